Context: an optimization exercise on an open-source flow, tuned for small area, a short achievable clock period and few clock cycles per item. The choices shown serve that exercise and are no tape-out recipe.
RTL that was checked went through simulation tests only; none was proved equivalent to the original.
Order is by start time. A run may have started before the one above it ended, and the first run may already hold edits.
Some runs may be left out. An edit can pass the tests and still lose a function that they never use.
Function not checked in run 1: the RTL went through the layout flow alone.
Power and IR drop assume default switching activity.

--- run.sh ---
#!/bin/bash
# synth_recipe.tcl (not shown) runs the flow's synth.tcl, then flattens the netlist and writes it again
# the make line also repeats each setting of config.mk as NAME=value (left out here)
make -C /OpenROAD-flow-scripts/flow DESIGN_CONFIG=/design/flow/config.mk WORK_HOME=/design/flow/orfs CLKGATE_MAP_FILE= SYNTH_SCRIPT=/design/flow/synth_recipe.tcl finish
--- config.mk ---
export PLATFORM = sky130hd
export DESIGN_NAME = mvu_top
export DESIGN_NICKNAME = mvu_top
export VERILOG_FILES = /design/flow/design.v
export SDC_FILE = /design/flow/constraint.sdc
export NUM_CORES = 4
export LEC_CHECK = 0
export ABC_CLOCK_PERIOD_IN_PS = 3000
export CAP_MARGIN = 20
export CORE_MARGIN = 2
export CORE_UTILIZATION = 60
export SETUP_SLACK_MARGIN = 2.0
export SLEW_MARGIN = 20
--- constraint.sdc ---
create_clock -name core_clock -period 5.5 [get_ports {clk}]
set_input_delay 1.1000 -clock core_clock [delete_from_list [all_inputs] [get_ports {clk}]]
set_output_delay 1.1000 -clock core_clock [all_outputs]
set_load 0.01 [all_outputs]
--- design.v ---
package mvu_cfg_pkg;
    typedef logic [6-1:0] bank_addr_t;    
    typedef logic [4-1:0]   prec_t;         
    typedef logic [10-1:0] cntdwn_t;       
    typedef struct packed {
        bank_addr_t ibaseaddr;       
        bank_addr_t wbaseaddr;       
        bank_addr_t istride;         
        bank_addr_t wstride;         
        prec_t      iprecision;      
        prec_t      wprecision;      
        logic       d_signed;        
        logic       w_signed;        
        cntdwn_t    countdown;       
    } job_cfg_t;
endpackage
package mvu_data_pkg;
    typedef logic [4-1:0] data_word_t;
    typedef logic [4*4-1:0] weight_word_t;
    typedef logic signed [32-1:0] acc_t;      
    typedef logic [4*32-1:0] acc_vec_t;
endpackage
`timescale 1ns/1ps
module mvu_top (
    input  logic         clk,
    input  logic         rst_n,
    input  logic         start,
    input  mvu_cfg_pkg::bank_addr_t   ibaseaddr,
    input  mvu_cfg_pkg::bank_addr_t   wbaseaddr,
    input  mvu_cfg_pkg::bank_addr_t   istride,
    input  mvu_cfg_pkg::bank_addr_t   wstride,
    input  mvu_cfg_pkg::prec_t        iprecision,
    input  mvu_cfg_pkg::prec_t        wprecision,
    input  logic         d_signed,
    input  logic         w_signed,
    input  mvu_cfg_pkg::cntdwn_t      countdown,
    input  logic         wrc_en,
    input  mvu_cfg_pkg::bank_addr_t   wrc_addr,
    input  mvu_data_pkg::data_word_t   wrc_word,
    output logic         wrc_grnt,
    input  logic         rdc_en,
    input  mvu_cfg_pkg::bank_addr_t   rdc_addr,
    output mvu_data_pkg::data_word_t   rdc_word,
    output logic         rdc_grnt,
    input  logic         wrw_en,
    input  mvu_cfg_pkg::bank_addr_t   wrw_addr,
    input  mvu_data_pkg::weight_word_t wrw_word,
    output logic         done,
    output logic         irq,
    output mvu_data_pkg::acc_t         result_0,
    output mvu_data_pkg::acc_t         result_1,
    output mvu_data_pkg::acc_t         result_2,
    output mvu_data_pkg::acc_t         result_3
);
    localparam int NDP = 8;          
    localparam int DW  = 17;         
    localparam int W   = 32;
    logic [64*4-1:0]  dmem;          
    logic [64*16-1:0] wmem;          
    always_ff @(posedge clk) begin
        for (int i = 0; i < 64; i++) begin
            if (wrc_en && wrc_addr == 6'(i)) dmem[4*i +: 4]   <= wrc_word;
            if (wrw_en && wrw_addr == 6'(i)) wmem[16*i +: 16] <= wrw_word;
        end
    end
    function automatic logic [3:0] rd_d(input logic [64*4-1:0] m, input logic [5:0] a);
        logic [63:0] oh;
        oh   = 64'd1 << a;
        rd_d = '0;
        for (int i = 0; i < 64; i++) rd_d = rd_d | (m[4*i +: 4] & {4{oh[i]}});
    endfunction
    function automatic logic [15:0] rd_w(input logic [64*16-1:0] m, input logic [5:0] a);
        logic [63:0] oh;
        oh   = 64'd1 << a;
        rd_w = '0;
        for (int i = 0; i < 64; i++) rd_w = rd_w | (m[16*i +: 16] & {16{oh[i]}});
    endfunction
    logic          ph2;              
    logic [2:0]    g;                
    logic          neg_l, neg_h;     
    logic [5:0]    ib8_q, istride_q;    
    logic [5:0]    isa_q;            
    logic [3:0]    ip_q;
    logic          ds_q;
    logic [5:0]    ws2_q;            
    logic [5:0]    nal, nah;         
    logic [15:0]   wl, wh;           
    logic [DW-1:0] dv [4];           
    logic [W-1:0]  acc [4];
    logic          done_q, irq_q;
    logic [5:0] da [NDP];
    logic [3:0] dw [NDP];
    logic [2:0] m7;
    assign m7 = (iprecision >= 4'd7) ? 3'd7 : iprecision[2:0];
    for (genvar p = 0; p < NDP; p++) begin : g_dport
        logic [5:0] a1, a2;
        if (p < NDP - 1) begin : g_plain
            assign a1 = ibaseaddr + 6'(p) * istride;
            assign a2 = ib8_q + 6'(p) * istride_q;
        end else begin : g_sign
            assign a1 = ibaseaddr + 6'(m7) * istride;
            assign a2 = isa_q;
        end
        if (p == 0) begin : g_p0
            assign da[p] = ph2 ? a2 : (start ? a1 : rdc_addr);
        end else begin : g_pn
            assign da[p] = ph2 ? a2 : a1;
        end
        assign dw[p] = rd_d(dmem, da[p]);
    end
    logic [5:0] tal, tah;
    logic [15:0] rwl, rwh;
    assign tal = wbaseaddr + {wprecision[3:1], 1'b0} * wstride;
    assign tah = wbaseaddr + {wprecision[3:1], 1'b1} * wstride;
    assign rwl = rd_w(wmem, start ? tal : nal);
    assign rwh = rd_w(wmem, start ? tah : nah);
    logic       wv;                  
    logic       wfirst;              
    logic       xv, xfirst, xlast;   
    logic       advance;
    assign advance = wv & ~ph2;
    always_ff @(posedge clk) begin
        if (!rst_n) begin
            wv     <= 1'b0;
            xv     <= 1'b0;
            ph2    <= 1'b0;
            done_q <= 1'b0;
            irq_q  <= 1'b0;
        end else begin
            done_q <= xv & xlast;
            xv     <= advance & ~start;
            if (start) begin
                wv    <= 1'b1;
                ph2   <= iprecision[3];
                irq_q <= 1'b0;
            end else begin
                ph2 <= 1'b0;
                if (advance && g == 3'd0) wv <= 1'b0;
                if (xv && xlast) irq_q <= 1'b1;
            end
        end
    end
    always_ff @(posedge clk) begin
        if (start) begin
            ib8_q     <= ibaseaddr + {istride[2:0], 3'b000};
            isa_q     <= ibaseaddr + iprecision * istride;
            istride_q <= istride;
            ip_q      <= iprecision;
            ds_q      <= d_signed;
            ws2_q     <= {wstride[4:0], 1'b0};
            g         <= wprecision[3:1];
            wfirst    <= 1'b1;
            nal       <= tal - {wstride[4:0], 1'b0};
            nah       <= tah - {wstride[4:0], 1'b0};
            wl        <= rwl;
            wh        <= rwh & {16{wprecision[0]}};    
            neg_l     <= w_signed & ~wprecision[0];
            neg_h     <= w_signed & wprecision[0];
        end else if (advance && g != 3'd0) begin
            g      <= g - 3'd1;
            wfirst <= 1'b0;
            nal    <= nal - ws2_q;
            nah    <= nah - ws2_q;
            wl     <= rwl;
            wh     <= rwh;
            neg_l  <= 1'b0;
            neg_h  <= 1'b0;
        end
    end
    always_ff @(posedge clk) begin
        xfirst <= wfirst;            
        xlast  <= (g == 3'd0);
    end
    for (genvar k = 0; k < 4; k++) begin : g_del
        always_ff @(posedge clk) begin
            if (start) begin
                for (int b = 0; b < NDP - 1; b++)
                    dv[k][b] <= (4'(b) <= iprecision) ? dw[b][k] : (d_signed & dw[NDP-1][k]);
                dv[k][NDP-1] <= dw[NDP-1][k] & (iprecision >= 4'(NDP - 1) | d_signed);
                for (int b = NDP; b < DW; b++)
                    dv[k][b] <= d_signed & dw[NDP-1][k];
            end else begin
                if (rdc_en) dv[k][0] <= dw[0][k];
                if (ph2) begin
                    for (int b = 0; b < NDP - 1; b++)
                        dv[k][NDP+b] <= (4'(NDP + b) <= ip_q) ? dw[b][k] : (ds_q & dw[NDP-1][k]);
                    dv[k][2*NDP-1] <= dw[NDP-1][k] & ((ip_q == 4'd15) | ds_q);
                    dv[k][2*NDP]   <= ds_q & dw[NDP-1][k];
                end
            end
        end
    end
    localparam int XW = 22;
    localparam logic [W-1:0] KOFF = W'(12) << 16;
    function automatic logic [2*XW-1:0] csa(input logic [XW-1:0] a, input logic [XW-1:0] b,
                                            input logic [XW-1:0] c);
        logic [XW-1:0] s, cy;
        s  = a ^ b ^ c;
        cy = ((a & b) | (a & c) | (b & c)) << 1;
        csa = {cy, s};
    endfunction
    logic [DW-1:0] dnl [4];          
    logic [DW-1:0] dnh [4];          
    for (genvar k = 0; k < 4; k++) begin : g_dn
        assign dnl[k] = dv[k] ^ {DW{neg_l}};
        assign dnh[k] = dv[k] ^ {DW{neg_h}};
    end
    for (genvar j = 0; j < 4; j++) begin : g_lane
        logic [XW-1:0] op [9];
        logic [XW-1:0] s1, c1, s2, c2, s3, c3, s4, c4, s5, c5, s6, c6, s7, c7;
        logic [XW-1:0] xs, xc;       
        logic [W-1:0]  base;
        logic [3:0] cl, ch;
        for (genvar k = 0; k < 4; k++) begin : g_t
            logic [DW-1:0] vl, vh;
            assign vl = wl[4*j+k] ? dnl[k] : '0;
            assign vh = wh[4*j+k] ? dnh[k] : '0;
            assign op[k]     = XW'(vl ^ (DW'(1) << (DW-1)));
            assign op[4 + k] = XW'(vh ^ (DW'(1) << (DW-1))) << 1;
        end
        assign cl = wl[4*j +: 4] & {4{neg_l}};
        assign ch = wh[4*j +: 4] & {4{neg_h}};
        assign op[8] = XW'(cl[0] + cl[1] + cl[2] + cl[3]) + (XW'(ch[0] + ch[1] + ch[2] + ch[3]) << 1);
        assign {c1, s1} = csa(op[0], op[1], op[2]);
        assign {c2, s2} = csa(op[3], op[4], op[5]);
        assign {c3, s3} = csa(op[6], op[7], op[8]);
        assign {c4, s4} = csa(s1, c1, s2);
        assign {c5, s5} = csa(c2, s3, c3);
        assign {c6, s6} = csa(s4, c4, s5);
        assign {c7, s7} = csa(s6, c6, c5);
        always_ff @(posedge clk) begin
            xs <= s7;                
            xc <= c7;
        end
        assign base = xfirst ? '0 : (acc[j] << 2);
        always_ff @(posedge clk) begin
            if (!rst_n)  acc[j] <= '0;
            else if (xv) acc[j] <= base + W'(xs) + W'(xc) - KOFF;
        end
    end
    assign result_0 = acc[0];
    assign result_1 = acc[1];
    assign result_2 = acc[2];
    assign result_3 = acc[3];
    assign done     = done_q;
    assign irq      = irq_q;
    assign wrc_grnt = 1'b1;
    assign rdc_grnt = 1'b1;
    assign rdc_word = {dv[3][0], dv[2][0], dv[1][0], dv[0][0]};
endmodule
==> impl_metrics.tcl, run 1 <==
set metrics [dict create \
    status "did not finish" \
    haltStage "global routing (5_1_grt)" \
    error_message "[ERROR GRT-0116] Global routing finished with congestion. Check the congestion regions in the DRC Viewer." \
    port-buffer-count 211 \
    dieHeight_um 437 \
    netlist_instances 10300 \
    netlist_area_um2 112000 \
    yosysSeqAreaShare_pct 43.3 \
    grt_usage_pct 84.6 \
    dpl-instance-area_um2 132000 \
    numCtsBuffers 176 \
    ctsHtreeMaxLevel 4 \
    ys_types 92 \
    ios 224 \
    die_w_um 437 \
    ys_warn_count 11 \
    synth_seq_cells 1717 \
    cts.root.buffer_cell "clkbuf_16" \
    hpwl_mm 503 \
    start_util_pct 60.5 \
    grt_max_degree 74 \
    syn_area_per_cell_um2 10.9 \
    clkSinkCount 1717 \
    ys.flop_type "edfxtp_1" \
    synth.top_cell.area_share_pct 38.1 \
    grt_pass1_wl_mm 1130 \
    async_reset_ff_share_pct 0 \
    synth_top_area_cell "edfxtp_1" \
    clock_path_buffers 3 \
    num_rows 158 \
    synth_area_leaders "edfxtp_1, fa_1, dfxtp_1" \
    gp_congestion 1.46 \
    grt_pass1_vias 133000 \
    synth_edf_count 1425 \
    grt_overflow 692 \
]
-- synthesized netlist by cell type, types with 54 or more instances --
cell and number:
a32oi_1 57, edfxtp_1 1425, dfxtp_1 292, a211oi_1 54, inv_1 641, nand2b_1 76
a21oi_1 274, a31oi_1 107, fa_1 556, nor2b_1 202, and2_1 552, buf_1 146
nand3_1 295, a21o_1 92, xnor2_1 141, a222oi_1 178, nor3_1 173, nand4_1 197
nand2_1 583, clkbuf_1 577, mux2i_1 153, a22o_1 370, a22oi_1 710, o21ai_0 152
xor2_1 185, ha_1 439, and3_1 71, a221oi_1 383, nor2_1 417
-- worst max path at each step --
stage	startpoint	depth (start not counted)	end	slack, ns
floorplan	iprecision[3]	18	dv[2][10]$_DFFE_PP_	-0.11
global placement	wprecision[3]	21	wl[9]$_DFFE_PN_	-1.35
detailed placement	wprecision[3]	19	wh[0]$_DFFE_PN_	-1.25
CTS	wstride[1]	18	wh[0]$_DFFE_PN_	0.22
-- cell families after synthesis --
group                    count (synthesis)  synth area share, %
buffers and inverters                 1445                 4.95
AND/OR/NAND/NOR                       2770                 12.9
multiplexers                           190                 1.73
adder cells (fa/ha/maj)                995                 14.8
flip-flops                            1717                 43.3
other                                    1              0.00334
XOR/XNOR                               334                 2.70
AO/OA/AOI/OAI                         2836                 19.7
-- per-layer routing --
metal	GRT usage, %	GRT overflow
met5	56.6	15
met4	77.5	209
met3	77.7	93
met2	94.3	282
met1	86.1	93
-- through the flow --
stage	worst slack (ns)	setup TNS (ns)	hold slack, ns	instances
floorplan	-0.105	-1.94	0.331	10300
global placement	-1.35	-98.82	0.331	13800
detailed placement	-1.25	-100.42	0.337	13800
CTS	0.216	0	0.352	14300
-- what timing repair did --
action                                  CTS
hold buffers                              0
gates resized for setup                 362
gates cloned                              9
hold endpoints to repair                  0
pin swaps                               146
endpoints found under the setup margin  347
setup buffers                           124
==> run 2, diff against run 1 <==
--- a/design.v
+++ b/design.v
@@ -22,2 +22,10 @@
 endpackage
+`timescale 1ns/1ps
+module mvu_add32 (
+    input  logic [31:0] a,
+    input  logic [31:0] b,
+    output logic [31:0] y
+);
+    assign y = a + b;
+endmodule
 `timescale 1ns/1ps
@@ -66,14 +74,17 @@
     function automatic logic [3:0] rd_d(input logic [64*4-1:0] m, input logic [5:0] a);
-        logic [63:0] oh;
-        oh   = 64'd1 << a;
-        rd_d = '0;
-        for (int i = 0; i < 64; i++) rd_d = rd_d | (m[4*i +: 4] & {4{oh[i]}});
+        rd_d = m[4*a +: 4];
     endfunction
     function automatic logic [15:0] rd_w(input logic [64*16-1:0] m, input logic [5:0] a);
-        logic [63:0] oh;
-        oh   = 64'd1 << a;
-        rd_w = '0;
-        for (int i = 0; i < 64; i++) rd_w = rd_w | (m[16*i +: 16] & {16{oh[i]}});
+        rd_w = m[16*a +: 16];
+    endfunction
+    function automatic logic [5:0] add3(input logic [5:0] a, input logic [5:0] b,
+                                       input logic [5:0] c, input logic cin);
+        logic [5:0] s, cy;
+        s    = a ^ b ^ c;
+        cy   = {((a[4:0] & b[4:0]) | (a[4:0] & c[4:0]) | (b[4:0] & c[4:0])), cin};
+        add3 = s + cy;
     endfunction
     logic          ph2;              
+    logic          wv;               
+    logic          wfirst;           
     logic [2:0]    g;                
@@ -88,21 +99,33 @@
     logic [DW-1:0] dv [4];           
+    logic [W-1:0]  acs [4];          
     logic [W-1:0]  acc [4];
     logic          done_q, irq_q;
+    logic [5:0] s1, s2, s3, s4, s8, sn;
+    assign s1 = istride;
+    assign s2 = {istride[4:0], 1'b0};
+    assign s4 = {istride[3:0], 2'b0};
+    assign s8 = {istride[2:0], 3'b0};
+    assign sn = ~istride;
+    logic [5:0] da1 [NDP];           
+    assign da1[0] = ibaseaddr;
+    assign da1[1] = ibaseaddr + s1;
+    assign da1[2] = ibaseaddr + s2;
+    assign da1[3] = add3(ibaseaddr, s1, s2, 1'b0);
+    assign da1[4] = ibaseaddr + s4;
+    assign da1[5] = add3(ibaseaddr, s1, s4, 1'b0);
+    assign da1[6] = add3(ibaseaddr, s2, s4, 1'b0);
+    assign da1[7] = add3(ibaseaddr, s8, sn, 1'b1);
     logic [5:0] da [NDP];
     logic [3:0] dw [NDP];
-    logic [2:0] m7;
-    assign m7 = (iprecision >= 4'd7) ? 3'd7 : iprecision[2:0];
     for (genvar p = 0; p < NDP; p++) begin : g_dport
-        logic [5:0] a1, a2;
+        logic [5:0] a2;
         if (p < NDP - 1) begin : g_plain
-            assign a1 = ibaseaddr + 6'(p) * istride;
             assign a2 = ib8_q + 6'(p) * istride_q;
         end else begin : g_sign
-            assign a1 = ibaseaddr + 6'(m7) * istride;
-            assign a2 = isa_q;
+            assign a2 = isa_q;           
         end
         if (p == 0) begin : g_p0
-            assign da[p] = ph2 ? a2 : (start ? a1 : rdc_addr);
+            assign da[p] = ph2 ? a2 : (start ? da1[p] : rdc_addr);
         end else begin : g_pn
-            assign da[p] = ph2 ? a2 : a1;
+            assign da[p] = ph2 ? a2 : da1[p];
         end
@@ -110,13 +133,45 @@
     end
+    logic [3:0] dsw;
+    assign dsw = dw[iprecision[2:0]];
+    logic [5:0] t1, t2, t4, t8, t16;
+    assign t1  = wstride;
+    assign t2  = {wstride[4:0], 1'b0};
+    assign t4  = {wstride[3:0], 2'b0};
+    assign t8  = {wstride[2:0], 3'b0};
+    assign t16 = {wstride[1:0], 4'b0};
+    function automatic logic [5:0] add4(input logic [5:0] a, input logic [5:0] b,
+                                       input logic [5:0] c, input logic [5:0] d);
+        logic [5:0] s, cy;
+        s    = a ^ b ^ c;
+        cy   = {((a[4:0] & b[4:0]) | (a[4:0] & c[4:0]) | (b[4:0] & c[4:0])), 1'b0};
+        add4 = add3(s, cy, d, 1'b0);
+    endfunction
+    logic [5:0] wcl [8];              
+    logic [5:0] wch [8];              
+    assign wcl[0] = wbaseaddr;
+    assign wcl[1] = wbaseaddr + t2;
+    assign wcl[2] = wbaseaddr + t4;
+    assign wcl[3] = add3(wbaseaddr, t2, t4, 1'b0);
+    assign wcl[4] = wbaseaddr + t8;
+    assign wcl[5] = add3(wbaseaddr, t2, t8, 1'b0);
+    assign wcl[6] = add3(wbaseaddr, t4, t8, 1'b0);
+    assign wcl[7] = add3(wbaseaddr, t16, ~t2, 1'b1);
+    assign wch[0] = wbaseaddr + t1;
+    assign wch[1] = add3(wbaseaddr, t1, t2, 1'b0);
+    assign wch[2] = add3(wbaseaddr, t1, t4, 1'b0);
+    assign wch[3] = add3(wbaseaddr, t8, ~t1, 1'b1);
+    assign wch[4] = add3(wbaseaddr, t1, t8, 1'b0);
+    assign wch[5] = add4(wbaseaddr, t1, t2, t8);
+    assign wch[6] = add4(wbaseaddr, t1, t4, t8);
+    assign wch[7] = add3(wbaseaddr, t16, ~t1, 1'b1);
     logic [5:0] tal, tah;
+    assign tal = wcl[wprecision[3:1]];
+    assign tah = wch[wprecision[3:1]];
     logic [15:0] rwl, rwh;
-    assign tal = wbaseaddr + {wprecision[3:1], 1'b0} * wstride;
-    assign tah = wbaseaddr + {wprecision[3:1], 1'b1} * wstride;
     assign rwl = rd_w(wmem, start ? tal : nal);
     assign rwh = rd_w(wmem, start ? tah : nah);
-    logic       wv;                  
-    logic       wfirst;              
-    logic       xv, xfirst, xlast;   
-    logic       advance;
+    logic advance;                   
+    logic wlast;
     assign advance = wv & ~ph2;
+    assign wlast   = (g == 3'd0);
     always_ff @(posedge clk) begin
@@ -124,3 +179,2 @@
             wv     <= 1'b0;
-            xv     <= 1'b0;
             ph2    <= 1'b0;
@@ -129,4 +183,3 @@
         end else begin
-            done_q <= xv & xlast;
-            xv     <= advance & ~start;
+            done_q <= advance & wlast & ~start;
             if (start) begin
@@ -137,4 +190,6 @@
                 ph2 <= 1'b0;
-                if (advance && g == 3'd0) wv <= 1'b0;
-                if (xv && xlast) irq_q <= 1'b1;
+                if (advance && wlast) begin
+                    wv    <= 1'b0;
+                    irq_q <= 1'b1;
+                end
             end
@@ -144,3 +199,3 @@
         if (start) begin
-            ib8_q     <= ibaseaddr + {istride[2:0], 3'b000};
+            ib8_q     <= ibaseaddr + s8;
             isa_q     <= ibaseaddr + iprecision * istride;
@@ -149,7 +204,7 @@
             ds_q      <= d_signed;
-            ws2_q     <= {wstride[4:0], 1'b0};
+            ws2_q     <= t2;
             g         <= wprecision[3:1];
             wfirst    <= 1'b1;
-            nal       <= tal - {wstride[4:0], 1'b0};
-            nah       <= tah - {wstride[4:0], 1'b0};
+            nal       <= tal - t2;
+            nah       <= tah - t2;
             wl        <= rwl;
@@ -158,3 +213,3 @@
             neg_h     <= w_signed & wprecision[0];
-        end else if (advance && g != 3'd0) begin
+        end else if (advance && !wlast) begin
             g      <= g - 3'd1;
@@ -169,6 +224,2 @@
     end
-    always_ff @(posedge clk) begin
-        xfirst <= wfirst;            
-        xlast  <= (g == 3'd0);
-    end
     for (genvar k = 0; k < 4; k++) begin : g_del
@@ -176,7 +227,6 @@
             if (start) begin
-                for (int b = 0; b < NDP - 1; b++)
-                    dv[k][b] <= (4'(b) <= iprecision) ? dw[b][k] : (d_signed & dw[NDP-1][k]);
-                dv[k][NDP-1] <= dw[NDP-1][k] & (iprecision >= 4'(NDP - 1) | d_signed);
+                for (int b = 0; b < NDP; b++)
+                    dv[k][b] <= (4'(b) <= iprecision) ? dw[b][k] : (d_signed & dsw[k]);
                 for (int b = NDP; b < DW; b++)
-                    dv[k][b] <= d_signed & dw[NDP-1][k];
+                    dv[k][b] <= d_signed & dsw[k];
             end else begin
@@ -192,9 +242,8 @@
     end
-    localparam int XW = 22;
-    localparam logic [W-1:0] KOFF = W'(12) << 16;
-    function automatic logic [2*XW-1:0] csa(input logic [XW-1:0] a, input logic [XW-1:0] b,
-                                            input logic [XW-1:0] c);
-        logic [XW-1:0] s, cy;
-        s  = a ^ b ^ c;
-        cy = ((a & b) | (a & c) | (b & c)) << 1;
+    localparam logic [W-1:0] BIAS4 = -(W'(1) << 20);
+    function automatic logic [2*W-1:0] csa(input logic [W-1:0] a, input logic [W-1:0] b,
+                                           input logic [W-1:0] c);
+        logic [W-1:0] s, cy;
+        s   = a ^ b ^ c;
+        cy  = ((a & b) | (a & c) | (b & c)) << 1;
         csa = {cy, s};
@@ -208,7 +257,6 @@
     for (genvar j = 0; j < 4; j++) begin : g_lane
-        logic [XW-1:0] op [9];
-        logic [XW-1:0] s1, c1, s2, c2, s3, c3, s4, c4, s5, c5, s6, c6, s7, c7;
-        logic [XW-1:0] xs, xc;       
-        logic [W-1:0]  base;
-        logic [3:0] cl, ch;
+        logic [W-1:0] op [10];
+        logic [W-1:0] r0;
+        logic [W-1:0] s1, c1, s2, c2, s3, c3, s4, c4, s5, c5, s6, c6, s7, c7, s8, c8;
+        logic [3:0]   cl, ch, corr;
         for (genvar k = 0; k < 4; k++) begin : g_t
@@ -217,4 +265,4 @@
             assign vh = wh[4*j+k] ? dnh[k] : '0;
-            assign op[k]     = XW'(vl ^ (DW'(1) << (DW-1)));
-            assign op[4 + k] = XW'(vh ^ (DW'(1) << (DW-1))) << 1;
+            assign op[k]     = W'(vl ^ (DW'(1) << (DW-1)));
+            assign op[4 + k] = W'(vh ^ (DW'(1) << (DW-1))) << 1;
         end
@@ -222,4 +270,7 @@
         assign ch = wh[4*j +: 4] & {4{neg_h}};
-        assign op[8] = XW'(cl[0] + cl[1] + cl[2] + cl[3]) + (XW'(ch[0] + ch[1] + ch[2] + ch[3]) << 1);
-        assign {c1, s1} = csa(op[0], op[1], op[2]);
+        assign corr = 4'(cl[0] + cl[1] + cl[2] + cl[3]) + (4'(ch[0] + ch[1] + ch[2] + ch[3]) << 1);
+        assign r0 = op[0] | (W'(wlast) << 18);
+        assign op[8] = wfirst ? (BIAS4 | W'(corr)) : (acs[j] << 2);
+        assign op[9] = wfirst ? '0 : (acc[j] << 2);
+        assign {c1, s1} = csa(r0, op[1], op[2]);
         assign {c2, s2} = csa(op[3], op[4], op[5]);
@@ -228,18 +279,19 @@
         assign {c5, s5} = csa(c2, s3, c3);
-        assign {c6, s6} = csa(s4, c4, s5);
-        assign {c7, s7} = csa(s6, c6, c5);
+        assign {c6, s6} = csa(op[9], s4, c4);
+        assign {c7, s7} = csa(s5, c5, s6);
+        assign {c8, s8} = csa(s7, c7, c6);
         always_ff @(posedge clk) begin
-            xs <= s7;                
-            xc <= c7;
-        end
-        assign base = xfirst ? '0 : (acc[j] << 2);
-        always_ff @(posedge clk) begin
-            if (!rst_n)  acc[j] <= '0;
-            else if (xv) acc[j] <= base + W'(xs) + W'(xc) - KOFF;
-        end
-    end
-    assign result_0 = acc[0];
-    assign result_1 = acc[1];
-    assign result_2 = acc[2];
-    assign result_3 = acc[3];
+            if (!rst_n) begin
+                acs[j] <= '0;
+                acc[j] <= '0;
+            end else if (advance) begin
+                acs[j] <= s8;
+                acc[j] <= c8;
+            end
+        end
+    end
+    mvu_add32 u_res0 (.a(acs[0]), .b(acc[0]), .y(result_0));
+    mvu_add32 u_res1 (.a(acs[1]), .b(acc[1]), .y(result_1));
+    mvu_add32 u_res2 (.a(acs[2]), .b(acc[2]), .y(result_2));
+    mvu_add32 u_res3 (.a(acs[3]), .b(acc[3]), .y(result_3));
     assign done     = done_q;
--- a/config.mk
+++ b/config.mk
@@ -7,7 +7,8 @@
 export LEC_CHECK = 0
-export ABC_CLOCK_PERIOD_IN_PS = 3000
+export ABC_CLOCK_PERIOD_IN_PS = 1800
 export CAP_MARGIN = 20
 export CORE_MARGIN = 2
-export CORE_UTILIZATION = 60
-export SETUP_SLACK_MARGIN = 2.0
+export CORE_UTILIZATION = 50
+export SETUP_SLACK_MARGIN = 1.0
 export SLEW_MARGIN = 20
+export SYNTH_HIERARCHICAL = 1
==> impl_metrics.tcl, run 2 <==
set metrics [dict create \
    ir_worst_vdd_mv 0.772 \
    first_pass_iters 8 \
    async_reset_ff_share_pct 0 \
    seqCellArea_um2 48000 \
    synth_area_leaders "edfxtp_1, fa_1, mux4_2" \
    final_antenna_net_count 0 \
    tightestPinTransition_ns 1.19 \
    setup_tns_ns 0 \
    clk_latency_ns 0.93 \
    clkSinkCount 1678 \
    area_delta_synth_final_pct 24.7 \
    drc 0 \
    ctsHtreeMaxLevel 4 \
    antenna_found_initial 37 \
    fin_crit_sh_pct 90.0 \
    startpoint_type "primary input" \
    vias 105000 \
    wl_mm 522 \
    timing.slew.headroom_pct 20.0 \
    tritoncts "built" \
    grt_usage_pct 40.4 \
    skew_ns 0.103 \
    num_rows 183 \
    ys.flop_type "edfxtp_1" \
    regMostFlops "wmem" \
    reg_top3 "wmem x1024, dmem x256, acs x128" \
    grt_max_degree 149 \
    vias_per_cell 6.43 \
    start_util_pct 50.2 \
    dieHeight_um 503 \
    max_freq_ghz 0.202 \
    hold_viol_final 0 \
    synth_edf_count 1425 \
    holdCritPathClass "reg2reg" \
    holdBufCountCts 0 \
    cp_max_fo 8 \
    dieArea_um2 253000 \
    synthMostInstantiatedCell "nand2_1" \
    netlist_area_um2 125000 \
    synth.top_cell.area_share_pct 34.3 \
    p_per_area_nw_per_um2 529 \
    grt_setup_unrepaired "true" \
    coreArea_um2 248000 \
    ios 224 \
    ys_warn_count 35 \
    nFillCells 19700 \
    numCtsBuffers 184 \
    gp_congestion 1.05 \
    cp.required_ns 6.06 \
    fin_nets 14000 \
    die_w_um 503 \
    largest_reg_flops 1024 \
    status "no timing/DRC/antenna violations" \
    yosysSeqAreaShare_pct 38.4 \
    clock_path_buffers 3 \
    place_ws_ns -0.733 \
    hold_slack_ns 0.458 \
    grt_pass1_wl_mm 733 \
    port-buffer-count 211 \
    ys_types 106 \
    p_leak_uw 0.0606 \
    syn_area_per_cell_um2 10.7 \
    netlist_instances 11600 \
    cp_data_arrival_time_ns 5.51 \
    grt_pass1_vias 103000 \
    synth_seq_cells 1678 \
    final_common_cell "nand2_1" \
    slew_violations 0 \
    synth_top_area_cell "edfxtp_1" \
    clk_pin_slew_ns 0.07 \
    worstSetupEndpointType "register" \
    cts.root.buffer_cell "clkbuf_16" \
    drt_iter0_drc 13500 \
    grt_overflow 0 \
    setup_ws_ns 0.551 \
    multiInputGateArea_um2 76500 \
    most-common-layout-cells "nand2_1, edfxtp_1, buf_4, inv_1, and2_1" \
    hpwl_mm 379 \
    setup_viol 0 \
    synthTopCellsByCount "nand2_1, edfxtp_1, inv_1" \
    drv_cap 0 \
    final_layout_size_suffix_gt1_share_pct 29.7 \
    crit_type "in2reg" \
    detail_route.wl_per_cell_um 31.9 \
    finalCriticalPeriod_ns 4.95 \
]
==> run 2: final cells by class <==
cell class / instances / area share, %
clock buffers: 220 / 3.09
well taps: 3330 / 2.68
clock inverters: 113 / 0.837
flip-flops and latches: 1678 / 30.9
repair buffers: 1812 / 11.5
multi-input cells: 8406 / 49.2
diodes: 20 / 0.0322
inverters: 757 / 1.85
==> run 2: through the flow <==
| stage | cell area [um2] | util, % | total power [uW] | cells |
|---|---|---|---|---|
| 2_1_floorplan | 125000 | - | 43200 | 11600 |
| 3_3_place_gp | 140000 | 56.4 | 61200 | 15700 |
| 3_5_place_dp | 140000 | 56.4 | 61900 | 15700 |
| 4_1_cts | 152000 | 61.2 | 77700 | 16200 |
| 5_1_grt | 155000 | 62.6 | 88000 | 16300 |
| 6_report | 156000 | 62.7 | 82400 | 16300 |
==> run 2: what timing repair did <==
item                                    4_1_cts  5_1_grt
resized for setup                           986      719
gates cloned                                 24       12
pin swaps                                   435      419
setup buffers                               156      104
endpoints found under the setup margin      313      264
==> run 2: report_power, final <==
part	internal [uW]	total [uW]	switching [uW]
clock network	6970	12600	5590
logic	23100	54000	30900
registers	14700	15800	1120
total	44700	82400	37600
==> run 2: routing by layer <==
layer / up-vias / wire length (um) / global-route usage (%)
li1: 44200 / - / -
met1: 53100 / 198000 / 52.8
met2: 6307 / 229000 / 61.1
met3: 1403 / 56300 / 10.5
met4: 18 / 37600 / 23.3
met5: - / 269 / 0.381
==> run 2: critical path, cell delays in order <==
cell,delay (ns)
clkdlybuf4s15_1,0.20
buf_6,0.13
fa_1,0.51
ha_2,0.20
inv_2,0.04
fa_2,0.38
xor2_2,0.17
mux2i_4,0.17
buf_12,0.17
buf_12,0.11
buf_16,0.12
mux2_4,0.31
nor2_4,0.13
a2111oi_4,0.05
nor3_4,0.46
buf_4,0.20
a221o_1,0.24
or3_4,0.17
a31oi_4,0.09
buf_6,0.15
o211ai_4,0.25
o21ai_1,0.13
==> run 2: path summary, 6_finish.rpt <==
path / from / slack (ns) / cells after the start / endpoint
setup / recovery: ibaseaddr[1] / 0.55 / 22 / dv[2][11]$_DFFE_PP_
hold reg to reg: acc[3][30]$_SDFFE_PN0P_ / 0.46 / 2 / acc[3][30]$_SDFFE_PN0P_
setup reg to reg: istride_q[1]$_DFFE_PP_ / 0.57 / 21 / dv[2][11]$_DFFE_PP_
hold / removal: acc[3][30]$_SDFFE_PN0P_ / 0.46 / 2 / acc[3][30]$_SDFFE_PN0P_
==> run 2: logic make-up (layout without fill, tap and decap cells) <==
| logic type | after synthesis | in the layout | share of synthesized area [%] |
|---|---|---|---|
| and+or+nand+nor | 3789 | 3789 | 14.2 |
| AOI/OAI and AO/OA | 2108 | 2111 | 11.4 |
| DFF | 1678 | 1678 | 38.4 |
| buffers and inverters | 1532 | 2902 | 4.97 |
| muxes | 1055 | 1057 | 13.9 |
| adders and majority gates | 1046 | 1046 | 14.3 |
| xor gates and xnor gates | 389 | 389 | 2.76 |
| other | 2 | 34 | 0.00602 |
==> run 2: modules after synthesis, one instance, submodules excluded <==
module | cells inside | area, um2 | copies in the design
mvu_top | 10600 | 118000 | 1
mvu_add32 | 241 | 1740 | 4
Testbench counts for the RTL of run 2, summed over its fixed seeds: cycles 3,367, jobs 960.
==> run 3, diff against run 2 <==
--- a/design.v
+++ b/design.v
@@ -91,3 +91,3 @@
     logic          neg_l, neg_h;     
-    logic [5:0]    ib8_q, istride_q;    
+    logic [5:0]    a2_q [NDP-1];     
     logic [5:0]    isa_q;            
@@ -122,3 +122,3 @@
         if (p < NDP - 1) begin : g_plain
-            assign a2 = ib8_q + 6'(p) * istride_q;
+            assign a2 = a2_q[p];
         end else begin : g_sign
@@ -199,5 +199,4 @@
         if (start) begin
-            ib8_q     <= ibaseaddr + s8;
+            for (int p = 0; p < NDP - 1; p++) a2_q[p] <= ibaseaddr + 6'(p + 8) * istride;
             isa_q     <= ibaseaddr + iprecision * istride;
-            istride_q <= istride;
             ip_q      <= iprecision;
@@ -250,8 +249,7 @@
     endfunction
-    logic [DW-1:0] dnl [4];          
-    logic [DW-1:0] dnh [4];          
-    for (genvar k = 0; k < 4; k++) begin : g_dn
-        assign dnl[k] = dv[k] ^ {DW{neg_l}};
-        assign dnh[k] = dv[k] ^ {DW{neg_h}};
-    end
+    logic [15:0] wlp, wln, whp, whn;
+    assign wlp = wl & {16{~neg_l}};
+    assign wln = wl & {16{neg_l}};
+    assign whp = wh & {16{~neg_h}};
+    assign whn = wh & {16{neg_h}};
     for (genvar j = 0; j < 4; j++) begin : g_lane
@@ -260,16 +258,16 @@
         logic [W-1:0] s1, c1, s2, c2, s3, c3, s4, c4, s5, c5, s6, c6, s7, c7, s8, c8;
-        logic [3:0]   cl, ch, corr;
+        logic [3:0]   cl, ch;
         for (genvar k = 0; k < 4; k++) begin : g_t
             logic [DW-1:0] vl, vh;
-            assign vl = wl[4*j+k] ? dnl[k] : '0;
-            assign vh = wh[4*j+k] ? dnh[k] : '0;
+            assign vl = ({DW{wlp[4*j+k]}} & dv[k]) | ({DW{wln[4*j+k]}} & ~dv[k]);
+            assign vh = ({DW{whp[4*j+k]}} & dv[k]) | ({DW{whn[4*j+k]}} & ~dv[k]);
             assign op[k]     = W'(vl ^ (DW'(1) << (DW-1)));
-            assign op[4 + k] = W'(vh ^ (DW'(1) << (DW-1))) << 1;
+            assign op[4 + k] = (W'(vh ^ (DW'(1) << (DW-1))) << 1) | W'(cl[k]);
         end
-        assign cl = wl[4*j +: 4] & {4{neg_l}};
-        assign ch = wh[4*j +: 4] & {4{neg_h}};
-        assign corr = 4'(cl[0] + cl[1] + cl[2] + cl[3]) + (4'(ch[0] + ch[1] + ch[2] + ch[3]) << 1);
+        assign cl = wln[4*j +: 4];
+        assign ch = whn[4*j +: 4];
         assign r0 = op[0] | (W'(wlast) << 18);
-        assign op[8] = wfirst ? (BIAS4 | W'(corr)) : (acs[j] << 2);
-        assign op[9] = wfirst ? '0 : (acc[j] << 2);
+        assign op[8] = wfirst ? (BIAS4 | W'({ch[0] & ch[1], ch[0] ^ ch[1], 1'b0}))
+                              : (acs[j] << 2);
+        assign op[9] = wfirst ? W'({ch[2] & ch[3], ch[2] ^ ch[3], 1'b0}) : (acc[j] << 2);
         assign {c1, s1} = csa(r0, op[1], op[2]);
==> impl_metrics.tcl, run 3 <==
set metrics [dict create \
    port-buffer-count 211 \
    cp_data_arrival_time_ns 5.60 \
    die_w_um 508 \
    first_pass_iters 8 \
    setup_tns_ns 0 \
    clk_latency_ns 0.92 \
    grt_usage_pct 41.8 \
    netlist_instances 12100 \
    startpoint_type "primary input" \
    crit_type "in2reg" \
    setup_viol 0 \
    antenna_found_initial 26 \
    grt_pass1_wl_mm 773 \
    ys_warn_count 33 \
    wl_mm 562 \
    ys_types 118 \
    cp_max_fo 9 \
    multiInputGateArea_um2 77300 \
    pwr-share-clk_pct 16.6 \
    clkSinkCount 1700 \
    finalPower_uw 81300 \
    synth.top_cell.area_share_pct 34.2 \
    skew_ns 0.105 \
    detail_route.wl_per_cell_um 33.4 \
    drc 0 \
    drv_cap 0 \
    p_leak_uw 0.0626 \
    max_freq_ghz 0.200 \
    ff2ff_path_depth 16 \
    hpwl_mm 412 \
    grt_overflow 0 \
    fin_crit_sh_pct 90.8 \
    min_path_cells 2 \
    synth_seq_cells 1700 \
    num_rows 185 \
    worstSetupEndpointType "register" \
    gp_congestion 1.10 \
    grt_pass1_vias 105000 \
    fin_nets 14500 \
    start_util_pct 50.1 \
    reg_top3 "wmem x1024, dmem x256, acs x128" \
    numCtsBuffers 195 \
    yosysSeqAreaShare_pct 38.2 \
    ios 224 \
    grt_max_degree 136 \
    synthTopCellsByCount "nand2_1, edfxtp_1, inv_1" \
    cts.root.buffer_cell "clkbuf_16" \
    cp.required_ns 6.11 \
    dieArea_um2 258000 \
    seqCellArea_um2 48600 \
    synthMostInstantiatedCell "nand2_1" \
    dieHeight_um 508 \
    synth_edf_count 1447 \
    syn_area_per_cell_um2 10.5 \
    seqPwrFrac_pct 20.4 \
    tritoncts "built" \
    largest_reg_flops 1024 \
    slew_violations 0 \
    final_layout_size_suffix_gt1_share_pct 26.6 \
    final_antenna_net_count 0 \
    async_reset_ff_share_pct 0 \
    status "no timing/DRC/antenna violations" \
    power.internal_uw 44300 \
    grt_setup_unrepaired "true" \
    netlist_area_um2 127000 \
    drt_iter0_drc 15600 \
    hold_viol_final 0 \
    ys.flop_type "edfxtp_1" \
    ir_worst_vdd_mv 0.457 \
    vias_per_cell 6.54 \
    regMostFlops "wmem" \
    ctsHtreeMaxLevel 4 \
    p_comb_share_pct 63.1 \
    clock_path_buffers 4 \
    tightestPinTransition_ns 1.29 \
    clk_pin_slew_ns 0.06 \
    p_switching_uw 37000 \
    area_delta_synth_final_pct 24.1 \
    p_per_area_nw_per_um2 516 \
    final_common_cell "nand2_1" \
    synth_top_area_cell "edfxtp_1" \
    vias 110000 \
    coreArea_um2 253000 \
    nFillCells 20200 \
    timing.slew.headroom_pct 13.8 \
    holdCritPathClass "reg2reg" \
    finalCriticalPeriod_ns 4.99 \
    most-common-layout-cells "nand2_1, edfxtp_1, buf_4, inv_1, fa_1" \
    synth_area_leaders "edfxtp_1, fa_1, mux4_2" \
    swShare_pct 45.5 \
]
==> run 3: cell count changes after synthesis, sizes merged, moves of 54 or more <==
| cell | previous run | this run |
|---|---|---|
| and2 | 669 | 471 |
| nand3 | 234 | 507 |
| nand2 | 1984 | 2428 |
| mux2 | 52 | 122 |
| a211oi | 398 | 122 |
| a21oi | 657 | 587 |
| mux2i | 469 | 378 |
| a311oi | 160 | 226 |
| nor3 | 39 | 93 |
==> run 3: per-layer routing <==
layer,up-vias,share of wire [%],track usage [%]
met5,-,0.031,0
met4,12,7.5,24.3
met3,1623,12,11.9
met2,7759,43,62.0
met1,55100,37,54.9
li1,45700,-,-
==> run 3: cells by family (layout without fill, tap and decap cells) <==
family / after synthesis / in the layout / share of synthesized area (%)
AND/OR/NAND/NOR: 4488 / 4489 / 16.2
AO/OA/AOI/OAI: 1842 / 1842 / 10.1
flip-flops: 1700 / 1700 / 38.2
buffers and inverters: 1596 / 2952 / 5.24
adder cells (fa/ha/maj): 1047 / 1047 / 14.1
multiplexers: 1025 / 1027 / 13.4
XOR/XNOR: 403 / 403 / 2.78
other: 2 / 31 / 0.00591
==> run 3: worst paths after layout <==
check | start | endpoint | slack (ns)
max | istride[0] | dv[1][9]$_DFFE_PP_ | 0.51
min reg2reg | acc[0][30]$_SDFFE_PN0P_ | acc[0][30]$_SDFFE_PN0P_ | 0.46
max reg2reg | ph2$_SDFF_PN0_ | dv[1][9]$_DFFE_PP_ | 0.77
min | acc[0][30]$_SDFFE_PN0P_ | acc[0][30]$_SDFFE_PN0P_ | 0.46
==> run 3: area by class of cell <==
cell class	count	share of cell area [%]
clock buffers	232	3.25
repair buffers	1815	11.4
well taps	3366	2.67
multi-input cells	8822	49.0
flip-flops and latches	1700	30.8
diodes	17	0.0270
clock inverters	120	0.854
inverters	785	1.89
==> run 3: repair_timing <==
| action | in CTS | in global routing |
|---|---|---|
| setup endpoints to repair | 255 | 307 |
| pin swaps | 65 | 303 |
| gates resized for setup | 257 | 988 |
| cloned | 3 | 22 |
| hold endpoints to repair | 0 | 0 |
| hold buffers | 0 | 0 |
| setup buffers | 52 | 205 |
==> run 3: power groups by stage <==
stage,Clock [uW],Sequential [uW],Combinational [uW]
global placement,0,16800,45000
global route,14000,16500,55900
detailed placement,0,16800,45700
CTS,13600,16600,46700
finish,13500,16600,51200
floorplan,0,15600,28300
==> run 3: metrics by stage <==
stage	worst slack [ns]	util, %	cell area [um2]	cells	hold WS [ns]
floorplan	0.567	-	128000	12100	0.440
detailed placement	-1.29	56.3	143000	16200	0.458
global route	0.477	62.2	158000	16800	0.489
CTS	0.648	59.5	151000	16600	0.468
global placement	-1.24	56.3	143000	16200	0.451
finish	0.507	62.2	158000	16900	0.464
==> run 3: per-module statistics from Yosys, one instance, submodules excluded <==
module / times used / flip-flops and latches
mvu_top: 1 / 1700
mvu_add32: 4 / 0
==> run 3: worst max-delay path, stage by stage <==
cell,delay [ns]
buf_8,0.10
fa_2,0.63
ha_4,0.15
inv_1,0.05
fa_2,0.47
nand2b_4,0.16
buf_6,0.16
nand2_2,0.10
buf_12,0.18
buf_4,0.15
a211oi_1,0.35
a311oi_2,0.09
nor3_1,0.21
buf_4,0.19
a2111oi_2,0.04
a211o_1,0.37
a2111oi_4,0.43
a31oi_4,0.20
buf_12,0.19
mux2_4,0.26
Testbench counts for the RTL of run 3, summed over its fixed seeds: cycles 3,367, jobs 960.
==> run 4, diff against run 3 <==
--- a/design.v
+++ b/design.v
@@ -73,14 +73,34 @@
     end
-    function automatic logic [3:0] rd_d(input logic [64*4-1:0] m, input logic [5:0] a);
-        rd_d = m[4*a +: 4];
+    function automatic logic [3:0] rd_d(input logic [64*4-1:0] m, input logic [63:0] oh);
+        rd_d = '0;
+        for (int i = 0; i < 64; i++) rd_d = rd_d | (m[4*i +: 4] & {4{oh[i]}});
     endfunction
-    function automatic logic [15:0] rd_w(input logic [64*16-1:0] m, input logic [5:0] a);
-        rd_w = m[16*a +: 16];
+    function automatic logic [15:0] rd_w(input logic [64*16-1:0] m, input logic [63:0] oh);
+        rd_w = '0;
+        for (int i = 0; i < 64; i++) rd_w = rd_w | (m[16*i +: 16] & {16{oh[i]}});
     endfunction
-    function automatic logic [5:0] add3(input logic [5:0] a, input logic [5:0] b,
-                                       input logic [5:0] c, input logic cin);
-        logic [5:0] s, cy;
-        s    = a ^ b ^ c;
-        cy   = {((a[4:0] & b[4:0]) | (a[4:0] & c[4:0]) | (b[4:0] & c[4:0])), cin};
-        add3 = s + cy;
+    function automatic logic [63:0] dec(input logic [5:0] a);
+        dec = 64'd1 << a;
+    endfunction
+    function automatic logic [63:0] sad(input logic [5:0] a, input logic [5:0] b);
+        logic [5:0] x, g, p;
+        logic [1:0] e0;
+        logic [3:0] e [6];           
+        logic [7:0]  lo;
+        logic [15:0] hi;
+        x = a ^ b;
+        g = a & b;
+        p = a | b;
+        e0 = {x[0], ~x[0]};
+        for (int j = 1; j < 6; j++) begin
+            e[j][0] = ~(x[j] ^ p[j-1]);
+            e[j][1] = ~(x[j] ^ g[j-1]);
+            e[j][2] =  (x[j] ^ p[j-1]);
+            e[j][3] =  (x[j] ^ g[j-1]);
+        end
+        for (int k = 0; k < 8; k++)
+            lo[k] = e0[k & 1] & e[1][k & 3] & e[2][(k >> 1) & 3];
+        for (int k = 0; k < 16; k++)
+            hi[k] = e[3][k & 3] & e[4][(k >> 1) & 3] & e[5][(k >> 2) & 3];
+        for (int i = 0; i < 64; i++) sad[i] = lo[i & 7] & hi[i >> 2];
     endfunction
@@ -108,15 +128,23 @@
     assign sn = ~istride;
-    logic [5:0] da1 [NDP];           
-    assign da1[0] = ibaseaddr;
-    assign da1[1] = ibaseaddr + s1;
-    assign da1[2] = ibaseaddr + s2;
-    assign da1[3] = add3(ibaseaddr, s1, s2, 1'b0);
-    assign da1[4] = ibaseaddr + s4;
-    assign da1[5] = add3(ibaseaddr, s1, s4, 1'b0);
-    assign da1[6] = add3(ibaseaddr, s2, s4, 1'b0);
-    assign da1[7] = add3(ibaseaddr, s8, sn, 1'b1);
-    logic [5:0] da [NDP];
+    function automatic logic [11:0] csa6(input logic [5:0] a, input logic [5:0] b,
+                                         input logic [5:0] c, input logic cin);
+        logic [5:0] sm, cy;
+        sm   = a ^ b ^ c;
+        cy   = {((a[4:0] & b[4:0]) | (a[4:0] & c[4:0]) | (b[4:0] & c[4:0])), cin};
+        csa6 = {cy, sm};
+    endfunction
+    logic [5:0] dx [NDP];
+    logic [5:0] dy [NDP];
+    assign {dy[0], dx[0]} = {6'd0, ibaseaddr};
+    assign {dy[1], dx[1]} = {s1, ibaseaddr};
+    assign {dy[2], dx[2]} = {s2, ibaseaddr};
+    assign {dy[3], dx[3]} = csa6(ibaseaddr, s1, s2, 1'b0);
+    assign {dy[4], dx[4]} = {s4, ibaseaddr};
+    assign {dy[5], dx[5]} = csa6(ibaseaddr, s1, s4, 1'b0);
+    assign {dy[6], dx[6]} = csa6(ibaseaddr, s2, s4, 1'b0);
+    assign {dy[7], dx[7]} = csa6(ibaseaddr, s8, sn, 1'b1);
     logic [3:0] dw [NDP];
     for (genvar p = 0; p < NDP; p++) begin : g_dport
-        logic [5:0] a2;
+        logic [5:0]  a2;
+        logic [63:0] oh1, oh2, oh;
         if (p < NDP - 1) begin : g_plain
@@ -126,8 +154,10 @@
         end
+        assign oh1 = sad(dx[p], dy[p]);
         if (p == 0) begin : g_p0
-            assign da[p] = ph2 ? a2 : (start ? da1[p] : rdc_addr);
+            assign oh2 = dec(ph2 ? a2 : rdc_addr);
         end else begin : g_pn
-            assign da[p] = ph2 ? a2 : da1[p];
+            assign oh2 = dec(a2);
         end
-        assign dw[p] = rd_d(dmem, da[p]);
+        assign oh    = start ? oh1 : oh2;
+        assign dw[p] = rd_d(dmem, oh);
     end
@@ -141,33 +171,19 @@
     assign t16 = {wstride[1:0], 4'b0};
-    function automatic logic [5:0] add4(input logic [5:0] a, input logic [5:0] b,
-                                       input logic [5:0] c, input logic [5:0] d);
-        logic [5:0] s, cy;
-        s    = a ^ b ^ c;
-        cy   = {((a[4:0] & b[4:0]) | (a[4:0] & c[4:0]) | (b[4:0] & c[4:0])), 1'b0};
-        add4 = add3(s, cy, d, 1'b0);
-    endfunction
-    logic [5:0] wcl [8];              
-    logic [5:0] wch [8];              
-    assign wcl[0] = wbaseaddr;
-    assign wcl[1] = wbaseaddr + t2;
-    assign wcl[2] = wbaseaddr + t4;
-    assign wcl[3] = add3(wbaseaddr, t2, t4, 1'b0);
-    assign wcl[4] = wbaseaddr + t8;
-    assign wcl[5] = add3(wbaseaddr, t2, t8, 1'b0);
-    assign wcl[6] = add3(wbaseaddr, t4, t8, 1'b0);
-    assign wcl[7] = add3(wbaseaddr, t16, ~t2, 1'b1);
-    assign wch[0] = wbaseaddr + t1;
-    assign wch[1] = add3(wbaseaddr, t1, t2, 1'b0);
-    assign wch[2] = add3(wbaseaddr, t1, t4, 1'b0);
-    assign wch[3] = add3(wbaseaddr, t8, ~t1, 1'b1);
-    assign wch[4] = add3(wbaseaddr, t1, t8, 1'b0);
-    assign wch[5] = add4(wbaseaddr, t1, t2, t8);
-    assign wch[6] = add4(wbaseaddr, t1, t4, t8);
-    assign wch[7] = add3(wbaseaddr, t16, ~t1, 1'b1);
-    logic [5:0] tal, tah;
-    assign tal = wcl[wprecision[3:1]];
-    assign tah = wch[wprecision[3:1]];
+    logic [5:0] om [8];
+    assign om[0] = '0;
+    assign om[1] = t2;
+    assign om[2] = t4;
+    assign om[3] = t2 + t4;
+    assign om[4] = t8;
+    assign om[5] = t2 + t8;
+    assign om[6] = t4 + t8;
+    assign om[7] = t16 - t2;
+    logic [5:0]  wo, hx, hy, tal, tah;
     logic [15:0] rwl, rwh;
-    assign rwl = rd_w(wmem, start ? tal : nal);
-    assign rwh = rd_w(wmem, start ? tah : nah);
+    assign wo         = om[wprecision[3:1]];
+    assign {hy, hx}   = csa6(wbaseaddr, wo, t1, 1'b0);
+    assign tal        = wbaseaddr + wo;
+    assign tah        = tal + t1;
+    assign rwl = rd_w(wmem, start ? sad(wbaseaddr, wo) : dec(nal));
+    assign rwh = rd_w(wmem, start ? sad(hx, hy) : dec(nah));
     logic advance;                   
==> impl_metrics.tcl, run 4 <==
set metrics [dict create \
    synth_seq_cells 1700 \
    syn_area_per_cell_um2 9.55 \
    clkSinkCount 1700 \
    netlist_area_um2 135000 \
    synthTopCellsByCount "nand2_1, edfxtp_1, a22oi_1" \
    ys.flop_type "edfxtp_1" \
    gp_congestion 1.53 \
    cts.root.buffer_cell "clkbuf_16" \
    numCtsBuffers 190 \
    port-buffer-count 211 \
    status "did not finish" \
    dieHeight_um 523 \
    haltStage "global routing (5_1_grt)" \
    synthMostInstantiatedCell "nand2_1" \
    hpwl_mm 828 \
    start_util_pct 50.3 \
    grt_overflow 4356 \
    holdBufCountCts 0 \
    ys_warn_count 51 \
    async_reset_ff_share_pct 0 \
    netlist_instances 14100 \
    yosysSeqAreaShare_pct 36.0 \
    die_w_um 523 \
    num_rows 190 \
    ys_types 108 \
    synth_area_leaders "edfxtp_1, fa_1, a22oi_1" \
    synth_edf_count 1447 \
    grt_pass1_vias 195000 \
    ctsHtreeMaxLevel 4 \
    dp_cells 19400 \
    grt_usage_pct 92.7 \
    grt_pass1_wl_mm 1800 \
    clock_path_buffers 4 \
    synth.top_cell.area_share_pct 32.2 \
    ios 224 \
    grt_max_degree 189 \
    error_message "[ERROR GRT-0116] Global routing finished with congestion. Check the congestion regions in the DRC Viewer." \
    synth_top_area_cell "edfxtp_1" \
    dpl-instance-area_um2 162000 \
]
## run 4: cell count changes after synthesis, moves of 285 or more
cell	previous run	this run
a221oi_1	18	485
a222oi_1	1	286
a22o_1	19	484
a22oi_1	65	1040
clkbuf_1	520	869
mux2i_1	372	68
mux4_2	524	2
nand2_1	2423	1662
nand4_1	68	415
## run 4: Yosys stat by module (local to each module, per instance)
module	area [um2]	times used	cells inside	flip-flops and latches
mvu_top	128000	1	13200	1700
mvu_add32	1740	4	241	0
## run 4: worst min-delay path by stage
stage / cells past startpoint / endpoint / from / slack (ns)
floorplan: 2 / acc[0][30]$_SDFFE_PN0P_ / acc[0][30]$_SDFFE_PN0P_ / 0.44
global placement: 2 / acs[1][31]$_SDFFE_PN0P_ / acs[1][31]$_SDFFE_PN0P_ / 0.45
detailed placement: 2 / acs[0][31]$_SDFFE_PN0P_ / acs[0][31]$_SDFFE_PN0P_ / 0.46
CTS: 2 / acs[0][31]$_SDFFE_PN0P_ / acs[0][31]$_SDFFE_PN0P_ / 0.46
## run 4: layer usage
metal	track usage, %	GRT overflow
met3	88.4	776
met4	88.1	1025
met5	76.3	158
met2	98.9	1667
met1	93.4	730
## run 4: cells by family after synthesis
logic type	synth area share, %
xor+xnor	3.47
simple gates	16.5
buf+inv	5.24
mux	0.806
other cells	0.00557
compound gates	25.2
flops	36.0
fa+ha+maj	12.8
## run 4: metrics by stage
stage                     setup slack [ns]  hold WS, ns
after CTS                           -0.203        0.463
after global placement               -2.09        0.450
after detailed placement             -2.21        0.456
after floorplan                     -0.456        0.440
## run 4: repair_timing
| item | 4_1_cts |
|---|---|
| cloned | 3 |
| pin swaps | 308 |
| setup endpoints to repair | 292 |
| endpoints found under the hold margin | 0 |
| resized for setup | 757 |
| setup buffers | 169 |
Testbench counts for the RTL of run 4, summed over its fixed seeds: cycles 3,367, jobs 960.
==> run 5, diff against run 4 <==
--- a/design.v
+++ b/design.v
@@ -73,34 +73,14 @@
     end
-    function automatic logic [3:0] rd_d(input logic [64*4-1:0] m, input logic [63:0] oh);
-        rd_d = '0;
-        for (int i = 0; i < 64; i++) rd_d = rd_d | (m[4*i +: 4] & {4{oh[i]}});
+    function automatic logic [3:0] rd_d(input logic [64*4-1:0] m, input logic [5:0] a);
+        rd_d = m[4*a +: 4];
     endfunction
-    function automatic logic [15:0] rd_w(input logic [64*16-1:0] m, input logic [63:0] oh);
-        rd_w = '0;
-        for (int i = 0; i < 64; i++) rd_w = rd_w | (m[16*i +: 16] & {16{oh[i]}});
+    function automatic logic [15:0] rd_w(input logic [64*16-1:0] m, input logic [5:0] a);
+        rd_w = m[16*a +: 16];
     endfunction
-    function automatic logic [63:0] dec(input logic [5:0] a);
-        dec = 64'd1 << a;
-    endfunction
-    function automatic logic [63:0] sad(input logic [5:0] a, input logic [5:0] b);
-        logic [5:0] x, g, p;
-        logic [1:0] e0;
-        logic [3:0] e [6];           
-        logic [7:0]  lo;
-        logic [15:0] hi;
-        x = a ^ b;
-        g = a & b;
-        p = a | b;
-        e0 = {x[0], ~x[0]};
-        for (int j = 1; j < 6; j++) begin
-            e[j][0] = ~(x[j] ^ p[j-1]);
-            e[j][1] = ~(x[j] ^ g[j-1]);
-            e[j][2] =  (x[j] ^ p[j-1]);
-            e[j][3] =  (x[j] ^ g[j-1]);
-        end
-        for (int k = 0; k < 8; k++)
-            lo[k] = e0[k & 1] & e[1][k & 3] & e[2][(k >> 1) & 3];
-        for (int k = 0; k < 16; k++)
-            hi[k] = e[3][k & 3] & e[4][(k >> 1) & 3] & e[5][(k >> 2) & 3];
-        for (int i = 0; i < 64; i++) sad[i] = lo[i & 7] & hi[i >> 2];
+    function automatic logic [5:0] add3(input logic [5:0] a, input logic [5:0] b,
+                                       input logic [5:0] c, input logic cin);
+        logic [5:0] s, cy;
+        s    = a ^ b ^ c;
+        cy   = {((a[4:0] & b[4:0]) | (a[4:0] & c[4:0]) | (b[4:0] & c[4:0])), cin};
+        add3 = s + cy;
     endfunction
@@ -128,23 +108,17 @@
     assign sn = ~istride;
-    function automatic logic [11:0] csa6(input logic [5:0] a, input logic [5:0] b,
-                                         input logic [5:0] c, input logic cin);
-        logic [5:0] sm, cy;
-        sm   = a ^ b ^ c;
-        cy   = {((a[4:0] & b[4:0]) | (a[4:0] & c[4:0]) | (b[4:0] & c[4:0])), cin};
-        csa6 = {cy, sm};
-    endfunction
-    logic [5:0] dx [NDP];
-    logic [5:0] dy [NDP];
-    assign {dy[0], dx[0]} = {6'd0, ibaseaddr};
-    assign {dy[1], dx[1]} = {s1, ibaseaddr};
-    assign {dy[2], dx[2]} = {s2, ibaseaddr};
-    assign {dy[3], dx[3]} = csa6(ibaseaddr, s1, s2, 1'b0);
-    assign {dy[4], dx[4]} = {s4, ibaseaddr};
-    assign {dy[5], dx[5]} = csa6(ibaseaddr, s1, s4, 1'b0);
-    assign {dy[6], dx[6]} = csa6(ibaseaddr, s2, s4, 1'b0);
-    assign {dy[7], dx[7]} = csa6(ibaseaddr, s8, sn, 1'b1);
+    logic [5:0] da1 [NDP];           
+    assign da1[0] = ibaseaddr;
+    assign da1[1] = ibaseaddr + s1;
+    assign da1[2] = ibaseaddr + s2;
+    assign da1[3] = add3(ibaseaddr, s1, s2, 1'b0);
+    assign da1[4] = ibaseaddr + s4;
+    assign da1[5] = add3(ibaseaddr, s1, s4, 1'b0);
+    assign da1[6] = add3(ibaseaddr, s2, s4, 1'b0);
+    assign da1[7] = add3(ibaseaddr, s8, sn, 1'b1);
+    logic [5:0] da1s;
+    assign da1s = da1[iprecision[3] ? 3'(NDP - 1) : iprecision[2:0]];
+    logic [5:0] da [NDP];
     logic [3:0] dw [NDP];
     for (genvar p = 0; p < NDP; p++) begin : g_dport
-        logic [5:0]  a2;
-        logic [63:0] oh1, oh2, oh;
+        logic [5:0] a2;
         if (p < NDP - 1) begin : g_plain
@@ -154,13 +128,13 @@
         end
-        assign oh1 = sad(dx[p], dy[p]);
         if (p == 0) begin : g_p0
-            assign oh2 = dec(ph2 ? a2 : rdc_addr);
-        end else begin : g_pn
-            assign oh2 = dec(a2);
+            assign da[p] = ph2 ? a2 : (start ? da1[p] : rdc_addr);
+        end else if (p < NDP - 1) begin : g_pn
+            assign da[p] = ph2 ? a2 : da1[p];
+        end else begin : g_ps
+            assign da[p] = ph2 ? a2 : da1s;
         end
-        assign oh    = start ? oh1 : oh2;
-        assign dw[p] = rd_d(dmem, oh);
+        assign dw[p] = rd_d(dmem, da[p]);
     end
     logic [3:0] dsw;
-    assign dsw = dw[iprecision[2:0]];
+    assign dsw = dw[NDP-1];
     logic [5:0] t1, t2, t4, t8, t16;
@@ -171,19 +145,33 @@
     assign t16 = {wstride[1:0], 4'b0};
-    logic [5:0] om [8];
-    assign om[0] = '0;
-    assign om[1] = t2;
-    assign om[2] = t4;
-    assign om[3] = t2 + t4;
-    assign om[4] = t8;
-    assign om[5] = t2 + t8;
-    assign om[6] = t4 + t8;
-    assign om[7] = t16 - t2;
-    logic [5:0]  wo, hx, hy, tal, tah;
+    function automatic logic [5:0] add4(input logic [5:0] a, input logic [5:0] b,
+                                       input logic [5:0] c, input logic [5:0] d);
+        logic [5:0] s, cy;
+        s    = a ^ b ^ c;
+        cy   = {((a[4:0] & b[4:0]) | (a[4:0] & c[4:0]) | (b[4:0] & c[4:0])), 1'b0};
+        add4 = add3(s, cy, d, 1'b0);
+    endfunction
+    logic [5:0] wcl [8];              
+    logic [5:0] wch [8];              
+    assign wcl[0] = wbaseaddr;
+    assign wcl[1] = wbaseaddr + t2;
+    assign wcl[2] = wbaseaddr + t4;
+    assign wcl[3] = add3(wbaseaddr, t2, t4, 1'b0);
+    assign wcl[4] = wbaseaddr + t8;
+    assign wcl[5] = add3(wbaseaddr, t2, t8, 1'b0);
+    assign wcl[6] = add3(wbaseaddr, t4, t8, 1'b0);
+    assign wcl[7] = add3(wbaseaddr, t16, ~t2, 1'b1);
+    assign wch[0] = wbaseaddr + t1;
+    assign wch[1] = add3(wbaseaddr, t1, t2, 1'b0);
+    assign wch[2] = add3(wbaseaddr, t1, t4, 1'b0);
+    assign wch[3] = add3(wbaseaddr, t8, ~t1, 1'b1);
+    assign wch[4] = add3(wbaseaddr, t1, t8, 1'b0);
+    assign wch[5] = add4(wbaseaddr, t1, t2, t8);
+    assign wch[6] = add4(wbaseaddr, t1, t4, t8);
+    assign wch[7] = add3(wbaseaddr, t16, ~t1, 1'b1);
+    logic [5:0] tal, tah;
+    assign tal = wcl[wprecision[3:1]];
+    assign tah = wch[wprecision[3:1]];
     logic [15:0] rwl, rwh;
-    assign wo         = om[wprecision[3:1]];
-    assign {hy, hx}   = csa6(wbaseaddr, wo, t1, 1'b0);
-    assign tal        = wbaseaddr + wo;
-    assign tah        = tal + t1;
-    assign rwl = rd_w(wmem, start ? sad(wbaseaddr, wo) : dec(nal));
-    assign rwh = rd_w(wmem, start ? sad(hx, hy) : dec(nah));
+    assign rwl = rd_w(wmem, start ? tal : nal);
+    assign rwh = rd_w(wmem, start ? tah : nah);
     logic advance;                   
@@ -242,4 +230,5 @@
             if (start) begin
-                for (int b = 0; b < NDP; b++)
+                for (int b = 0; b < NDP - 1; b++)
                     dv[k][b] <= (4'(b) <= iprecision) ? dw[b][k] : (d_signed & dsw[k]);
+                dv[k][NDP-1] <= dsw[k] & ((iprecision >= 4'(NDP - 1)) | d_signed);
                 for (int b = NDP; b < DW; b++)
--- a/config.mk
+++ b/config.mk
@@ -7,3 +7,2 @@
 export LEC_CHECK = 0
-export ABC_CLOCK_PERIOD_IN_PS = 1800
 export CAP_MARGIN = 20
@@ -11,3 +10,3 @@
 export CORE_UTILIZATION = 50
-export SETUP_SLACK_MARGIN = 1.0
+export SETUP_SLACK_MARGIN = 1.3
 export SLEW_MARGIN = 20
==> impl_metrics.tcl, run 5 <==
set metrics [dict create \
    cp.required_ns 6.13 \
    holdBufCountCts 0 \
    nFillCells 18400 \
    finalCriticalPeriod_ns 4.68 \
    start_util_pct 50.2 \
    regMostFlops "wmem" \
    most-common-layout-cells "nand2_1, edfxtp_1, buf_4, mux4_2, inv_1" \
    place_ws_ns -0.725 \
    wl_mm 464 \
    synth_top_area_cell "edfxtp_1" \
    ctsHtreeMaxLevel 4 \
    first_pass_iters 8 \
    multiInputGateArea_um2 76400 \
    port-buffer-count 211 \
    hold_slack_ns 0.461 \
    clock_path_buffers 3 \
    drv_cap 0 \
    die_w_um 498 \
    holdCritPathClass "reg2reg" \
    ys_types 92 \
    final_common_cell "nand2_1" \
    worstSetupEndpointType "register" \
    vias_per_cell 6.37 \
    area_delta_synth_final_pct 26.6 \
    netlist_instances 10500 \
    slew_violations 0 \
    ios 224 \
    gp_congestion 1.02 \
    cp_data_arrival_time_ns 5.31 \
    clkSinkCount 1700 \
    async_reset_ff_share_pct 0 \
    setup_viol 0 \
    num_rows 181 \
    grt_setup_unrepaired "true" \
    ys.flop_type "edfxtp_1" \
    grt_usage_pct 36.7 \
    cts.root.buffer_cell "clkbuf_16" \
    detail_route.wl_per_cell_um 31.0 \
    syn_area_per_cell_um2 11.6 \
    setup_ws_ns 0.821 \
    netlist_area_um2 122000 \
    crit_type "in2reg" \
    fin_nets 12800 \
    status "no timing/DRC/antenna violations" \
    skew_ns 0.0703 \
    synth_seq_cells 1700 \
    vias 95500 \
    final_layout_size_suffix_gt1_share_pct 35.0 \
    dieArea_um2 248000 \
    synth_edf_count 1447 \
    hold_viol_final 0 \
    ys_warn_count 33 \
    antenna_found_initial 26 \
    largest_reg_flops 1024 \
    grt_overflow 0 \
    seqCellArea_um2 48700 \
    startpoint_type "primary input" \
    grt_pass1_wl_mm 662 \
    p_leak_uw 0.0596 \
    tightestPinTransition_ns 1.24 \
    hpwl_mm 322 \
    final_antenna_net_count 0 \
    drc 0 \
    numCtsBuffers 189 \
    yosysSeqAreaShare_pct 39.7 \
    cp_max_fo 8 \
    timing.slew.headroom_pct 17.2 \
    clk_latency_ns 0.91 \
    grt_pass1_vias 95400 \
    synth_area_leaders "edfxtp_1, mux4_2, fa_1" \
    grt_max_degree 167 \
    synth.top_cell.area_share_pct 35.6 \
    synthMostInstantiatedCell "nand2_1" \
    fin_crit_sh_pct 85.1 \
    drt_iter0_drc 11800 \
    reg_top3 "wmem x1024, dmem x256, acs x128" \
    ir_worst_vdd_mv 0.509 \
    max_freq_ghz 0.214 \
    clk_pin_slew_ns 0.06 \
    tritoncts "built" \
    synthTopCellsByCount "nand2_1, edfxtp_1, inv_1" \
    dieHeight_um 498 \
    p_per_area_nw_per_um2 515 \
    coreArea_um2 243000 \
]
-- run 5: metrics by stage --
step                cell area (um2)  power [uW]  instances  setup TNS [ns]  utilization, %
global placement             135000       57100      14200          -34.27            55.5
CTS                          151000       75400      14800               0            62.0
detailed placement           135000       57500      14200          -38.35            55.5
finish                       155000       79600      15000               0            63.6
floorplan                    123000       42000      10500               0               -
global route                 155000       84900      15000               0            63.6
-- run 5: report_power, final --
group          total [uW]  internal, uW  switching [uW]
clock               13200          7520            5710
sequential          16500         15000            1580
combinational       49800         22000           27800
-- run 5: path summary, 6_finish.rpt --
check	end	depth (start not counted)	from	slack, ns
setup / recovery	dv[1][5]$_DFFE_PP_	19	istride[0]	0.82
hold / removal	acc[3][30]$_SDFFE_PN0P_	2	acc[3][30]$_SDFFE_PN0P_	0.46
setup reg to reg	acs[2][6]$_SDFFE_PN0P_	18	neg_l$_SDFFCE_PN0N_	0.86
hold reg to reg	acc[3][30]$_SDFFE_PN0P_	2	acc[3][30]$_SDFFE_PN0P_	0.46
-- run 5: modules after synthesis, one instance, submodules excluded --
module     times used  cells inside  area, um2
mvu_top             1          9559     115000
mvu_add32           4           241       1740
-- run 5: metal layers --
| metal | vias up | track usage (%) | wire length [um] |
|---|---|---|---|
| met5 | - | 0 | 114 |
| li1 | 40000 | - | - |
| met4 | 16 | 21.0 | 31900 |
| met1 | 48700 | 47.5 | 172000 |
| met3 | 1245 | 8.34 | 48100 |
| met2 | 5603 | 56.9 | 212000 |
-- run 5: cell type report --
class / count / area share, %
Antenna cell: 17 / 0.0275
Clock buffer: 226 / 3.16
Clock inverter: 117 / 0.942
Tap cell: 3202 / 2.59
Inverter: 764 / 1.87
Timing Repair Buffer: 1565 / 10.5
Multi-Input combinational cell: 7405 / 49.4
Sequential cell: 1700 / 31.5
-- run 5: timing repair --
action | 4_1_cts | 5_1_grt
gates resized for setup | 1554 | 721
cloned | 37 | 8
pin swaps | 487 | 472
setup buffers | 305 | 133
endpoints found under the setup margin | 333 | 304
-- run 5: cell families after synthesis --
| logic type | share of synthesized area, % |
|---|---|
| buf+inv | 4.62 |
| other cells | 0.00615 |
| mux | 17.9 |
| fa+ha+maj | 14.7 |
| simple gates | 12.3 |
| flops | 39.7 |
| xor+xnor | 2.93 |
| compound gates | 7.87 |
-- run 5: critical path, stage by stage --
cell	delay, ns
buf_6	0.09
buf_6	0.12
fa_1	0.51
ha_1	0.34
nor2b_4	0.13
mux4_2	0.48
a221o_4	0.44
buf_6	0.14
buf_12	0.15
buf_8	0.15
nand3_2	0.08
nand2_2	0.06
o21ai_2	0.10
o211ai_1	0.32
a311oi_4	0.43
buf_12	0.17
nor3b_2	0.04
buf_4	0.17
mux2_2	0.26
Testbench counts for the RTL of run 5, summed over its fixed seeds: cycles 3,367, jobs 960.
==> run 6, diff against run 5 <==
--- a/design.v
+++ b/design.v
@@ -87,6 +87,7 @@
     logic          ph2;              
+    localparam int PW = 4;           
     logic          wv;               
     logic          wfirst;           
-    logic [2:0]    g;                
-    logic          neg_l, neg_h;     
+    logic [1:0]    g;                
+    logic [PW-1:0] negq;             
     logic [5:0]    a2_q [NDP-1];     
@@ -95,5 +96,5 @@
     logic          ds_q;
-    logic [5:0]    ws2_q;            
-    logic [5:0]    nal, nah;         
-    logic [15:0]   wl, wh;           
+    logic [5:0]    ws4_q;            
+    logic [5:0]    na [PW];          
+    logic [15:0]   wq [PW];          
     logic [DW-1:0] dv [4];           
@@ -139,39 +140,26 @@
     assign dsw = dw[NDP-1];
-    logic [5:0] t1, t2, t4, t8, t16;
+    logic [5:0] t1, t2, t3, t4, t8, t12, tb;
     assign t1  = wstride;
     assign t2  = {wstride[4:0], 1'b0};
+    assign t3  = t1 + t2;
     assign t4  = {wstride[3:0], 2'b0};
     assign t8  = {wstride[2:0], 3'b0};
-    assign t16 = {wstride[1:0], 4'b0};
-    function automatic logic [5:0] add4(input logic [5:0] a, input logic [5:0] b,
-                                       input logic [5:0] c, input logic [5:0] d);
-        logic [5:0] s, cy;
-        s    = a ^ b ^ c;
-        cy   = {((a[4:0] & b[4:0]) | (a[4:0] & c[4:0]) | (b[4:0] & c[4:0])), 1'b0};
-        add4 = add3(s, cy, d, 1'b0);
-    endfunction
-    logic [5:0] wcl [8];              
-    logic [5:0] wch [8];              
-    assign wcl[0] = wbaseaddr;
-    assign wcl[1] = wbaseaddr + t2;
-    assign wcl[2] = wbaseaddr + t4;
-    assign wcl[3] = add3(wbaseaddr, t2, t4, 1'b0);
-    assign wcl[4] = wbaseaddr + t8;
-    assign wcl[5] = add3(wbaseaddr, t2, t8, 1'b0);
-    assign wcl[6] = add3(wbaseaddr, t4, t8, 1'b0);
-    assign wcl[7] = add3(wbaseaddr, t16, ~t2, 1'b1);
-    assign wch[0] = wbaseaddr + t1;
-    assign wch[1] = add3(wbaseaddr, t1, t2, 1'b0);
-    assign wch[2] = add3(wbaseaddr, t1, t4, 1'b0);
-    assign wch[3] = add3(wbaseaddr, t8, ~t1, 1'b1);
-    assign wch[4] = add3(wbaseaddr, t1, t8, 1'b0);
-    assign wch[5] = add4(wbaseaddr, t1, t2, t8);
-    assign wch[6] = add4(wbaseaddr, t1, t4, t8);
-    assign wch[7] = add3(wbaseaddr, t16, ~t1, 1'b1);
-    logic [5:0] tal, tah;
-    assign tal = wcl[wprecision[3:1]];
-    assign tah = wch[wprecision[3:1]];
-    logic [15:0] rwl, rwh;
-    assign rwl = rd_w(wmem, start ? tal : nal);
-    assign rwh = rd_w(wmem, start ? tah : nah);
+    assign t12 = t4 + t8;
+    always_comb begin
+        case (wprecision[3:2])
+            2'd0: tb = '0;
+            2'd1: tb = t4;
+            2'd2: tb = t8;
+            default: tb = t12;
+        endcase
+    end
+    logic [5:0]  ta [PW];
+    logic [15:0] rw [PW];
+    assign ta[0] = wbaseaddr + tb;
+    assign ta[1] = add3(wbaseaddr, tb, t1, 1'b0);
+    assign ta[2] = add3(wbaseaddr, tb, t2, 1'b0);
+    assign ta[3] = add3(wbaseaddr, tb, t3, 1'b0);
+    for (genvar i = 0; i < PW; i++) begin : g_wport
+        assign rw[i] = rd_w(wmem, start ? ta[i] : na[i]);
+    end
     logic advance;                   
@@ -179,3 +167,3 @@
     assign advance = wv & ~ph2;
-    assign wlast   = (g == 3'd0);
+    assign wlast   = (g == 2'd0);
     always_ff @(posedge clk) begin
@@ -207,20 +195,18 @@
             ds_q      <= d_signed;
-            ws2_q     <= t2;
-            g         <= wprecision[3:1];
+            ws4_q     <= t4;
+            g         <= wprecision[3:2];
             wfirst    <= 1'b1;
-            nal       <= tal - t2;
-            nah       <= tah - t2;
-            wl        <= rwl;
-            wh        <= rwh & {16{wprecision[0]}};    
-            neg_l     <= w_signed & ~wprecision[0];
-            neg_h     <= w_signed & wprecision[0];
+            for (int i = 0; i < PW; i++) begin
+                na[i]   <= ta[i] - t4;
+                wq[i]   <= rw[i] & {16{2'(i) <= wprecision[1:0]}};
+                negq[i] <= w_signed & (2'(i) == wprecision[1:0]);
+            end
         end else if (advance && !wlast) begin
-            g      <= g - 3'd1;
+            g      <= g - 2'd1;
             wfirst <= 1'b0;
-            nal    <= nal - ws2_q;
-            nah    <= nah - ws2_q;
-            wl     <= rwl;
-            wh     <= rwh;
-            neg_l  <= 1'b0;
-            neg_h  <= 1'b0;
+            for (int i = 0; i < PW; i++) begin
+                na[i]   <= na[i] - ws4_q;
+                wq[i]   <= rw[i];
+                negq[i] <= 1'b0;
+            end
         end
@@ -246,3 +232,3 @@
     end
-    localparam logic [W-1:0] BIAS4 = -(W'(1) << 20);
+    localparam logic [W-1:0] BIAS16 = -(W'(1) << 22);
     function automatic logic [2*W-1:0] csa(input logic [W-1:0] a, input logic [W-1:0] b,
@@ -254,33 +240,51 @@
     endfunction
-    logic [15:0] wlp, wln, whp, whn;
-    assign wlp = wl & {16{~neg_l}};
-    assign wln = wl & {16{neg_l}};
-    assign whp = wh & {16{~neg_h}};
-    assign whn = wh & {16{neg_h}};
+    logic [15:0] wp_ [PW];
+    logic [15:0] wn_ [PW];
+    for (genvar i = 0; i < PW; i++) begin : g_wsplit
+        assign wp_[i] = wq[i] & {16{~negq[i]}};
+        assign wn_[i] = wq[i] & {16{negq[i]}};
+    end
     for (genvar j = 0; j < 4; j++) begin : g_lane
-        logic [W-1:0] op [10];
-        logic [W-1:0] r0;
-        logic [W-1:0] s1, c1, s2, c2, s3, c3, s4, c4, s5, c5, s6, c6, s7, c7, s8, c8;
-        logic [3:0]   cl, ch;
-        for (genvar k = 0; k < 4; k++) begin : g_t
-            logic [DW-1:0] vl, vh;
-            assign vl = ({DW{wlp[4*j+k]}} & dv[k]) | ({DW{wln[4*j+k]}} & ~dv[k]);
-            assign vh = ({DW{whp[4*j+k]}} & dv[k]) | ({DW{whn[4*j+k]}} & ~dv[k]);
-            assign op[k]     = W'(vl ^ (DW'(1) << (DW-1)));
-            assign op[4 + k] = (W'(vh ^ (DW'(1) << (DW-1))) << 1) | W'(cl[k]);
-        end
-        assign cl = wln[4*j +: 4];
-        assign ch = whn[4*j +: 4];
-        assign r0 = op[0] | (W'(wlast) << 18);
-        assign op[8] = wfirst ? (BIAS4 | W'({ch[0] & ch[1], ch[0] ^ ch[1], 1'b0}))
-                              : (acs[j] << 2);
-        assign op[9] = wfirst ? W'({ch[2] & ch[3], ch[2] ^ ch[3], 1'b0}) : (acc[j] << 2);
-        assign {c1, s1} = csa(r0, op[1], op[2]);
-        assign {c2, s2} = csa(op[3], op[4], op[5]);
-        assign {c3, s3} = csa(op[6], op[7], op[8]);
-        assign {c4, s4} = csa(s1, c1, s2);
-        assign {c5, s5} = csa(c2, s3, c3);
-        assign {c6, s6} = csa(op[9], s4, c4);
-        assign {c7, s7} = csa(s5, c5, s6);
-        assign {c8, s8} = csa(s7, c7, c6);
+        logic [W-1:0] r0 [18];
+        logic [W-1:0] r1 [12];
+        logic [W-1:0] r2 [8];
+        logic [W-1:0] r3 [6];
+        logic [W-1:0] r4 [4];
+        logic [W-1:0] r5 [3];
+        logic [W-1:0] fs, fc;
+        logic [3:0]   c3;            
+        for (genvar i = 0; i < PW; i++) begin : g_pl
+            for (genvar k = 0; k < 4; k++) begin : g_t
+                logic [DW-1:0] v;
+                logic [W-1:0]  hole;
+                assign v = ({DW{wp_[i][4*j+k]}} & dv[k]) | ({DW{wn_[i][4*j+k]}} & ~dv[k]);
+                if (i == 0) begin : g_h0
+                    assign hole = W'(k == 0 && wlast) << 18;
+                end else begin : g_hn
+                    assign hole = W'(wn_[i-1][4*j+k]) << (i - 1);
+                end
+                assign r0[4*i+k] = (W'(v ^ (DW'(1) << (DW-1))) << i) | hole;
+            end
+        end
+        assign c3 = wn_[3][4*j +: 4];
+        assign r0[16] = wfirst ? (BIAS16 | W'({c3[0] & c3[1], c3[0] ^ c3[1], 3'b0}))
+                               : (acs[j] << 4);
+        assign r0[17] = wfirst ? W'({c3[2] & c3[3], c3[2] ^ c3[3], 3'b0}) : (acc[j] << 4);
+        for (genvar t = 0; t < 6; t++) begin : g_l1
+            assign {r1[2*t+1], r1[2*t]} = csa(r0[3*t], r0[3*t+1], r0[3*t+2]);
+        end
+        for (genvar t = 0; t < 4; t++) begin : g_l2
+            assign {r2[2*t+1], r2[2*t]} = csa(r1[3*t], r1[3*t+1], r1[3*t+2]);
+        end
+        for (genvar t = 0; t < 2; t++) begin : g_l3
+            assign {r3[2*t+1], r3[2*t]} = csa(r2[3*t], r2[3*t+1], r2[3*t+2]);
+        end
+        assign r3[4] = r2[6];
+        assign r3[5] = r2[7];
+        for (genvar t = 0; t < 2; t++) begin : g_l4
+            assign {r4[2*t+1], r4[2*t]} = csa(r3[3*t], r3[3*t+1], r3[3*t+2]);
+        end
+        assign {r5[1], r5[0]} = csa(r4[0], r4[1], r4[2]);
+        assign r5[2] = r4[3];
+        assign {fc, fs} = csa(r5[0], r5[1], r5[2]);
         always_ff @(posedge clk) begin
@@ -290,4 +294,4 @@
             end else if (advance) begin
-                acs[j] <= s8;
-                acc[j] <= c8;
+                acs[j] <= fs;
+                acc[j] <= fc;
             end
==> impl_metrics.tcl, run 6 <==
set metrics [dict create \
    grt_max_degree 146 \
    fin_nets 17100 \
    die_w_um 565 \
    start_util_pct 50.1 \
    holdBufCountCts 0 \
    synth.top_cell.area_share_pct 28.4 \
    gp_congestion 1.04 \
    coreArea_um2 314000 \
    reg_top3 "wmem x1024, dmem x256, acs x128" \
    syn_area_per_cell_um2 11.0 \
    num_rows 206 \
    post-route-util_pct 62.0 \
    seqCellArea_um2 49800 \
    grt_setup_unrepaired "true" \
    dpl-instance-area_um2 173000 \
    synthTopCellsByCount "nand2_1, edfxtp_1, fa_1" \
    dieArea_um2 320000 \
    clkSinkCount 1734 \
    synthMostInstantiatedCell "nand2_1" \
    synth_seq_cells 1734 \
    skew_ns 0.102 \
    highest_layer "met5" \
    slew_violations 0 \
    most-common-layout-cells "nand2_1, edfxtp_1, buf_4, inv_1, mux4_2" \
    dr_wl_met2_mm 286 \
    ios 224 \
    cts.root.buffer_cell "clkbuf_16" \
    drt_iter0_drc 18900 \
    cp_data_arrival_time_ns 5.86 \
    holdCritPathClass "reg2reg" \
    area_delta_synth_final_pct 23.7 \
    ctsHtreeMaxLevel 4 \
    cp_max_fo 12 \
    tritoncts "built" \
    netlist_instances 14300 \
    largest_reg_flops 1024 \
    worstSetupEndpointType "register" \
    final_layout_size_suffix_gt1_share_pct 30.6 \
    detail_route.wl_per_cell_um 34.4 \
    hpwl_mm 485 \
    tightestPinTransition_ns 1.15 \
    ys_warn_count 81 \
    grt_overflow 0 \
    ys_types 80 \
    met1_length_mm 250 \
    timing.slew.headroom_pct 23.0 \
    crit_type "reg2reg" \
    synth_edf_count 1489 \
    ys.flop_type "edfxtp_1" \
    drc 0 \
    setup_tns_ns 0 \
    cp.required_ns 6.29 \
    grt_pass1_wl_mm 938 \
    nFillCells 24700 \
    wl_mm 678 \
    grt_usage_pct 41.2 \
    regMostFlops "wmem" \
    hold_viol_final 0 \
    antenna_found_initial 45 \
    clk_latency_ns 0.96 \
    synth_area_leaders "edfxtp_1, fa_1, mux4_2" \
    grt_pass1_vias 128000 \
    drv_cap 0 \
    final_common_cell "nand2_1" \
    async_reset_ff_share_pct 0 \
    finalCriticalPeriod_ns 5.07 \
    first_pass_iters 7 \
    netlist_area_um2 158000 \
    dieHeight_um 565 \
    max_freq_ghz 0.197 \
    multiInputGateArea_um2 109000 \
    startpoint_type "register" \
    status "no timing/DRC/antenna violations" \
    clk_pin_slew_ns 0.06 \
    vias 132000 \
    design_area_um2 195000 \
    synth_top_area_cell "edfxtp_1" \
    fin_crit_sh_pct 92.1 \
    dr_wl_met3_mm 94.5 \
    yosysSeqAreaShare_pct 31.5 \
    numCtsBuffers 210 \
    port-buffer-count 211 \
    clock_path_buffers 4 \
    vias_per_cell 6.69 \
    final_antenna_net_count 0 \
    setup_viol 0 \
]
## run 6: worst max-delay path: stages, from the launching register on
cell,delay [ns]
edfxtp_1,0.41
buf_12,0.19
buf_12,0.16
clkbuf_16,0.20
buf_4,0.17
xor2_2,0.53
nand2_1,0.13
ha_1,0.25
fa_1,0.51
fa_1,0.55
inv_1,0.06
fa_2,0.48
fa_1,0.53
inv_2,0.04
fa_1,0.47
nand2_1,0.05
a21boi_1,0.16
## run 6: kinds of logic (layout without fill, tap and decap cells)
| logic type | after synthesis | after routing | share of synthesized area [%] |
|---|---|---|---|
| mux | 1702 | 1702 | 18.8 |
| other cells | 2 | 39 | 0.00477 |
| buf+inv | 2190 | 3422 | 5.51 |
| xor+xnor | 537 | 537 | 2.99 |
| fa+ha+maj | 1647 | 1647 | 18.6 |
| flops | 1734 | 1734 | 31.5 |
| simple gates | 4283 | 4283 | 12.5 |
| compound gates | 2206 | 2206 | 10.0 |
## run 6: final cells by class
cell class	instances	share of cell area, %
well taps	4160	2.67
repair buffers	1891	10.2
diodes	17	0.0218
clock inverters	127	0.760
clock buffers	258	2.85
multi-input cells	10400	55.7
flip-flops and latches	1734	25.5
inverters	1146	2.21
## run 6: worst paths after layout
check,start,to,slack [ns],cells after the start
min reg2reg,irq_q$_SDFFE_PP0P_,irq_q$_SDFFE_PP0P_,0.46,1
max,negq[1]$_SDFFCE_PN0N_,acs[3][18]$_SDFFE_PN0P_,0.43,16
max reg2reg,negq[1]$_SDFFCE_PN0N_,acs[3][18]$_SDFFE_PN0P_,0.43,16
min,irq_q$_SDFFE_PP0P_,irq_q$_SDFFE_PP0P_,0.46,1
## run 6: repair_timing
item,4_1_cts,5_1_grt
hold endpoints to repair,0,0
pin swaps,238,579
setup endpoints to repair,388,347
setup buffers,259,219
resized for setup,1190,1300
gates cloned,16,28
## run 6: modules after synthesis (local to each module, per instance)
module,copies in the design,area (um2),cells inside
mvu_top,1,151000,13300
mvu_add32,4,1740,241
## run 6: routing by layer
| metal | track usage [%] | vias up |
|---|---|---|
| met4 | 21.4 | 26 |
| met3 | 12.4 | 2168 |
| met1 | 55.5 | 66900 |
| met5 | 0 | - |
| met2 | 60.1 | 9764 |
| li1 | - | 53200 |
## run 6: per-stage QoR
stage	hold WS [ns]	setup slack [ns]	std cells
final	0.461	0.434	19700
after global routing	0.489	0.332	19700
after CTS	0.464	0.548	19500
after detailed placement	0.451	-0.558	18800
after global placement	0.442	-0.563	18800
after floorplan	0.447	0.940	14300
Testbench counts for the RTL of run 6, summed over its fixed seeds: cycles 2,414, jobs 960.
Power of run 6 is not shown: default switching activity piles up to over one toggle a cycle in this logic, so the estimate is an artifact.
==> run 7, diff against run 6 <==
--- a/design.v
+++ b/design.v
@@ -91,3 +91,2 @@
     logic [1:0]    g;                
-    logic [PW-1:0] negq;             
     logic [5:0]    a2_q [NDP-1];     
@@ -98,3 +97,4 @@
     logic [5:0]    na [PW];          
-    logic [15:0]   wq [PW];          
+    logic [15:0]   wqp [PW];         
+    logic [15:0]   wqn [PW];         
     logic [DW-1:0] dv [4];           
@@ -200,4 +200,9 @@
                 na[i]   <= ta[i] - t4;
-                wq[i]   <= rw[i] & {16{2'(i) <= wprecision[1:0]}};
-                negq[i] <= w_signed & (2'(i) == wprecision[1:0]);
+                if (w_signed && 2'(i) == wprecision[1:0]) begin
+                    wqp[i] <= '0;
+                    wqn[i] <= rw[i];
+                end else begin
+                    wqp[i] <= rw[i] & {16{2'(i) <= wprecision[1:0]}};
+                    wqn[i] <= '0;
+                end
             end
@@ -208,4 +213,4 @@
                 na[i]   <= na[i] - ws4_q;
-                wq[i]   <= rw[i];
-                negq[i] <= 1'b0;
+                wqp[i]  <= rw[i];
+                wqn[i]  <= '0;
             end
@@ -243,4 +248,4 @@
     for (genvar i = 0; i < PW; i++) begin : g_wsplit
-        assign wp_[i] = wq[i] & {16{~negq[i]}};
-        assign wn_[i] = wq[i] & {16{negq[i]}};
+        assign wp_[i] = wqp[i];
+        assign wn_[i] = wqn[i];
     end
==> impl_metrics.tcl, run 7 <==
set metrics [dict create \
    status "no timing/DRC/antenna violations" \
    coreArea_um2 330000 \
    dieArea_um2 336000 \
    async_reset_ff_share_pct 0 \
    skew_ns 0.0901 \
    ctsHtreeMaxLevel 4 \
    synth_edf_count 1549 \
    slew_violations 0 \
    holdCritPathClass "reg2reg" \
    drt_iter0_drc 19200 \
    worst-path-buf-inv 6 \
    synth_seq_cells 1794 \
    die_w_um 580 \
    startpoint_type "register" \
    cp.required_ns 6.35 \
    grt_setup_unrepaired "true" \
    start_util_pct 50.2 \
    netlist_instances 15100 \
    wl_mm 688 \
    setup_tns_ns 0 \
    cp_data_arrival_time_ns 5.55 \
    final_antenna_net_count 0 \
    max_stage_delay_ns 0.57 \
    numCtsBuffers 216 \
    crit_family "adder cells" \
    finalCriticalPeriod_ns 4.70 \
    antenna_found_initial 24 \
    port-buffer-count 211 \
    clk_pin_slew_ns 0.06 \
    netlist_area_um2 166000 \
    vias_per_cell 6.64 \
    ios 224 \
    regMostFlops "wmem" \
    clock_path_buffers 4 \
    final_common_cell "nand2_1" \
    grt_pass1_wl_mm 969 \
    clk_latency_ns 0.98 \
    stdcell_count 20900 \
    drc 0 \
    hpwl_mm 460 \
    grt_pass1_vias 138000 \
    syn_area_per_cell_um2 11.0 \
    crit_type "reg2reg" \
    dp_cells 19600 \
    gp_congestion 1.04 \
    detail_route.wl_per_cell_um 33.0 \
    synthMostInstantiatedCell "nand2_1" \
    max_freq_ghz 0.213 \
    tightestPinTransition_ns 1.38 \
    synth.top_cell.area_share_pct 28.1 \
    dieHeight_um 580 \
    ys_types 116 \
    worstPathCellList "buf_6 > clkbuf_16 > mux2_4 > fa_1 > inv_2 > fa_1 > inv_2 > fa_2 > inv_2 > fa_2 > fa_1 > inv_1 > fa_2 > nand2_2 > a21boi_1" \
    grt_usage_pct 39.9 \
    num_rows 211 \
    synth_top_area_cell "edfxtp_1" \
    worstSetupEndpointType "register" \
    vias 139000 \
    hold_viol_final 0 \
    synthTopCellsByCount "nand2_1, edfxtp_1, inv_1" \
    most-common-layout-cells "nand2_1, edfxtp_1, buf_4, inv_1, fa_1" \
    area_delta_synth_final_pct 24.0 \
    largest_reg_flops 1024 \
    synth_area_leaders "edfxtp_1, fa_1, mux4_2" \
    drv_cap 0 \
    tritoncts "built" \
    grt_overflow 0 \
    timing.slew.headroom_pct 7.80 \
    ys_warn_count 83 \
    cp_max_fo 5 \
    fin_crit_sh_pct 85.5 \
    holdBufCountCts 0 \
    first_pass_iters 9 \
    ys.flop_type "edfxtp_1" \
    yosysSeqAreaShare_pct 31.0 \
    fin_nets 18100 \
    cts.root.buffer_cell "clkbuf_16" \
    reg_top3 "wmem x1024, dmem x256, acs x128" \
    grt_max_degree 146 \
    setup_viol 0 \
    clkSinkCount 1794 \
    slowest_stage "fa_1" \
    final_layout_size_suffix_gt1_share_pct 33.9 \
]
[run 7: changes by cell type after synthesis, sizes merged, moves of 127 or more]
cell and delta:
nand2 -320, xor2 -273, mux2i +214, and2 -340, clkbuf +276, mux2 +623
inv +127, a211oi +226
[run 7: cell type report]
class / count / area [um2]
diodes: 8 / 20.0
clock buffers: 251 / 5670
clock inverters: 144 / 1500
fillers: 25700 / 125000
inverters: 1273 / 4800
multi-input cells: 10700 / 111000
flip-flops and latches: 1794 / 51500
well taps: 4366 / 5460
repair buffers: 2298 / 25300
[run 7: per-module statistics from Yosys (local to each module, per instance)]
module,cell area (um2),flip-flops and latches,cells,times used
mvu_top,159000,1794,14100,1
mvu_add32,1740,0,241,4
[run 7: through the flow]
stage	setup slack, ns	utilization [%]	instance area (um2)	hold slack (ns)
6_report	0.798	62.2	205000	0.462
4_1_cts	0.860	60.7	200000	0.454
2_1_floorplan	0.659	-	167000	0.443
3_5_place_dp	-0.643	54.9	181000	0.452
5_1_grt	0.726	62.2	205000	0.490
3_3_place_gp	-0.630	54.9	181000	0.454
[run 7: path summary, 6_finish.rpt]
kind                                start                       to  slack [ns]  cells after the start
hold / removal         irq_q$_SDFFE_PP0P_       irq_q$_SDFFE_PP0P_        0.46                      1
setup reg to reg  wqn[3][0]$_SDFFCE_PN0N_  acs[0][11]$_SDFFE_PN0P_        0.80                     15
hold reg to reg        irq_q$_SDFFE_PP0P_       irq_q$_SDFFE_PP0P_        0.46                      1
setup / recovery  wqn[3][0]$_SDFFCE_PN0N_  acs[0][11]$_SDFFE_PN0P_        0.80                     15
[run 7: logic make-up after synthesis]
logic type	share of synthesized area, %
buffers and inverters	6.16
flip-flops	31.0
adder cells (fa/ha/maj)	17.8
AND/OR/NAND/NOR	10.0
XOR/XNOR	1.31
other	0.00453
multiplexers	22.0
AO/OA/AOI/OAI	11.7
[run 7: metal layers]
layer  part of all wire, %  global-route usage (%)  wire length [um]  up-vias
met5                 0.032                   0.199               222        -
met4                   7.4                    23.4             51200       18
met3                    13                    12.9             89400     2054
met2                    43                    58.8            295000     9536
met1                    37                    51.5            252000    70000
li1                      -                       -                 -    57100
[run 7: repair_timing]
action / 4_1_cts / 5_1_grt
setup endpoints to repair: 443 / 411
pin swaps: 508 / 495
cloned: 32 / 14
setup buffers: 613 / 185
gates resized for setup: 1648 / 948
Testbench counts for the RTL of run 7, summed over its fixed seeds: cycles 2,414, jobs 960.
Power of run 7 is left out for the same reason.
==> run 8, diff against run 7 <==
--- a/config.mk
+++ b/config.mk
@@ -10,3 +10,3 @@
 export CORE_UTILIZATION = 50
-export SETUP_SLACK_MARGIN = 1.3
+export SETUP_SLACK_MARGIN = 1.6
 export SLEW_MARGIN = 20
==> impl_metrics.tcl, run 8 <==
set metrics [dict create \
    finalCriticalPeriod_ns 4.74 \
    grt_max_degree 164 \
    synthTopCellsByCount "nand2_1, edfxtp_1, inv_1" \
    grt_pass1_wl_mm 962 \
    startpoint_type "register" \
    holdBufCountCts 0 \
    cpMostUsedCell "fa_2" \
    dieArea_um2 336000 \
    yosysSeqAreaShare_pct 31.0 \
    ys_warn_count 83 \
    async_reset_ff_share_pct 0 \
    port-buffer-count 211 \
    synth_comb_area_leader "multiplexers" \
    reg_top3 "wmem x1024, dmem x256, acs x128" \
    setup_viol 0 \
    antenna_found_initial 19 \
    ys_types 116 \
    final_common_cell "nand2_1" \
    ctsHtreeMaxLevel 4 \
    synthMostInstantiatedCell "nand2_1" \
    drt_iter0_drc 18400 \
    tightestPinTransition_ns 1.45 \
    largest_reg_flops 1024 \
    stdcell_count 21000 \
    max_freq_ghz 0.211 \
    status "no timing/DRC/antenna violations" \
    netlist_instances 15100 \
    fin_nets 18200 \
    clock_path_buffers 4 \
    vias 140000 \
    rr_endpoint "acs[1][16]$_SDFFE_PN0P_" \
    hpwl_mm 461 \
    dieHeight_um 580 \
    final_antenna_net_count 0 \
    worstPathCellList "buf_12 > buf_12 > buf_6 > buf_12 > mux2_4 > fa_2 > inv_2 > fa_2 > fa_2 > fa_2 > fa_1 > inv_2 > fa_2 > nand2_1 > a21boi_1" \
    ios 224 \
    cp.required_ns 6.38 \
    fin_crit_sh_pct 86.1 \
    wl_mm 680 \
    synth_area_leaders "edfxtp_1, fa_1, mux4_2" \
    slew_violations 0 \
    numCtsBuffers 213 \
    synth.top_cell.area_share_pct 28.1 \
    grt_setup_unrepaired "true" \
    clk_pin_slew_ns 0.07 \
    cts.root.buffer_cell "clkbuf_16" \
    cp_max_fo 6 \
    clk_latency_ns 1.00 \
    whs_endpoint "irq_q$_SDFFE_PP0P_" \
    ff2ff_path_depth 15 \
    grt_usage_pct 39.4 \
    skew_ns 0.0664 \
    hold_viol_final 0 \
    gp_congestion 1.02 \
    netlist_area_um2 166000 \
    cp_data_arrival_time_ns 5.62 \
    syn_area_per_cell_um2 11.0 \
    grt_pass1_vias 139000 \
    regMostFlops "wmem" \
    area_delta_synth_final_pct 25.5 \
    tritoncts "built" \
    timing.slew.headroom_pct 3.43 \
    nFillCells 25400 \
    worstHoldStart "irq_q$_SDFFE_PP0P_" \
    clkSinkCount 1794 \
    first_pass_iters 10 \
    grt_overflow 0 \
    r2r_slack_ns 0.76 \
    r2r-start "dv[0][15]$_DFFE_PP_" \
    coreArea_um2 330000 \
    num_rows 211 \
    worstSetupEndpointType "register" \
    dp_cells 19700 \
    most-common-layout-cells "nand2_1, edfxtp_1, buf_4, inv_1, fa_1" \
    start_util_pct 50.2 \
    synthSimpleGateAreaFrac_pct 10.0 \
    synth_compound_area_share_pct 11.7 \
    synth_top_area_cell "edfxtp_1" \
    synth-xor-area-share_pct 1.31 \
    drc 0 \
    crit_type "reg2reg" \
    synth_fa_ha_area_share_pct 17.8 \
    synth_seq_cells 1794 \
    vias_per_cell 6.65 \
    max_stage_delay_ns 0.57 \
    holdCritPathClass "reg2reg" \
    synthMuxAreaShare_pct 22.0 \
    final_layout_size_suffix_gt1_share_pct 34.7 \
    drv_cap 0 \
    ys.flop_type "edfxtp_1" \
    min_path_cells 1 \
    die_w_um 580 \
    synth_edf_count 1549 \
    slowest_stage "fa_2" \
    detail_route.wl_per_cell_um 32.3 \
]
run 8: cell counts after synthesis:
Identical to the previous run, type by type.
run 8: area by class of cell:
class | instances | area [um2] | area share (%)
Clock inverter | 149 | 1900 | 0.916
Multi-Input combinational cell | 10700 | 112000 | 53.9
Sequential cell | 1794 | 51600 | 24.8
Timing Repair Buffer | 2454 | 26500 | 12.8
Tap cell | 4366 | 5460 | 2.63
Clock buffer | 242 | 5510 | 2.65
Inverter | 1273 | 4800 | 2.31
Antenna cell | 9 | 22.5 | 0.0108
run 8: what timing repair did:
item / 4_1_cts / 5_1_grt
setup buffers: 656 / 213
cloned: 31 / 12
resized for setup: 1867 / 956
pin swaps: 513 / 516
setup endpoints to repair: 459 / 446
run 8: worst max path at each step:
stage	start	endpoint	slack, ns	depth (start not counted)
floorplan	ibaseaddr[1]	dv[2][5]$_DFFE_PP_	0.66	17
global placement	istride[1]	dv[0][8]$_DFFE_PP_	-0.85	20
detailed placement	istride[1]	dv[0][8]$_DFFE_PP_	-0.80	20
CTS	dv[2][14]$_DFFE_PP_	acs[0][17]$_SDFFE_PN0P_	0.88	14
global route	dv[1][15]$_DFFE_PP_	acs[1][17]$_SDFFE_PN0P_	0.70	16
finish	dv[0][15]$_DFFE_PP_	acs[1][16]$_SDFFE_PN0P_	0.76	15
run 8: per-module statistics from Yosys, one instance, submodules excluded:
module / cell area [um2] / cells inside / copies in the design
mvu_top: 159000 / 14100 / 1
mvu_add32: 1740 / 241 / 4
run 8: worst max-delay path: cells and delay by family (launching register included):
family,cells,cell delay [ns]
fa+ha+maj,6,3.03
mux,1,0.30
flops,1,0.47
compound gates,1,0.14
buf+inv,6,0.66
simple gates,1,0.05
run 8: cells by family after synthesis:
group,Yosys count
other,2
adders and majority gates,1648
buffers and inverters,2565
muxes,2433
DFF,1794
and+or+nand+nor,3666
AOI/OAI and AO/OA,2724
xor gates and xnor gates,245
run 8: per-layer routing:
layer | global-route usage [%] | share of wire [%] | up-vias
met3 | 10.9 | 12 | 2237
li1 | - | - | 57300
met4 | 23.5 | 7.6 | 20
met1 | 50.4 | 36 | 70500
met5 | 0.0567 | 0.019 | -
met2 | 59.9 | 44 | 9651
run 8: metrics by stage:
stage	TNS (ns)	setup WS [ns]	utilization [%]	hold slack, ns	instance area, um2
after floorplan	0	0.659	-	0.443	167000
after global placement	-63.68	-0.855	55.1	0.451	182000
after detailed placement	-68.00	-0.802	55.1	0.446	182000
after CTS	0	0.880	61.4	0.463	203000
after global routing	0	0.704	63.0	0.473	208000
final	0	0.764	63.0	0.459	208000
Power of run 8 is left out for the same reason.

## port drivers added, routing unchanged
Ports are ideal in the flow. The routed layouts listed here were re-timed in OpenROAD.
Step 1 (the two cells are an assumption about what drives the block):
set clk [get_ports {clk}]
set_driving_cell -lib_cell sky130_fd_sc_hd__clkbuf_16 $clk
set_driving_cell -lib_cell sky130_fd_sc_hd__buf_2 [delete_from_list [all_inputs] $clk]
Step 2 adds t to the input delays and takes it off the output delays; t is the mean of the earliest and latest rising clock arrival at the registers after step 1. Input paths then give back, and output paths get back, about the clock's delay inside the block.
Slacks: ideal ports / drivers / drivers and shift; pairs: ideal ports / drivers.
run | t (ns) | setup WS [ns] | worst slew at a driven data input, ns
run 2 | 0.989 | 0.551 / 0.567 / -0.359 | 0.24
run 3 | 0.994 | 0.507 / 0.575 / -0.419 | 0.24
run 5 | 0.970 | 0.821 / 0.863 / -0.084 | 0.11
run 6 | 1.023 | 0.434 / 0.434 / 0.283 | 0.17
run 7 | 1.043 | 0.798 / 0.798 / -0.069 | 0.24
run 8 | 1.087 | 0.764 / 0.764 / -0.069 | 0.23
Met with ideal ports but missed after step 2: setup timing in 5 of these runs. The setup slack of run 3, which loses most, moves by +0.068 ns with the drivers and by -0.926 ns with both steps.
